What follows belongs to an exercise in optimizing a design on an open flow for small area, a short achievable clock period and few clock cycles; a production flow would make more cautious choices. In this exercise RTL edits were held to simulation tests only and were not proved equivalent to the original. Runs are listed by start time; runs that overlapped did not see each other's results, and the first one shown may already differ from the original design. The series may have gaps, and a smaller design here may also do less where the tests do not look.

==> flow/design.v <==
package sos_pkg;
  typedef enum logic {
    OP_START = 1'b0,
    OP_STEP  = 1'b1
  } sos_op_e;
  typedef enum logic [1:0] {
    CAUSE_RUNNING  = 2'd0,
    CAUSE_ESCAPED  = 2'd1,
    CAUSE_CAPTURED = 2'd2
  } sos_cause_e;
  typedef enum logic [4:0] {
    ST_IDLE,
    ST_S_UQ,
    ST_S_TQ,
    ST_S_MQ,
    ST_THR,
    ST_THR_R,
    ST_HALVE,
    ST_HALVE_C,
    ST_P1,
    ST_P1R,
    ST_P2,
    ST_P2R,
    ST_P3,
    ST_P3R,
    ST_P4,
    ST_P4R,
    ST_P5,
    ST_P5R,
    ST_EMIT
  } sos_state_e;
  typedef struct packed {
    logic               op;   
    logic signed [31:0] start_angle;
    logic [31:0]        start_radius;
    logic signed [31:0] radius_rate;
    logic signed [31:0] angle_step;
  } sos_item_t;
  localparam logic [31:0] MASS_RESET = 32'd16777216;
  localparam logic [31:0] THRESH_Q28 = 32'd24159191;    
  localparam logic signed [31:0] S32_MAX = 32'sh7FFF_FFFF;
  localparam logic [63:0] CAPTURE_LIM = 64'h0008_0000_0000_0000;  
  localparam logic [63:0] ONE_Q44 = 64'h0000_1000_0000_0000;      
endpackage
module sos_front (
  input  logic                  clk_i,
  input  logic                  rst_ni,
  input  logic                  in_valid_i,
  output logic                  in_ready_o,
  input  logic                  req_type_i,
  input  logic signed [31:0]    start_angle_i,
  input  logic [31:0]           start_radius_i,
  input  logic signed [31:0]    radius_rate_i,
  input  logic signed [31:0]    angle_step_i,
  output logic                  q_valid_o,
  input  logic                  q_pop_i,
  output sos_pkg::sos_item_t    q_item_o
);
  sos_pkg::sos_item_t  mem0_q, mem1_q;
  sos_pkg::sos_item_t  item_in;
  logic       wr_ptr_q, rd_ptr_q;
  logic [1:0] cnt_q;
  logic       push, pop;
  assign in_ready_o = (cnt_q != 2'd2);
  assign q_valid_o  = (cnt_q != 2'd0);
  assign push       = in_valid_i && in_ready_o;
  assign pop        = q_pop_i && q_valid_o;
  assign q_item_o   = rd_ptr_q ? mem1_q : mem0_q;
  always_comb begin
    item_in.op           = req_type_i ? sos_pkg::OP_STEP : sos_pkg::OP_START;
    item_in.start_angle  = start_angle_i;
    item_in.start_radius = start_radius_i;
    item_in.radius_rate  = radius_rate_i;
    item_in.angle_step   = angle_step_i;
  end
  always_ff @(posedge clk_i) begin
    if (push && !wr_ptr_q) mem0_q <= item_in;
    if (push && wr_ptr_q) mem1_q <= item_in;
  end
  always_ff @(posedge clk_i or negedge rst_ni) begin
    if (!rst_ni) begin
      wr_ptr_q <= 1'b0;
      rd_ptr_q <= 1'b0;
      cnt_q    <= 2'd0;
    end else begin
      if (push) wr_ptr_q <= ~wr_ptr_q;
      if (pop) rd_ptr_q <= ~rd_ptr_q;
      cnt_q <= cnt_q + {1'b0, push} - {1'b0, pop};
    end
  end
endmodule
module sos_div (
  input  logic        clk_i,
  input  logic        rst_ni,
  input  logic        start_i,
  input  logic [63:0] dividend_i,
  input  logic [31:0] divisor_i,
  output logic [63:0] quot_o,
  output logic        done_o
);
  logic [31:0] rem_q, rem_d, dvs_q;
  logic [63:0] quot_q, quot_d;
  logic [4:0]  cnt_q;
  logic        busy_q, done_q;
  logic [32:0] trial;
  always_comb begin
    rem_d  = rem_q;
    quot_d = quot_q;
    trial  = '0;
    for (int k = 0; k < 2; k++) begin
      trial  = {rem_d, quot_d[63]};
      quot_d = {quot_d[62:0], 1'b0};
      if (trial >= {1'b0, dvs_q}) begin
        trial     = trial - {1'b0, dvs_q};
        quot_d[0] = 1'b1;
      end
      rem_d = trial[31:0];
    end
  end
  always_ff @(posedge clk_i) begin
    if (start_i) begin
      rem_q  <= '0;
      quot_q <= dividend_i;
      dvs_q  <= divisor_i;
    end else if (busy_q) begin
      rem_q  <= rem_d;
      quot_q <= quot_d;
    end
  end
  always_ff @(posedge clk_i or negedge rst_ni) begin
    if (!rst_ni) begin
      busy_q <= 1'b0;
      done_q <= 1'b0;
      cnt_q  <= '0;
    end else if (start_i) begin
      busy_q <= 1'b1;
      done_q <= 1'b0;
      cnt_q  <= '0;
    end else if (busy_q) begin
      cnt_q <= cnt_q + 5'd1;
      if (cnt_q == 5'd31) begin
        busy_q <= 1'b0;
        done_q <= 1'b1;
      end
    end
  end
  assign quot_o = quot_q;
  assign done_o = done_q;
endmodule
module sos_back #(
  parameter int MAX_HALVINGS = 49
) (
  input  logic                  clk_i,
  input  logic                  rst_ni,
  input  logic [31:0]           mass_i,
  input  logic                  q_valid_i,
  output logic                  q_pop_o,
  input  sos_pkg::sos_item_t    q_item_i,
  output logic                  out_valid_o,
  input  logic                  out_ready_i,
  output logic [31:0]           radius_o,
  output logic signed [31:0]    angle_o,
  output logic                  ended_o,
  output logic [1:0]            end_cause_o
);
  function automatic logic [31:0] mag32(input logic signed [31:0] v);
    mag32 = v[31] ? (~v + 32'd1) : v;
  endfunction
  function automatic logic signed [31:0] mulq_fin(input logic [63:0] p, input logic neg,
                                                  input int unsigned sh);
    logic [63:0] m;
    m = p >> sh;
    if (m > 64'h8000_0000) m = 64'h8000_0000;
    if (neg) mulq_fin = ~m[31:0] + 32'd1;
    else if (m[31]) mulq_fin = sos_pkg::S32_MAX;
    else mulq_fin = m[31:0];
  endfunction
  function automatic logic signed [31:0] sat32(input logic signed [35:0] v);
    if (v > 36'sh0_7FFF_FFFF) sat32 = sos_pkg::S32_MAX;
    else if (v < -36'sh0_8000_0000) sat32 = 32'sh8000_0000;
    else sat32 = v[31:0];
  endfunction
  localparam int NW = $clog2(MAX_HALVINGS + 2);
  localparam logic [NW-1:0] NMAX = NW'(MAX_HALVINGS);
  sos_pkg::sos_state_e state_q, state_d;
  logic signed [31:0] u_q, u_d, ur_q, ur_d, ang_q, ang_d, step_q, step_d;
  logic               fin_q, fin_d;
  sos_pkg::sos_cause_e         cause_q, cause_d;
  logic [31:0]        r0_q, r0_d, mr_q, mr_d, dm_q, dm_d, m_q, m_d;
  logic               rpn_q, rpn_d, dn_q, dn_d, opp_q, opp_d, rdiv_q, rdiv_d;
  logic [NW-1:0]      n_q, n_d;
  logic [63:0]        thr_q, thr_d, p_q;
  logic signed [31:0] tmp_q, tmp_d;
  logic               ov_q, ov_d;
  logic [31:0]        orad_q, orad_d;
  logic signed [31:0] oang_q, oang_d;
  logic               oend_q, oend_d;
  logic [1:0]         ocause_q, ocause_d;
  logic [31:0] mul_a, mul_b;
  logic        div_start, div_done;
  logic [63:0] div_dvd, div_q;
  logic [31:0] div_dvs;
  logic signed [31:0] mres;
  sos_div u_div (
    .clk_i     (clk_i),
    .rst_ni    (rst_ni),
    .start_i   (div_start),
    .dividend_i(div_dvd),
    .divisor_i (div_dvs),
    .quot_o    (div_q),
    .done_o    (div_done)
  );
  always_ff @(posedge clk_i) p_q <= mul_a * mul_b;
  always_comb begin
    state_d = state_q;
    u_d = u_q;  ur_d = ur_q;  ang_d = ang_q;  step_d = step_q;
    fin_d = fin_q;  cause_d = cause_q;
    r0_d = r0_q;  mr_d = mr_q;  dm_d = dm_q;  m_d = m_q;
    rpn_d = rpn_q;  dn_d = dn_q;  opp_d = opp_q;  rdiv_d = rdiv_q;
    n_d = n_q;  thr_d = thr_q;  tmp_d = tmp_q;
    ov_d = ov_q && !out_ready_i;
    orad_d = orad_q;  oang_d = oang_q;  oend_d = oend_q;  ocause_d = ocause_q;
    mul_a = '0;  mul_b = '0;
    div_start = 1'b0;  div_dvd = sos_pkg::ONE_Q44;  div_dvs = r0_q;
    q_pop_o = 1'b0;
    mres = '0;
    case (state_q)
      sos_pkg::ST_IDLE: begin
        if (q_valid_i && !ov_q) begin
          q_pop_o = 1'b1;
          if (q_item_i.op == sos_pkg::OP_START) begin
            ang_d = q_item_i.start_angle;
            r0_d  = q_item_i.start_radius;
            mr_d  = mag32(q_item_i.radius_rate);
            rpn_d = q_item_i.radius_rate[31];
            dn_d  = q_item_i.angle_step[31];
            dm_d  = mag32(q_item_i.angle_step);
            opp_d = (q_item_i.radius_rate[31] && $signed(q_item_i.angle_step) > 0) ||
                    ($signed(q_item_i.radius_rate) > 0 && q_item_i.angle_step[31]);
            n_d   = '0;
            if (q_item_i.start_radius == '0) begin
              u_d = sos_pkg::S32_MAX;
              m_d = (q_item_i.radius_rate != '0) ? sos_pkg::S32_MAX : '0;
              state_d = sos_pkg::ST_THR;
            end else begin
              div_start = 1'b1;
              div_dvs   = q_item_i.start_radius;
              state_d   = sos_pkg::ST_S_UQ;
            end
          end else if (!fin_q) begin
            oang_d = ang_q;
            rdiv_d = (u_q > 0);
            div_start = (u_q > 0);
            div_dvs   = u_q;
            state_d   = sos_pkg::ST_P1;
          end
        end
      end
      sos_pkg::ST_S_UQ: begin
        if (div_done) begin
          u_d = (div_q > 64'(sos_pkg::S32_MAX)) ? sos_pkg::S32_MAX : div_q[31:0];
          div_start = 1'b1;
          div_dvd   = {4'd0, mr_q, 28'd0};
          state_d   = sos_pkg::ST_S_TQ;
        end
      end
      sos_pkg::ST_S_TQ: begin
        if (div_done) begin
          if (div_q[63:48] != '0) begin
            m_d = sos_pkg::S32_MAX;
            state_d = sos_pkg::ST_THR;
          end else begin
            div_start = 1'b1;
            div_dvd   = {div_q[47:0], 16'd0};
            state_d   = sos_pkg::ST_S_MQ;
          end
        end
      end
      sos_pkg::ST_S_MQ: begin
        if (div_done) begin
          m_d = (div_q > 64'(sos_pkg::S32_MAX)) ? sos_pkg::S32_MAX : div_q[31:0];
          state_d = sos_pkg::ST_THR;
        end
      end
      sos_pkg::ST_THR: begin
        mul_a = r0_q;
        mul_b = sos_pkg::THRESH_Q28;
        state_d = sos_pkg::ST_THR_R;
      end
      sos_pkg::ST_THR_R: begin
        thr_d = p_q;
        state_d = sos_pkg::ST_HALVE;
      end
      sos_pkg::ST_HALVE, sos_pkg::ST_HALVE_C: begin
        if (state_q == sos_pkg::ST_HALVE_C && p_q > thr_q) begin
          dm_d = dm_q >> 1;
          n_d  = n_q + NW'(1);
          state_d = sos_pkg::ST_HALVE;
        end else if (state_q == sos_pkg::ST_HALVE && n_q < NMAX && opp_q && dm_q != '0) begin
          mul_a = mr_q;
          mul_b = dm_q;
          state_d = sos_pkg::ST_HALVE_C;
        end else begin
          step_d  = dn_q ? (~dm_q + 32'd1) : dm_q;
          ur_d    = rpn_q ? m_q : (~m_q + 32'd1);
          fin_d   = 1'b0;
          cause_d = sos_pkg::CAUSE_RUNNING;
          state_d = sos_pkg::ST_IDLE;
        end
      end
      sos_pkg::ST_P1: begin
        mul_a = mass_i;
        mul_b = mag32(u_q);
        state_d = sos_pkg::ST_P1R;
      end
      sos_pkg::ST_P1R: begin
        tmp_d = mulq_fin(p_q, u_q[31], 24);              
        state_d = sos_pkg::ST_P2;
      end
      sos_pkg::ST_P2: begin
        mul_a = mag32(tmp_q);
        mul_b = mag32(u_q);
        state_d = sos_pkg::ST_P2R;
      end
      sos_pkg::ST_P2R: begin
        mres  = mulq_fin(p_q, tmp_q[31] ^ u_q[31], 28);  
        tmp_d = sat32(36'(sat32(36'(mres) * 36'sd3)) - 36'(u_q));
        state_d = sos_pkg::ST_P3;
      end
      sos_pkg::ST_P3: begin
        mul_a = mag32(step_q);
        mul_b = mag32(tmp_q);
        state_d = sos_pkg::ST_P3R;
      end
      sos_pkg::ST_P3R: begin
        mres = mulq_fin(p_q, step_q[31] ^ tmp_q[31], 28);
        ur_d = sat32(36'(ur_q) + 36'(mres));
        state_d = sos_pkg::ST_P4;
      end
      sos_pkg::ST_P4: begin
        mul_a = mag32(step_q);
        mul_b = mag32(ur_q);
        state_d = sos_pkg::ST_P4R;
      end
      sos_pkg::ST_P4R: begin
        mres = mulq_fin(p_q, step_q[31] ^ ur_q[31], 28);
        u_d  = sat32(36'(u_q) + 36'(mres));
        if (u_d[31]) begin
          fin_d   = 1'b1;
          cause_d = sos_pkg::CAUSE_ESCAPED;
          state_d = sos_pkg::ST_EMIT;
        end else begin
          state_d = sos_pkg::ST_P5;
        end
      end
      sos_pkg::ST_P5: begin
        mul_a = mass_i;
        mul_b = u_q;
        state_d = sos_pkg::ST_P5R;
      end
      sos_pkg::ST_P5R: begin
        if (p_q > sos_pkg::CAPTURE_LIM) begin
          fin_d   = 1'b1;
          cause_d = sos_pkg::CAUSE_CAPTURED;
        end else begin
          ang_d = ang_q + (step_q >>> 4);
        end
        state_d = sos_pkg::ST_EMIT;
      end
      sos_pkg::ST_EMIT: begin
        if (!rdiv_q || div_done) begin
          orad_d   = (!rdiv_q || div_q[63:32] != '0) ? 32'hFFFF_FFFF : div_q[31:0];
          oend_d   = fin_q;
          ocause_d = cause_q;
          ov_d     = 1'b1;
          state_d  = sos_pkg::ST_IDLE;
        end
      end
      default: state_d = sos_pkg::ST_IDLE;
    endcase
  end
  always_ff @(posedge clk_i) begin
    r0_q <= r0_d;  mr_q <= mr_d;  dm_q <= dm_d;  m_q <= m_d;
    rpn_q <= rpn_d;  dn_q <= dn_d;  opp_q <= opp_d;  rdiv_q <= rdiv_d;
    n_q <= n_d;  thr_q <= thr_d;  tmp_q <= tmp_d;
    orad_q <= orad_d;  oang_q <= oang_d;  oend_q <= oend_d;  ocause_q <= ocause_d;
  end
  always_ff @(posedge clk_i or negedge rst_ni) begin
    if (!rst_ni) begin
      state_q <= sos_pkg::ST_IDLE;
      u_q     <= '0;
      ur_q    <= '0;
      ang_q   <= '0;
      step_q  <= '0;
      fin_q   <= 1'b1;
      cause_q <= sos_pkg::CAUSE_RUNNING;
      ov_q    <= 1'b0;
    end else begin
      state_q <= state_d;
      u_q     <= u_d;
      ur_q    <= ur_d;
      ang_q   <= ang_d;
      step_q  <= step_d;
      fin_q   <= fin_d;
      cause_q <= cause_d;
      ov_q    <= ov_d;
    end
  end
  assign out_valid_o = ov_q;
  assign radius_o    = orad_q;
  assign angle_o     = oang_q;
  assign ended_o     = oend_q;
  assign end_cause_o = ocause_q;
endmodule
module schwarzschild_orbit_stepper #(
  parameter int MAX_HALVINGS = 49
) (
  input  logic               clk_i,
  input  logic               rst_ni,
  input  logic               psel,
  input  logic               penable,
  input  logic               pwrite,
  input  logic [2:0]         paddr,
  input  logic [31:0]        pwdata,
  output logic [31:0]        prdata,
  output logic               pready,
  input  logic               in_valid_i,
  output logic               in_ready_o,
  input  logic               req_type_i,
  input  logic signed [31:0] start_angle_i,
  input  logic [31:0]        start_radius_i,
  input  logic signed [31:0] radius_rate_i,
  input  logic signed [31:0] angle_step_i,
  output logic               out_valid_o,
  input  logic               out_ready_i,
  output logic [31:0]        radius_o,
  output logic signed [31:0] angle_o,
  output logic               ended_o,
  output logic [1:0]         end_cause_o
);
  logic [31:0] mass_q;
  logic        q_valid, q_pop;
  sos_pkg::sos_item_t   q_item;
  assign pready = 1'b1;
  assign prdata = (paddr[2] == 1'b0) ? mass_q : 32'd0;
  always_ff @(posedge clk_i or negedge rst_ni) begin
    if (!rst_ni) begin
      mass_q <= sos_pkg::MASS_RESET;
    end else if (psel && penable && pwrite && pready && paddr[2] == 1'b0) begin
      mass_q <= pwdata;
    end
  end
  sos_front u_front (
    .clk_i         (clk_i),
    .rst_ni        (rst_ni),
    .in_valid_i    (in_valid_i),
    .in_ready_o    (in_ready_o),
    .req_type_i    (req_type_i),
    .start_angle_i (start_angle_i),
    .start_radius_i(start_radius_i),
    .radius_rate_i (radius_rate_i),
    .angle_step_i  (angle_step_i),
    .q_valid_o     (q_valid),
    .q_pop_i       (q_pop),
    .q_item_o      (q_item)
  );
  sos_back #(
    .MAX_HALVINGS(MAX_HALVINGS)
  ) u_back (
    .clk_i      (clk_i),
    .rst_ni     (rst_ni),
    .mass_i     (mass_q),
    .q_valid_i  (q_valid),
    .q_pop_o    (q_pop),
    .q_item_i   (q_item),
    .out_valid_o(out_valid_o),
    .out_ready_i(out_ready_i),
    .radius_o   (radius_o),
    .angle_o    (angle_o),
    .ended_o    (ended_o),
    .end_cause_o(end_cause_o)
  );
endmodule
==> flow/constraint.sdc <==
create_clock -name core_clock -period 13.0 [get_ports {clk_i}]
set_input_delay 2.6000 -clock core_clock [delete_from_list [all_inputs] [get_ports {clk_i}]]
set_output_delay 2.6000 -clock core_clock [all_outputs]
set_load 0.01 [all_outputs]
==> flow/config.mk <==
export PLATFORM = sky130hd
export DESIGN_NAME = schwarzschild_orbit_stepper
export DESIGN_NICKNAME = schwarzschild_orbit_stepper
export VERILOG_FILES = /design/flow/design.v
export SDC_FILE = /design/flow/constraint.sdc
export NUM_CORES = 4
export LEC_CHECK = 0
export CAP_MARGIN = 20
export CORE_MARGIN = 2
export CORE_UTILIZATION = 40
export PLACE_DENSITY = 0.6
export SLEW_MARGIN = 20
==> flow/run.sh <==
#!/bin/bash
# synth_recipe.tcl (not shown) runs the flow's synth.tcl, then flattens the netlist and writes it again
# the make line also repeats each setting of config.mk as NAME=value (left out here)
make -C /OpenROAD-flow-scripts/flow DESIGN_CONFIG=/design/flow/config.mk WORK_HOME=/design/flow/orfs CLKGATE_MAP_FILE= SYNTH_SCRIPT=/design/flow/synth_recipe.tcl finish
==> results of run 1 <==
[flip-flops by register name, summed over array words and instances, names as in the netlist, 5 cells and up]
signal,cells
u_front.mem0_q,129
u_front.mem1_q,129
u_back.p_q,64
u_back.thr_q,64
u_back.u_div.quot_q,64
mass_q,32
u_back.ang_q,32
u_back.dm_q,32
u_back.m_q,32
u_back.mr_q,32
u_back.oang_q,32
u_back.orad_q,32
u_back.r0_q,32
u_back.step_q,32
u_back.tmp_q,32
u_back.u_div.dvs_q,32
u_back.u_div.rem_q,32
u_back.u_q,32
u_back.ur_q,32
u_back.n_q,6
u_back.state_q,5
u_back.u_div.cnt_q,5
[logic make-up (layout without fill, tap and decap cells)]
kind of cell,count (synthesis),count (layout)
mux,241,241
fa+ha+maj,1500,1500
compound gates,2082,2082
xor+xnor,486,486
buf+inv,1865,2087
simple gates,2846,2846
other cells,2,9
flops,931,931
[metrics by stage]
stage	util	hold WS, ns	area (um2)	std cells	setup slack [ns]
6_report	0.449	0.462	102000	13200	0.388
2_1_floorplan	-	0.419	91800	9953	2.14
3_5_place_dp	0.433	0.448	98700	13000	0.703
5_1_grt	0.449	0.484	102000	13200	0.0967
3_3_place_gp	0.433	0.445	98700	13000	0.782
4_1_cts	0.448	0.462	102000	13200	0.658
[how the worst max path moves through the flow]
stage | end | slack, ns | cells after the start
2_1_floorplan | u_back.p_q[60] | 2.14 | 40
3_3_place_gp | u_back.p_q[56] | 0.78 | 35
3_5_place_dp | u_back.p_q[56] | 0.70 | 35
4_1_cts | u_back.p_q[56] | 0.66 | 35
5_1_grt | u_back.p_q[56] | 0.1 | 35
6_report | u_back.p_q[56] | 0.39 | 37
[worst reg2reg max path, delay by kind of cell (launching register included)]
family,cells,cell delay (ns)
AOI/OAI and AO/OA,10,3.30
xor gates and xnor gates,1,0.23
adders and majority gates,9,4.36
buffers and inverters,7,0.75
DFF,1,0.57
and+or+nand+nor,10,3.33
[per-layer routing]
metal	share of wire	vias up
met5	0.00035	-
met4	0.057	20
met3	0.095	770
met2	0.42	3894
met1	0.42	38700
li1	-	34000
[area by class of cell]
type | instances | area (um2)
Sequential cell | 931 | 26100
Clock inverter | 60 | 727
Tap cell | 3009 | 3760
Multi-Input combinational cell | 7157 | 59000
Timing Repair Buffer | 535 | 4750
Inverter | 1363 | 5120
Antenna cell | 7 | 17.5
Fill cell | 21800 | 126000
Clock buffer | 129 | 2690
[Yosys cell counts, drive strengths merged (41+ instances only)]
| library cell | n |
|---|---|
| a21o | 193 |
| a21oi | 542 |
| a222oi | 53 |
| a31oi | 92 |
| and2 | 91 |
| and3 | 43 |
| buf | 92 |
| clkbuf | 410 |
| dfrtp | 178 |
| dfxtp | 96 |
| edfxtp | 655 |
| fa | 903 |
| ha | 597 |
| inv | 1362 |
| mux2 | 84 |
| mux2i | 157 |
| nand2 | 1256 |
| nand2b | 106 |
| nand3 | 115 |
| nand4 | 58 |
| nor2 | 703 |
| nor2b | 76 |
| nor3 | 148 |
| nor4 | 70 |
| o21a | 76 |
| o21ai | 562 |
| o21bai | 41 |
| o31ai | 64 |
| or3 | 64 |
| xnor2 | 276 |
| xor2 | 210 |
==> impl_metrics.json, run 1 <==
{
  "gp_congestion": 1.02,
  "cts_sinks": 931,
  "tritoncts": "done",
  "synth_top_area_frac": 0.214,
  "path_clk_slew_ns": 0.06,
  "grt_overflow": 0,
  "holdPathStages": 0,
  "synth_comb_area_leader": "adder cells",
  "synth-seq-area-share": 0.284,
  "synth-compound-area-share": 0.147,
  "synthFlopType": "edfxtp_1",
  "drc": 0,
  "io-pin-count": 273,
  "post-cts-setup-buffer-count": 0,
  "synth_xor_area_frac": 0.0464,
  "drtIter0Drc": 9430,
  "wire_per_inst_um": 26.2,
  "synthSimpleGateAreaFrac": 0.139,
  "drive_gt1_frac": 0.0638,
  "grt_util_met2": 0.434,
  "coreArea_mm2": 0.228,
  "mostFrequentLayoutCell": "inv_1",
  "min_period_ns": 12.61,
  "path_buf_inv": 7,
  "start_kind": "flip-flop",
  "vias": 77300,
  "fmax_mhz": 79.3,
  "rows": 175,
  "ant_nets": 0,
  "crit_path_top_delay_cell": "o31a_2",
  "antenna_found_initial": 21,
  "critPathMaxFanout": 32,
  "hp-class": "reg2reg",
  "ys_warn_count": 4,
  "clk_latency_ns": 0.82,
  "cts_made_buffers": 100,
  "drtPass1Iterations": 12,
  "finalWirelength_um": 346000,
  "arrival_ns": 13.25,
  "synth-edff-count": 655,
  "ys_async_sr_fraction": 0.193,
  "final-setup-viol-count": 0,
  "rsz0062_at_grt": "false",
  "grt_max_degree": 85,
  "syn_area_mm2": 0.0918,
  "finalMaxSlewViolations": 0,
  "met1_usage": 0.411,
  "rrSetupSlack_ns": 0.39,
  "worstMarginPinSlew_ns": 1.22,
  "path_common_cell": "fa_1",
  "synth.area.top_cells": "edfxtp_1 21%, fa_1 20%, ha_1 8.1%",
  "ys_types": 100,
  "fin_crit_sh": 0.970,
  "synthToLayoutAreaGrowth_pct": 11.3,
  "grt_pass1_vias": 75000,
  "hold_violations": 0,
  "hold_path_end": "u_back.thr_q[7]",
  "dieArea_mm2": 0.233,
  "final_nets": 11800,
  "grt_pass1_wl_um": 504000,
  "status": "timing/DRC/antenna clean",
  "die_y_um": 483,
  "avgSynthCellArea_um2": 9.22,
  "initial_utilization": 0.403,
  "avgViaCountPerCell": 5.86,
  "crit_required_ns": 13.64,
  "maxCapViolations": 0,
  "use_met3": 0.0569,
  "hold_start": "u_back.p_q[7]",
  "htreeDepth": 3,
  "portBuffers": 269,
  "max_slew_margin": 0.177,
  "fp.dieW_um": 483,
  "layout_common_cells": "1361 x inv_1, 1253 x nand2_1, 903 x fa_1",
  "rr_startpoint": "u_back.dm_q[6]",
  "synthMuxAreaShare": 0.0274,
  "clockBufferDepth": 3,
  "r2r_cells": 37,
  "cpPeakStageDelay_ns": 0.65,
  "critPathCaptureType": "flip-flop",
  "postCtsResizedCells": 0,
  "busiest_layer": "met2",
  "reg2reg_to": "u_back.p_q[56]",
  "synthAdderAreaFrac": 0.278,
  "yosys.area.top_type": "edfxtp_1",
  "synth-seq-cells": 931,
  "hpwlAfterDp_um": 273000,
  "fin_tns_setup_ns": 0,
  "grt_usage": 0.293,
  "hold_buffers": 0,
  "synth_nets": 11600,
  "root_buffer": "clkbuf_16",
  "synthCells": 9953,
  "worstSetupPathType": "reg2reg",
  "finClkSkew_ns": 0.108,
  "setup.worst_path.start": "u_back.dm_q[6]",
  "crit_family": "adder cells"
}
Testbench counts, summed over its fixed seeds: cycles 221,928.
Power of run 1 is not shown: default switching activity piles up to over one toggle a cycle in this logic, so the estimate is an artifact.
==> run 2: changes to the inputs <==
==> flow/design.v (replaced) <==
package sos_pkg;
  localparam logic [31:0] MASS_RESET = 32'd16777216;
  localparam logic [31:0] THRESH_Q28 = 32'd24159191;    
  localparam logic [31:0] S32_MAX    = 32'h7FFF_FFFF;
endpackage
module sos_front (
  input  logic               clk_i,
  input  logic               rst_ni,
  input  logic               take_i,        
  input  logic signed [31:0] a0_i,
  input  logic [31:0]        r0_i,
  input  logic signed [31:0] rp_i,
  input  logic signed [31:0] h_i,
  input  logic               rel_i,         
  input  logic               thr_we_i,
  input  logic [56:0]        thr_i,
  output logic               pend_o,        
  output logic               done_o,        
  output logic [31:0]        a0_o,
  output logic [31:0]        r0_o,
  output logic [31:0]        mr_o,
  output logic [31:0]        dm_o,
  output logic               rpn_o,
  output logic               hn_o,
  output logic               opp_o,
  output logic [30:0]        u0_o,
  output logic [30:0]        m_o,
  output logic [56:0]        thr_o
);
  typedef enum logic [2:0] { S_IDLE, S_T, S_M, S_U, S_DONE } st_e;
  st_e st_q, st_d;
  logic [31:0] a0_q, r0_q, mr_q, dm_q;
  logic        rpn_q, hn_q, opp_q, tov_q, tov_d;
  logic [30:0] m_q, m_d;
  logic [31:0] rem_q, rem_d, rem_n;
  logic [50:0] quo_q, quo_d, quo_n;
  logic [4:0]  cnt_q, cnt_d;
  logic [31:0] mr_in, dm_in;
  logic        t33, t39;
  assign mr_in = rp_i[31] ? (~rp_i + 32'd1) : rp_i;
  assign dm_in = h_i[31] ? (~h_i + 32'd1) : h_i;
  assign t33   = {5'd0, mr_in[31:5]} < r0_i;     
  assign t39   = {11'd0, mr_in[31:11]} < r0_i;   
  always_comb begin
    logic [32:0] trial;
    logic [33:0] df;
    rem_n = rem_q;
    quo_n = quo_q;
    for (int k = 0; k < 3; k++) begin
      trial = {rem_n, quo_n[50]};
      df    = {1'b0, trial} - {2'b0, r0_q};
      quo_n = {quo_n[49:0], ~df[33]};
      rem_n = df[33] ? trial[31:0] : df[31:0];
    end
  end
  always_comb begin
    st_d  = st_q;
    rem_d = rem_n;
    quo_d = quo_n;
    cnt_d = cnt_q + 5'd1;
    m_d   = m_q;
    tov_d = tov_q;
    unique case (st_q)
      S_IDLE: begin
        rem_d = rem_q;
        quo_d = quo_q;
        if (take_i) begin
          if (mr_in == '0) begin          
            m_d   = '0;
            cnt_d = (r0_i[31:18] != '0) ? 5'd8 : 5'd6;
            rem_d = (r0_i[31:18] != '0) ? 32'd131072 : 32'd2048;
            quo_d = '0;
            st_d  = S_U;
          end else if (t33) begin         
            cnt_d = 5'd6;
            rem_d = {5'd0, mr_in[31:5]};
            quo_d = {mr_in[4:0], 28'd0, 18'd0};
            st_d  = S_T;
          end else if (t39) begin         
            cnt_d = 5'd4;
            rem_d = {11'd0, mr_in[31:11]};
            quo_d = {mr_in[10:0], 28'd0, 12'd0};
            st_d  = S_T;
          end else begin                  
            cnt_d = 5'd0;
            rem_d = {23'd0, mr_in[31:23]};
            quo_d = {mr_in[22:0], 28'd0};
            st_d  = S_T;
          end
        end
      end
      S_T: begin                          
        if (cnt_q == 5'd16) begin
          tov_d = (quo_n[50:48] != '0);   
          cnt_d = 5'd6;
          rem_d = {1'b0, quo_n[47:17]};   
          quo_d = {quo_n[16:0], 16'd0, 18'd0};
          st_d  = S_M;
        end
      end
      S_M: begin                          
        if (cnt_q == 5'd16) begin
          m_d   = (tov_q || quo_n[32:31] != '0) ? '1 : quo_n[30:0];
          cnt_d = (r0_q[31:18] != '0) ? 5'd8 : 5'd6;
          rem_d = (r0_q[31:18] != '0) ? 32'd131072 : 32'd2048;
          quo_d = '0;
          st_d  = S_U;
        end
      end
      S_U: begin                          
        if (cnt_q == 5'd16) st_d = S_DONE;
      end
      S_DONE: begin
        rem_d = rem_q;
        quo_d = quo_q;
        if (thr_we_i) {rem_d[5:0], quo_d} = thr_i;
        if (rel_i) st_d = S_IDLE;
      end
      default: st_d = S_IDLE;
    endcase
  end
  always_ff @(posedge clk_i) begin
    if (take_i && st_q == S_IDLE) begin
      a0_q  <= a0_i;
      r0_q  <= r0_i;
      mr_q  <= mr_in;
      dm_q  <= dm_in;
      rpn_q <= rp_i[31];
      hn_q  <= h_i[31];
      opp_q <= (rp_i[31] && h_i > 0) || (rp_i > 0 && h_i[31]);
      tov_q <= 1'b0;
    end else begin
      tov_q <= tov_d;
    end
    rem_q <= rem_d;
    quo_q <= quo_d;
    cnt_q <= cnt_d;
    m_q   <= m_d;
  end
  always_ff @(posedge clk_i or negedge rst_ni) begin
    if (!rst_ni) st_q <= S_IDLE;
    else         st_q <= st_d;
  end
  assign pend_o = (st_q != S_IDLE);
  assign done_o = (st_q == S_DONE);
  assign a0_o   = a0_q;
  assign r0_o   = r0_q;
  assign mr_o   = mr_q;
  assign dm_o   = dm_q;
  assign rpn_o  = rpn_q;
  assign hn_o   = hn_q;
  assign opp_o  = opp_q;
  assign u0_o   = (quo_q[32:31] != '0) ? 31'h7FFF_FFFF : quo_q[30:0];
  assign m_o    = m_q;
  assign thr_o  = {rem_q[5:0], quo_q};
endmodule
module sos_div (
  input  logic        clk_i,
  input  logic        rst_ni,
  input  logic        load_i,       
  input  logic        cancel_i,     
  input  logic [31:0] u_i,
  input  logic [31:0] phi_i,
  input  logic        fl_we_i,      
  input  logic        fl_end_i,
  input  logic [1:0]  fl_cause_i,
  input  logic        take_i,       
  output logic        occ_o,
  output logic        valid_o,
  output logic [31:0] radius_o,
  output logic [31:0] angle_o,
  output logic        ended_o,
  output logic [1:0]  cause_o
);
  logic        occ_q, fl_q, sat_q, end_q;
  logic [1:0]  cause_q;
  logic [3:0]  cnt_q;
  logic [30:0] rem_q, dvs_q, rem_d;
  logic [31:0] quo_q, quo_d, phi_q;
  always_comb begin
    logic [31:0] trial;
    logic [32:0] df;
    rem_d = rem_q;
    quo_d = quo_q;
    for (int k = 0; k < 3; k++) begin
      trial = {rem_d, 1'b0};
      df    = {1'b0, trial} - {2'b0, dvs_q};
      quo_d = {quo_d[30:0], ~df[32]};
      rem_d = df[32] ? trial[30:0] : df[30:0];
    end
  end
  always_ff @(posedge clk_i) begin
    if (load_i) begin
      rem_q <= 31'd2048;                 
      quo_q <= '0;
      dvs_q <= u_i[30:0];
      sat_q <= (u_i[31:13] == '0) && (u_i[12] == 1'b0 || u_i[11:0] == '0);   
      phi_q <= phi_i;
    end else if (cnt_q != 4'd11) begin
      rem_q <= rem_d;
      quo_q <= quo_d;
    end
    if (fl_we_i) begin
      end_q   <= fl_end_i;
      cause_q <= fl_cause_i;
    end
  end
  always_ff @(posedge clk_i or negedge rst_ni) begin
    if (!rst_ni) begin
      occ_q <= 1'b0;
      fl_q  <= 1'b0;
      cnt_q <= 4'd11;
    end else begin
      if (load_i) begin
        occ_q <= 1'b1;
        fl_q  <= 1'b0;
        cnt_q <= 4'd0;
      end else begin
        if (take_i || cancel_i) begin
          occ_q <= 1'b0;
          fl_q  <= 1'b0;
        end
        if (fl_we_i) fl_q <= 1'b1;
        if (cnt_q != 4'd11) cnt_q <= cnt_q + 4'd1;
      end
    end
  end
  assign occ_o    = occ_q;
  assign valid_o  = occ_q && fl_q && (cnt_q == 4'd11);
  assign radius_o = sat_q ? 32'hFFFF_FFFF : quo_q;
  assign angle_o  = phi_q;
  assign ended_o  = end_q;
  assign cause_o  = cause_q;
endmodule
module sos_mul (
  input  logic signed [32:0] x_i,
  input  logic signed [31:0] y_i,
  input  logic               rnd_i,
  input  logic signed [31:0] v_i,
  output logic signed [63:0] p_o
);
  localparam int N = 35;
  localparam logic [63:0] CST = 64'hAAAA_AAAC_0000_0000;
  logic [33:0]  yy;
  logic [N-1:0] r [16];
  logic [15:0]  neg;
  assign yy = {y_i, 1'b0};
  for (genvar j = 0; j < 16; j++) begin : g_pp
    logic one, two;
    logic [N-1:0] sel;
    assign one    = yy[2*j] ^ yy[2*j+1];
    assign two    = (yy[2*j+2] & ~yy[2*j+1] & ~yy[2*j]) | (~yy[2*j+2] & yy[2*j+1] & yy[2*j]);
    assign neg[j] = yy[2*j+2];
    assign sel    = one ? {{2{x_i[32]}}, x_i} : two ? {x_i[32], x_i, 1'b0} : '0;
    assign r[j]   = sel ^ {N{neg[j]}};
  end
  always_comb begin
    p_o = CST + {{4{v_i[31]}}, v_i, rnd_i ? 28'hFFF_FFFF : 28'd0};
    for (int j = 0; j < 16; j++)
      p_o = p_o + ({29'd0, ~r[j][N-1], r[j][N-2:0]} << (2*j)) + (64'(neg[j]) << (2*j));
  end
endmodule
module sos_back (
  input  logic        clk_i,
  input  logic        rst_ni,
  input  logic [31:0] mass_i,
  input  logic        m_wr_i,        
  input  logic        step_take_i,   
  output logic [5:0]  cnt_o,         
  input  logic        sp_done_i,
  input  logic [31:0] sp_a0_i,
  input  logic [31:0] sp_r0_i,
  input  logic [31:0] sp_mr_i,
  input  logic [31:0] sp_dm_i,
  input  logic        sp_rpn_i,
  input  logic        sp_hn_i,
  input  logic        sp_opp_i,
  input  logic [30:0] sp_u0_i,
  input  logic [30:0] sp_m_i,
  input  logic [56:0] sp_thr_i,
  output logic        sp_rel_o,
  output logic        sp_thr_we_o,
  output logic [56:0] sp_thr_o,
  output logic        out_valid_o,
  input  logic        out_ready_i,
  output logic [31:0] radius_o,
  output logic [31:0] angle_o,
  output logic        ended_o,
  output logic [1:0]  end_cause_o
);
  typedef enum logic [2:0] { P_IDLE, P_A, P_B, P_C, P_D, P_H0, P_H1, P_H2 } ph_e;
  ph_e ph_q, ph_d;
  logic        chk_q, chk_d, act_q, act_d, muok_q, muok_d, mwp_q, dsh_q, dsh_d;
  logic        cap_q, cap_d, esc_q, esc_d, hgt_q, hgt_d, upd_q, upd_d;
  logic [1:0]  wr_q, wr_d, rd_q, lu;
  logic [5:0]  cnt_q, cnt_d;
  logic [31:0] u_q, u_d, du_q, du_d, st_q, st_d, phi_q, phi_d;
  logic signed [32:0] x_q, x_d;
  logic signed [31:0] y_q, y_d;
  function automatic logic [1:0] inc3(input logic [1:0] v);
    inc3 = (v == 2'd2) ? 2'd0 : v + 2'd1;
  endfunction
  logic signed [63:0] p;
  logic [31:0] v;
  assign v = (ph_q == P_C) ? du_q : (ph_q == P_D) ? u_q : 32'd0;
  sos_mul u_mul (.x_i(x_q), .y_i(y_q), .rnd_i(x_q[32] ^ y_q[31]), .v_i(v), .p_o(p));
  logic [30:0] mu;
  logic        capt;
  assign mu   = (p[62:55] != '0) ? 31'h7FFF_FFFF : p[54:24];
  assign capt = (p[62:52] != '0) || (p[51] && p[50:0] != '0);
  logic [30:0] mu2;
  logic        sat3;
  logic [32:0] acc3;
  logic [31:0] acc;
  assign mu2  = p[58:28];
  assign sat3 = (p[62:59] != '0) || (mu2 > 31'd715827882);
  assign acc3 = {2'b0, mu2} + {1'b0, mu2, 1'b0} - {1'b0, u_q};
  assign acc  = sat3 ? {1'b0, ~u_q[30:0]} : acc3[31:0];
  logic signed [35:0] s36;
  logic signed [31:0] cv;
  logic [31:0] sres;
  logic        ovr;
  assign s36  = p[63:28];
  assign cv   = v[31] ? ({1'b0, v[30:0]} - 32'd1) : {1'b1, v[30:0]};
  assign ovr  = v[31] ? (s36 > 36'(cv)) : (s36 < 36'(cv));
  assign sres = ovr ? cv :
                (!s36[35] && s36[34:31] != '0) ? 32'h7FFF_FFFF :
                ( s36[35] && s36[34:31] != '1) ? 32'h8000_0000 : s36[31:0];
  logic [63:0] pc;
  assign pc = dsh_q ? {p[62:0], 1'b0} : p;
  logic [2:0]  occ, vld, ld, flwe, cnc;
  logic [31:0] rad [3];
  logic [31:0] ang [3];
  logic [2:0]  ue;
  logic [1:0]  uc [3];
  logic        fl_end;
  logic [1:0]  fl_cause;
  logic        take_res;
  logic [31:0] ld_phi;
  for (genvar i = 0; i < 3; i++) begin : g_unit
    sos_div u_div (
      .clk_i     (clk_i),
      .rst_ni    (rst_ni),
      .load_i    (ld[i]),
      .cancel_i  (cnc[i]),
      .u_i       (u_q),
      .phi_i     (ld_phi),
      .fl_we_i   (flwe[i]),
      .fl_end_i  (fl_end),
      .fl_cause_i(fl_cause),
      .take_i    (take_res && rd_q == i),
      .occ_o     (occ[i]),
      .valid_o   (vld[i]),
      .radius_o  (rad[i]),
      .angle_o   (ang[i]),
      .ended_o   (ue[i]),
      .cause_o   (uc[i])
    );
  end
  always_comb begin
    out_valid_o = vld[0];
    radius_o    = rad[0];
    angle_o     = ang[0];
    ended_o     = ue[0];
    end_cause_o = uc[0];
    if (rd_q == 2'd1) begin
      out_valid_o = vld[1];
      radius_o    = rad[1];
      angle_o     = ang[1];
      ended_o     = ue[1];
      end_cause_o = uc[1];
    end else if (rd_q == 2'd2) begin
      out_valid_o = vld[2];
      radius_o    = rad[2];
      angle_o     = ang[2];
      ended_o     = ue[2];
      end_cause_o = uc[2];
    end
  end
  assign take_res = out_valid_o && out_ready_i;
  assign lu       = (wr_q == 2'd0) ? 2'd2 : wr_q - 2'd1;    
  logic wfree, savail, begin_st, sw, clr, muv;
  logic [31:0] phi_nx;
  assign wfree  = !occ[wr_q] || (take_res && rd_q == wr_q);
  assign savail = (cnt_q != '0) || (step_take_i && act_q);
  assign phi_nx = phi_q + {{4{st_q[31]}}, st_q[31:4]};
  assign muv    = !m_wr_i && !mwp_q;
  always_comb begin
    ph_d = ph_q;  chk_d = chk_q;  act_d = act_q;  muok_d = muok_q && !m_wr_i;
    cap_d = 1'b0;  esc_d = esc_q;  hgt_d = hgt_q;  upd_d = 1'b0;
    u_d = u_q;  du_d = du_q;  st_d = st_q;  phi_d = phi_q;
    x_d = x_q;  y_d = y_q;  dsh_d = dsh_q;  wr_d = wr_q;
    ld = '0;  flwe = '0;  cnc = '0;  fl_end = 1'b0;  fl_cause = 2'd0;
    ld_phi = upd_q ? phi_nx : phi_q;
    begin_st = 1'b0;  sw = 1'b0;  clr = 1'b0;
    sp_rel_o = 1'b0;  sp_thr_we_o = 1'b0;  sp_thr_o = p[56:0];
    unique case (ph_q)
      P_IDLE: begin
        if (cap_q) begin              
          act_d = 1'b0;
          clr   = 1'b1;
        end else if (act_q && savail && wfree) begin
          if (muok_q && !m_wr_i) begin
            begin_st = 1'b1;
          end else begin
            ph_d  = P_A;
            chk_d = 1'b0;
            x_d   = {1'b0, mass_i};
            y_d   = u_q;
          end
        end else if (sp_done_i && (!act_q || cnt_q == '0)) begin
          sw = 1'b1;
        end
      end
      P_A: begin
        x_d    = {2'b0, mu};
        muok_d = muv;
        ph_d   = P_IDLE;
        if (chk_q) begin
          flwe[lu] = 1'b1;
          fl_end   = esc_q || capt;
          fl_cause = esc_q ? 2'd1 : capt ? 2'd2 : 2'd0;
          cap_d    = capt && !esc_q;
          upd_d    = !esc_q;
          ld_phi   = phi_nx;
        end
        if (chk_q && esc_q) begin
          act_d = 1'b0;
          clr   = 1'b1;
          if (sp_done_i) sw = 1'b1;
        end else if (chk_q && sp_done_i && cnt_q == '0) begin
          sw = 1'b1;                  
        end else if (savail && wfree && muv) begin
          begin_st = 1'b1;
        end
      end
      P_B: begin
        if (cap_q) begin              
          cnc[lu] = 1'b1;
          wr_d    = lu;
          act_d   = 1'b0;
          clr     = 1'b1;
          ph_d    = P_IDLE;
          if (sp_done_i) sw = 1'b1;
        end else begin
          x_d  = {acc[31], acc};
          y_d  = st_q;
          ph_d = P_C;
        end
      end
      P_C: begin
        du_d = sres;
        x_d  = {sres[31], sres};
        ph_d = P_D;
      end
      P_D: begin
        u_d   = sres;
        esc_d = sres[31];
        x_d   = {1'b0, mass_i};
        y_d   = sres;
        ph_d  = P_A;
        chk_d = 1'b1;
      end
      P_H0: begin                     
        sp_thr_we_o = 1'b1;
        x_d   = {1'b0, sp_mr_i};
        y_d   = st_q[31] ? {1'b0, st_q[31:1]} : st_q;
        dsh_d = st_q[31];
        ph_d  = P_H1;
      end
      P_H1: begin                     
        hgt_d = pc > {7'd0, sp_thr_i};
        y_d   = {1'b0, st_q[31:1]};
        dsh_d = 1'b0;
        ph_d  = P_H2;
      end
      P_H2: begin
        if (hgt_q && st_q[31:1] != '0) begin
          st_d = st_q >> 1;
          ph_d = P_H1;
        end else begin
          st_d     = sp_hn_i ? ~(hgt_q ? st_q >> 1 : st_q) + 32'd1 : (hgt_q ? st_q >> 1 : st_q);
          sp_rel_o = 1'b1;
          ph_d     = P_A;
          chk_d    = 1'b0;
          x_d      = {1'b0, mass_i};
          y_d      = u_q;
        end
      end
      default: ph_d = P_IDLE;
    endcase
    if (upd_q && !cap_q) phi_d = phi_nx;    
    if (begin_st) begin
      ld[wr_q] = 1'b1;
      wr_d     = inc3(wr_q);
      ph_d     = P_B;
      muok_d   = 1'b0;
    end
    if (sw) begin                     
      u_d    = {1'b0, sp_u0_i};
      du_d   = sp_rpn_i ? {1'b0, sp_m_i} : ~{1'b0, sp_m_i} + 32'd1;
      phi_d  = sp_a0_i;
      act_d  = 1'b1;
      muok_d = 1'b0;
      chk_d  = 1'b0;
      esc_d  = 1'b0;
      upd_d  = 1'b0;
      if (sp_opp_i && sp_dm_i != '0) begin
        st_d = sp_dm_i;
        x_d  = {1'b0, sp_r0_i};
        y_d  = sos_pkg::THRESH_Q28;
        ph_d = P_H0;
      end else begin
        st_d     = sp_hn_i ? ~sp_dm_i + 32'd1 : sp_dm_i;
        sp_rel_o = 1'b1;
        x_d      = {1'b0, mass_i};
        y_d      = {1'b0, sp_u0_i};
        ph_d     = P_A;
      end
    end
    if (clr) cnt_d = '0;
    else     cnt_d = cnt_q + {5'd0, step_take_i && act_q} - {5'd0, begin_st};
  end
  always_ff @(posedge clk_i) begin
    u_q   <= u_d;
    du_q  <= du_d;
    st_q  <= st_d;
    phi_q <= phi_d;
    x_q   <= x_d;
    y_q   <= y_d;
    dsh_q <= dsh_d;
    hgt_q <= hgt_d;
  end
  always_ff @(posedge clk_i or negedge rst_ni) begin
    if (!rst_ni) begin
      ph_q   <= P_IDLE;
      chk_q  <= 1'b0;
      act_q  <= 1'b0;
      muok_q <= 1'b0;
      mwp_q  <= 1'b0;
      cap_q  <= 1'b0;
      esc_q  <= 1'b0;
      upd_q  <= 1'b0;
      wr_q   <= 2'd0;
      rd_q   <= 2'd0;
      cnt_q  <= '0;
    end else begin
      ph_q   <= ph_d;
      chk_q  <= chk_d;
      act_q  <= act_d;
      muok_q <= muok_d;
      mwp_q  <= m_wr_i;
      cap_q  <= cap_d;
      esc_q  <= esc_d;
      upd_q  <= upd_d;
      wr_q   <= wr_d;
      if (take_res) rd_q <= inc3(rd_q);
      cnt_q  <= cnt_d;
    end
  end
  assign cnt_o = cnt_d;
endmodule
module schwarzschild_orbit_stepper #(
  parameter int MAX_HALVINGS = 49
) (
  input  logic               clk_i,
  input  logic               rst_ni,
  input  logic               psel,
  input  logic               penable,
  input  logic               pwrite,
  input  logic [2:0]         paddr,
  input  logic [31:0]        pwdata,
  output logic [31:0]        prdata,
  output logic               pready,
  input  logic               in_valid_i,
  output logic               in_ready_o,
  input  logic               req_type_i,
  input  logic signed [31:0] start_angle_i,
  input  logic [31:0]        start_radius_i,
  input  logic signed [31:0] radius_rate_i,
  input  logic signed [31:0] angle_step_i,
  output logic               out_valid_o,
  input  logic               out_ready_i,
  output logic [31:0]        radius_o,
  output logic signed [31:0] angle_o,
  output logic               ended_o,
  output logic [1:0]         end_cause_o
);
  logic [31:0] mass_q;
  logic        m_wr;
  assign pready = 1'b1;
  assign prdata = (paddr[2] == 1'b0) ? mass_q : 32'd0;
  assign m_wr   = psel && penable && pwrite && paddr[2] == 1'b0;
  always_ff @(posedge clk_i or negedge rst_ni) begin
    if (!rst_ni) begin
      mass_q <= sos_pkg::MASS_RESET;
    end else if (m_wr) begin
      mass_q <= pwdata;
    end
  end
  logic rdy_q, take_start, take_step;
  logic sp_pend, sp_done, sp_rel, sp_thr_we;
  logic [5:0]  cnt_nx;
  logic [31:0] sp_a0, sp_r0, sp_mr, sp_dm;
  logic        sp_rpn, sp_hn, sp_opp;
  logic [30:0] sp_u0, sp_m;
  logic [56:0] sp_thr, thr_wd;
  assign in_ready_o = rdy_q;
  assign take_start = in_valid_i && rdy_q && !req_type_i;
  assign take_step  = in_valid_i && rdy_q && req_type_i;
  always_ff @(posedge clk_i or negedge rst_ni) begin
    if (!rst_ni) rdy_q <= 1'b0;
    else         rdy_q <= !((sp_pend && !sp_rel) || take_start) && (cnt_nx < 6'd60);
  end
  sos_front u_front (
    .clk_i   (clk_i),
    .rst_ni  (rst_ni),
    .take_i  (take_start),
    .a0_i    (start_angle_i),
    .r0_i    (start_radius_i),
    .rp_i    (radius_rate_i),
    .h_i     (angle_step_i),
    .rel_i   (sp_rel),
    .thr_we_i(sp_thr_we),
    .thr_i   (thr_wd),
    .pend_o  (sp_pend),
    .done_o  (sp_done),
    .a0_o    (sp_a0),
    .r0_o    (sp_r0),
    .mr_o    (sp_mr),
    .dm_o    (sp_dm),
    .rpn_o   (sp_rpn),
    .hn_o    (sp_hn),
    .opp_o   (sp_opp),
    .u0_o    (sp_u0),
    .m_o     (sp_m),
    .thr_o   (sp_thr)
  );
  sos_back u_back (
    .clk_i      (clk_i),
    .rst_ni     (rst_ni),
    .mass_i     (mass_q),
    .m_wr_i     (m_wr),
    .step_take_i(take_step),
    .cnt_o      (cnt_nx),
    .sp_done_i  (sp_done),
    .sp_a0_i    (sp_a0),
    .sp_r0_i    (sp_r0),
    .sp_mr_i    (sp_mr),
    .sp_dm_i    (sp_dm),
    .sp_rpn_i   (sp_rpn),
    .sp_hn_i    (sp_hn),
    .sp_opp_i   (sp_opp),
    .sp_u0_i    (sp_u0),
    .sp_m_i     (sp_m),
    .sp_thr_i   (sp_thr),
    .sp_rel_o   (sp_rel),
    .sp_thr_we_o(sp_thr_we),
    .sp_thr_o   (thr_wd),
    .out_valid_o(out_valid_o),
    .out_ready_i(out_ready_i),
    .radius_o   (radius_o),
    .angle_o    (angle_o),
    .ended_o    (ended_o),
    .end_cause_o(end_cause_o)
  );
endmodule
--- a/flow/config.mk
+++ b/flow/config.mk
@@ -5,8 +5,10 @@
 export SDC_FILE = /design/flow/constraint.sdc
 export NUM_CORES = 4
 export LEC_CHECK = 0
+export ABC_AREA = 1
 export CAP_MARGIN = 20
 export CORE_MARGIN = 2
 export CORE_UTILIZATION = 40
 export PLACE_DENSITY = 0.6
+export SETUP_SLACK_MARGIN = 3
 export SLEW_MARGIN = 20
==> run 2 against run 1 <==
Against the previous run: still clean on timing, DRC and antenna; non-clock buffer count up 191; maximum frequency up 27%; wire length grew 32%; synthesized cell count up 47%; count of clock-buffer cells in the layout decreased by 5; sequential share of layout area shrank 4.9 points; final area is 19% higher; worst hold slack got worse by 0.0078 ns; critical path depth up 10; first-iteration DRC count rose by 25%.
==> impl_metrics.json, run 2 <==
{
  "hpwlAfterDp_um": 358000,
  "drive_gt1_frac": 0.0858,
  "clk_latency_ns": 0.83,
  "die_y_um": 519,
  "dieArea_mm2": 0.269,
  "synth-edff-count": 640,
  "finClkSkew_ns": 0.0808,
  "wire_per_inst_um": 24.7,
  "drtPass1Iterations": 7,
  "gp_congestion": 1.05,
  "fin_crit_sh": 0.763,
  "avgSynthCellArea_um2": 7.26,
  "ys_warn_count": 9,
  "hold_slack_ns": 0.454,
  "synth-seq-area-share": 0.236,
  "arrival_ns": 10.45,
  "htreeDepth": 3,
  "tritoncts": "done",
  "path_common_cell": "nand2_1",
  "layout_common_cells": "2982 x nand2_1, 2185 x inv_1, 1032 x o21ai_0",
  "vias": 104000,
  "hp-class": "reg2reg",
  "yosys.area.top_type": "edfxtp_1",
  "rows": 188,
  "avgViaCountPerCell": 5.64,
  "ys_types": 74,
  "cts_made_buffers": 112,
  "final-setup-viol-count": 0,
  "io-pin-count": 273,
  "synthToLayoutAreaGrowth_pct": 14.6,
  "synth.area.top_cells": "edfxtp_1 18%, nand2_1 11%, fa_1 10%",
  "finalWirelength_um": 456000,
  "netlist_top_cells_count": "3121 x nand2_1, 2233 x inv_1, 1066 x o21ai_0",
  "path_clk_slew_ns": 0.06,
  "cts_sinks": 910,
  "worstMarginPinSlew_ns": 1.27,
  "maxCapViolations": 0,
  "antenna_found_initial": 18,
  "fin_tns_setup_ns": 0,
  "crit_family": "adder cells",
  "grt_pass1_wl_um": 653000,
  "synthCells": 14600,
  "max_slew_margin": 0.145,
  "portBuffers": 269,
  "utilization": 0.462,
  "ant_nets": 0,
  "cpPeakStageDelay_ns": 0.58,
  "synth-seq-cells": 910,
  "syn_area_mm2": 0.106,
  "hold_violations": 0,
  "status": "timing/DRC/antenna clean",
  "grt_pass1_vias": 96900,
  "coreArea_mm2": 0.263,
  "drtIter0Drc": 11800,
  "critPathMaxFanout": 18,
  "fin_cells": 18500,
  "initial_utilization": 0.403,
  "synthFlopType": "edfxtp_1",
  "dpl.cell_count": 18100,
  "root_buffer": "clkbuf_16",
  "synth_nets": 16100,
  "grt_max_degree": 76,
  "rsz0062_at_grt": "true",
  "grt_usage": 0.325,
  "start_kind": "flip-flop",
  "mostFrequentLayoutCell": "nand2_1",
  "critPathCaptureType": "flip-flop",
  "crit_path_top_delay_cell": "fa_1",
  "worstSetupPathType": "reg2reg",
  "grt_overflow": 0,
  "fp.dieW_um": 519,
  "top_regs": "u_back.g_unit.u_div.phi_q: 96 flops, u_back.g_unit.u_div.quo_q: 96 flops",
  "path_buf_inv": 12,
  "ys_async_sr_fraction": 0.0813,
  "clockBufferDepth": 3,
  "drc": 0,
  "fmax_mhz": 101,
  "final_nets": 16400,
  "finalMaxSlewViolations": 0,
  "min_period_ns": 9.93,
  "crit_required_ns": 13.52,
  "yosysMostFrequentCell": "nand2_1",
  "synth_top_area_frac": 0.182
}
-- run 2: cell types whose count changed after synthesis, sizes merged, moves of 210 or more --
| cell | delta |
|---|---|
| ha | +212 |
| nor2 | +210 |
| a21oi | +503 |
| o22ai | +361 |
| nand3 | +529 |
| xor2 | +606 |
| inv | +916 |
| o21ai | +560 |
| fa | -364 |
| nand2 | +1881 |
-- run 2: stage by stage --
stage / setup slack (ns) / cell area [um2]
floorplan: 3.48 / 106000
global placement: 1.21 / 113000
detailed placement: 1.20 / 113000
CTS: 2.89 / 119000
global route: 2.88 / 121000
finish: 3.07 / 121000
-- run 2: layer usage --
metal / up-vias / GRT usage / part of all wire
met1: 49300 / 0.432 / 0.41
met3: 1030 / 0.0628 / 0.098
met2: 5136 / 0.489 / 0.42
met5: - / 0.00302 / 0.00047
met4: 12 / 0.192 / 0.073
li1: 48800 / - / -
-- run 2: repair_timing --
action                     4_1_cts  5_1_grt
gates cloned                     2        8
setup endpoints to repair      140      199
resized for setup              237      452
hold buffers                     0        0
setup buffers                   56      107
pin swaps                       15      128
-- run 2: path summary, 6_finish.rpt --
| check | start | end | slack [ns] | cells after the start |
|---|---|---|---|---|
| hold reg to reg | u_back.g_unit[2].u_div.quo_q[30] | u_back.g_unit[2].u_div.quo_q[30] | 0.45 | 2 |
| min in group asynchronous | rst_ni | u_back.g_unit[1].u_div.cnt_q[2] | 1.66 | 1 |
| setup / recovery | u_back.ph_q[1] | u_back.x_q[9] | 3.07 | 47 |
| setup reg to reg | u_back.ph_q[1] | u_back.x_q[9] | 3.07 | 47 |
| hold / removal | u_back.g_unit[2].u_div.quo_q[30] | u_back.g_unit[2].u_div.quo_q[30] | 0.45 | 2 |
| max in group asynchronous | rst_ni | mass_q[22] | 9.83 | 3 |
-- run 2: layout make-up --
type	instances	area [um2]
inverter	2331	8850
timing repair inverter	2	15.0
multi-input combinational	10800	72300
tap	3515	4400
antenna	8	20.0
clock inverter	89	1030
fill	26900	141000
sequential	910	25000
clock buffer	124	2900
timing repair buffer	726	6820
-- run 2: cell families after synthesis --
logic type               after synthesis  synth area share
AO/OA/AOI/OAI                       3190             0.171
XOR/XNOR                            1040            0.0863
adder cells (fa/ha/maj)             1348             0.197
buffers and inverters               2917             0.105
flip-flops                           910             0.236
multiplexers                          23           0.00217
other                                  1         0.0000354
AND/OR/NAND/NOR                     5163             0.202
-- run 2: worst min-delay path, stage by stage, from the launching register on --
cell and delay (ns):
dfxtp_1 0.32, a22oi_1 0.06, inv_1 0.05
Testbench counts for the RTL of run 2, summed over its fixed seeds: cycles 24,069.
Power of run 2 is not shown: the default activity estimate is doubtful for this run.
==> run 3: too many edits to list; what changed since run 2 <==
flow/design.v: 667 -> 1850 lines; modules unchanged: 0
  sos_mul: edited, 28 -> 1195 lines, shown in part
  sos_front: edited, 151 -> 157 lines
  sos_div: edited, 78 -> 81 lines
  sos_back: edited, 300 -> 303 lines
  schwarzschild_orbit_stepper: edited, 105 -> 109 lines
==> module sos_mul, changes in run 3, first 53 of 1218 lines <==
@@ -1,28 +1,1195 @@
 module sos_mul (
   input  logic signed [32:0] x_i,
-  input  logic signed [31:0] y_i,
+  input  logic [15:0]        one_i,    
+  input  logic [15:0]        two_i,    
+  input  logic [15:0]        neg_i,    
   input  logic               rnd_i,
   input  logic signed [31:0] v_i,
-  output logic signed [63:0] p_o
+  output logic [63:0]        s_o,
+  output logic [63:0]        c_o
 );
-  localparam int N = 35;
-  localparam logic [63:0] CST = 64'hAAAA_AAAC_0000_0000;
-  logic [33:0]  yy;
-  logic [N-1:0] r [16];
-  logic [15:0]  neg;
-  assign yy = {y_i, 1'b0};
-  for (genvar j = 0; j < 16; j++) begin : g_pp
-    logic one, two;
-    logic [N-1:0] sel;
-    assign one    = yy[2*j] ^ yy[2*j+1];
-    assign two    = (yy[2*j+2] & ~yy[2*j+1] & ~yy[2*j]) | (~yy[2*j+2] & yy[2*j+1] & yy[2*j]);
-    assign neg[j] = yy[2*j+2];
-    assign sel    = one ? {{2{x_i[32]}}, x_i} : two ? {x_i[32], x_i, 1'b0} : '0;
-    assign r[j]   = sel ^ {N{neg[j]}};
-  end
-  always_comb begin
-    p_o = CST + {{4{v_i[31]}}, v_i, rnd_i ? 28'hFFF_FFFF : 28'd0};
-    for (int j = 0; j < 16; j++)
-      p_o = p_o + ({29'd0, ~r[j][N-1], r[j][N-2:0]} << (2*j)) + (64'(neg[j]) << (2*j));
-  end
+  logic [15:0] neg;
+  assign neg = neg_i;
+  logic [34:0] r0;
+  logic [34:0] r1;
+  logic [34:0] r2;
+  logic [34:0] r3;
+  logic [34:0] r4;
+  logic [34:0] r5;
+  logic [34:0] r6;
+  logic [34:0] r7;
+  logic [34:0] r8;
+  logic [34:0] r9;
+  logic [34:0] r10;
+  logic [34:0] r11;
+  logic [34:0] r12;
+  logic [34:0] r13;
+  logic [34:0] r14;
+  logic [34:0] r15;
+  assign r0 = (one_i[0] ? {{2{x_i[32]}}, x_i} : two_i[0] ? {x_i[32], x_i, 1'b0} : 35'd0) ^ {35{neg[0]}};
+  assign r1 = (one_i[1] ? {{2{x_i[32]}}, x_i} : two_i[1] ? {x_i[32], x_i, 1'b0} : 35'd0) ^ {35{neg[1]}};
==> module sos_front as of run 3 <==
module sos_front (
  input  logic               clk_i,
  input  logic               rst_ni,
  input  logic               take_i,        
  input  logic signed [31:0] a0_i,
  input  logic [31:0]        r0_i,
  input  logic signed [31:0] rp_i,
  input  logic signed [31:0] h_i,
  input  logic               rel_i,         
  input  logic               thr_we_i,
  input  logic [56:0]        thr_i,
  output logic               pend_o,        
  output logic               done_o,        
  output logic [31:0]        a0_o,
  output logic [31:0]        r0_o,
  output logic [31:0]        mr_o,
  output logic [31:0]        dm_o,
  output logic               rpn_o,
  output logic               hn_o,
  output logic               opp_o,
  output logic [30:0]        u0_o,
  output logic [30:0]        m_o,
  output logic [56:0]        thr_o
);
  typedef enum logic [2:0] { S_IDLE, S_T, S_M, S_U, S_DONE } st_e;
  st_e st_q, st_d;
  logic [31:0] a0_q, r0_q, mr_q, dm_q;
  logic        rpn_q, hn_q, opp_q, tov_q, tov_d;
  logic [30:0] m_q, m_d;
  logic [31:0] rem_q, rem_d, rem_n;
  logic [51:0] quo_q, quo_d, quo_n;
  logic [4:0]  cnt_q, cnt_d;
  logic [31:0] mr_in, dm_in;
  logic        t32, t40;
  assign mr_in = rp_i[31] ? (~rp_i + 32'd1) : rp_i;
  assign dm_in = h_i[31] ? (~h_i + 32'd1) : h_i;
  assign t32   = {4'd0, mr_in[31:4]} < r0_i;     
  assign t40   = {12'd0, mr_in[31:12]} < r0_i;   
  function automatic logic [4:0] u0_cnt(input logic [31:0] r);
    u0_cnt = (r[31:21] != '0) ? 5'd7 : (r[31:17] != '0) ? 5'd6 : 5'd5;
  endfunction
  function automatic logic [31:0] u0_rem(input logic [31:0] r);
    u0_rem = (r[31:21] != '0) ? 32'd1048576 : (r[31:17] != '0) ? 32'd65536 : 32'd4096;
  endfunction
  always_comb begin
    logic [32:0] trial;
    logic [33:0] df;
    rem_n = rem_q;
    quo_n = quo_q;
    for (int k = 0; k < 4; k++) begin
      trial = {rem_n, quo_n[51]};
      df    = {1'b0, trial} - {2'b0, r0_q};
      quo_n = {quo_n[50:0], ~df[33]};
      rem_n = df[33] ? trial[31:0] : df[31:0];
    end
  end
  always_comb begin
    st_d  = st_q;
    rem_d = rem_n;
    quo_d = quo_n;
    cnt_d = cnt_q + 5'd1;
    m_d   = m_q;
    tov_d = tov_q;
    unique case (st_q)
      S_IDLE: begin
        rem_d = rem_q;
        quo_d = quo_q;
        if (take_i) begin
          if (mr_in == '0) begin          
            m_d   = '0;
            cnt_d = u0_cnt(r0_i);
            rem_d = u0_rem(r0_i);
            quo_d = '0;
            st_d  = S_U;
          end else if (t32) begin         
            cnt_d = 5'd5;
            rem_d = {4'd0, mr_in[31:4]};
            quo_d = {mr_in[3:0], 28'd0, 20'd0};
            st_d  = S_T;
          end else if (t40) begin         
            cnt_d = 5'd3;
            rem_d = {12'd0, mr_in[31:12]};
            quo_d = {mr_in[11:0], 28'd0, 12'd0};
            st_d  = S_T;
          end else begin                  
            cnt_d = 5'd0;
            rem_d = {24'd0, mr_in[31:24]};
            quo_d = {mr_in[23:0], 28'd0};
            st_d  = S_T;
          end
        end
      end
      S_T: begin                          
        if (cnt_q == 5'd12) begin
          tov_d = (quo_n[51:48] != '0);   
          cnt_d = 5'd5;
          rem_d = quo_n[47:16];           
          quo_d = {quo_n[15:0], 16'd0, 20'd0};
          st_d  = S_M;
        end
      end
      S_M: begin                          
        if (cnt_q == 5'd12) begin
          m_d   = (tov_q || quo_n[31]) ? '1 : quo_n[30:0];
          cnt_d = u0_cnt(r0_q);
          rem_d = u0_rem(r0_q);
          quo_d = '0;
          st_d  = S_U;
        end
      end
      S_U: begin                          
        if (cnt_q == 5'd12) st_d = S_DONE;
      end
      S_DONE: begin
        rem_d = rem_q;
        quo_d = quo_q;
        if (thr_we_i) {rem_d[4:0], quo_d} = thr_i;
        if (rel_i) st_d = S_IDLE;
      end
      default: st_d = S_IDLE;
    endcase
  end
  always_ff @(posedge clk_i) begin
    if (take_i && st_q == S_IDLE) begin
      a0_q  <= a0_i;
      r0_q  <= r0_i;
      mr_q  <= mr_in;
      dm_q  <= dm_in;
      rpn_q <= rp_i[31];
      hn_q  <= h_i[31];
      opp_q <= (rp_i[31] && h_i > 0) || (rp_i > 0 && h_i[31]);
      tov_q <= 1'b0;
    end else begin
      tov_q <= tov_d;
    end
    rem_q <= rem_d;
    quo_q <= quo_d;
    cnt_q <= cnt_d;
    m_q   <= m_d;
  end
  always_ff @(posedge clk_i or negedge rst_ni) begin
    if (!rst_ni) st_q <= S_IDLE;
    else         st_q <= st_d;
  end
  assign pend_o = (st_q != S_IDLE);
  assign done_o = (st_q == S_DONE);
  assign a0_o   = a0_q;
  assign r0_o   = r0_q;
  assign mr_o   = mr_q;
  assign dm_o   = dm_q;
  assign rpn_o  = rpn_q;
  assign hn_o   = hn_q;
  assign opp_o  = opp_q;
  assign u0_o   = quo_q[31] ? 31'h7FFF_FFFF : quo_q[30:0];
  assign m_o    = m_q;
  assign thr_o  = {rem_q[4:0], quo_q};
endmodule
==> module sos_div as of run 3 <==
module sos_div (
  input  logic        clk_i,
  input  logic        rst_ni,
  input  logic        load_i,       
  input  logic        cancel_i,     
  input  logic [31:0] u_i,
  input  logic [31:0] phi_i,
  input  logic        fl_we_i,      
  input  logic        fl_end_i,
  input  logic [1:0]  fl_cause_i,
  input  logic        take_i,       
  output logic        occ_o,
  output logic        valid_o,
  output logic [31:0] radius_o,
  output logic [31:0] angle_o,
  output logic        ended_o,
  output logic [1:0]  cause_o
);
  logic        occ_q, fl_q, sat_q, end_q;
  logic [1:0]  cause_q;
  logic [3:0]  cnt_q;
  logic [30:0] rem_q, dvs_q, rem_d;
  logic [31:0] quo_q, quo_d, phi_q;
  logic        big, mid;
  assign big = (u_i[31:21] != '0);       
  assign mid = (u_i[31:17] != '0);       
  always_comb begin
    logic [31:0] trial;
    logic [32:0] df;
    rem_d = rem_q;
    quo_d = quo_q;
    for (int k = 0; k < 4; k++) begin
      trial = {rem_d, 1'b0};
      df    = {1'b0, trial} - {2'b0, dvs_q};
      quo_d = {quo_d[30:0], ~df[32]};
      rem_d = df[32] ? trial[30:0] : df[30:0];
    end
  end
  always_ff @(posedge clk_i) begin
    if (load_i) begin
      rem_q <= big ? 31'd1048576 : mid ? 31'd65536 : 31'd4096;   
      quo_q <= '0;
      dvs_q <= u_i[30:0];
      sat_q <= (u_i[31:13] == '0) && (u_i[12] == 1'b0 || u_i[11:0] == '0);   
      phi_q <= phi_i;
    end else if (cnt_q != 4'd8) begin
      rem_q <= rem_d;
      quo_q <= quo_d;
    end
    if (fl_we_i) begin
      end_q   <= fl_end_i;
      cause_q <= fl_cause_i;
    end
  end
  always_ff @(posedge clk_i or negedge rst_ni) begin
    if (!rst_ni) begin
      occ_q <= 1'b0;
      fl_q  <= 1'b0;
      cnt_q <= 4'd8;
    end else begin
      if (load_i) begin
        occ_q <= 1'b1;
        fl_q  <= 1'b0;
        cnt_q <= big ? 4'd2 : mid ? 4'd1 : 4'd0;
      end else begin
        if (take_i || cancel_i) begin
          occ_q <= 1'b0;
          fl_q  <= 1'b0;
        end
        if (fl_we_i) fl_q <= 1'b1;
        if (cnt_q != 4'd8) cnt_q <= cnt_q + 4'd1;
      end
    end
  end
  assign occ_o    = occ_q;
  assign valid_o  = occ_q && fl_q && (cnt_q == 4'd8);
  assign radius_o = sat_q ? 32'hFFFF_FFFF : quo_q;
  assign angle_o  = phi_q;
  assign ended_o  = end_q;
  assign cause_o  = cause_q;
endmodule
==> module sos_back as of run 3 <==
module sos_back (
  input  logic        clk_i,
  input  logic        rst_ni,
  input  logic [31:0] mass_i,
  input  logic        m_wr_i,        
  input  logic        step_take_i,   
  output logic [5:0]  cnt_o,         
  output logic        hp_o,          
  input  logic        sp_done_i,
  input  logic [31:0] sp_a0_i,
  input  logic [31:0] sp_r0_i,
  input  logic [31:0] sp_mr_i,
  input  logic [31:0] sp_dm_i,
  input  logic        sp_rpn_i,
  input  logic        sp_hn_i,
  input  logic        sp_opp_i,
  input  logic [30:0] sp_u0_i,
  input  logic [30:0] sp_m_i,
  input  logic [56:0] sp_thr_i,
  output logic        sp_rel_o,
  output logic        sp_thr_we_o,
  output logic [56:0] sp_thr_o,
  output logic        out_valid_o,
  input  logic        out_ready_i,
  output logic [31:0] radius_o,
  output logic [31:0] angle_o,
  output logic        ended_o,
  output logic [1:0]  end_cause_o
);
  typedef enum logic [2:0] { P_IDLE, P_A, P_B, P_C, P_D, P_H0, P_H1 } ph_e;
  ph_e ph_q, ph_d;
  logic        chk_q, chk_d, act_q, act_d, muok_q, muok_d, mwp_q, dsh_q, dsh_d;
  logic        cap_q, cap_d, esc_q, esc_d, hgt_q, hgt_d, upd_q, upd_d, hp_q, hp_d;
  logic        wr_q, wr_d, rd_q, lu;
  logic [5:0]  cnt_q, cnt_d;
  logic [31:0] u_q, u_d, du_q, du_d, st_q, st_d, phi_q, phi_d;
  logic signed [32:0] x_q, x_d;
  logic [47:0] bo_q, bo_d;            
  function automatic logic [47:0] booth(input logic [31:0] y);
    logic [33:0] yy;
    logic [15:0] one, two, neg;
    yy = {y, 1'b0};
    for (int j = 0; j < 16; j++) begin
      one[j] = yy[2*j] ^ yy[2*j+1];
      two[j] = (yy[2*j+2] & ~yy[2*j+1] & ~yy[2*j]) | (~yy[2*j+2] & yy[2*j+1] & yy[2*j]);
      neg[j] = yy[2*j+2];
    end
    booth = {neg, two, one};
  endfunction
  logic [63:0] ps, pc2, p;
  logic [31:0] v;
  logic        cin;
  assign v = (ph_q == P_C) ? du_q : (ph_q == P_D) ? u_q : 32'd0;
  sos_mul u_mul (.x_i(x_q), .one_i(bo_q[15:0]), .two_i(bo_q[31:16]), .neg_i(bo_q[47:32]),
                 .rnd_i(x_q[32] ^ bo_q[47]), .v_i(v), .s_o(ps), .c_o(pc2));
  assign p   = ps + pc2;
  assign cin = ({1'b0, ps[27:0]} + {1'b0, pc2[27:0]}) >> 28;    
  logic [30:0] mu;
  logic        capt;
  assign mu   = (p[62:55] != '0) ? 31'h7FFF_FFFF : p[54:24];
  assign capt = (p[62:52] != '0) || (p[51] && p[50:0] != '0);
  logic        sat3, kb;
  logic [31:0] acc3, acc;
  assign sat3 = (p[62:59] != '0) || (p[58:28] > 31'd715827882);
  assign kb   = ps[59] ^ pc2[59];
  assign acc3 = {1'b0, ps[58:28]} + {ps[58:28], 1'b0} + {1'b0, pc2[58:28]} + {pc2[58:28], 1'b0}
              + {30'd0, cin, cin} + {kb, 31'd0} - {1'b0, u_q[30:0]};
  assign acc  = sat3 ? {1'b0, ~u_q[30:0]} : acc3;
  logic signed [35:0] s36, d36;
  logic [31:0] w, cv, sres;
  logic        ovr;
  assign s36  = p[63:28];
  assign w    = v ^ 32'h8000_0000;
  assign cv   = v[31] ? w - 32'd1 : w;
  assign d36  = ps[63:28] + pc2[63:28] + {35'd0, cin} - {{4{w[31]}}, w};
  assign ovr  = v[31] ? !d36[35] : d36[35];
  assign sres = ovr ? cv :
                (!s36[35] && s36[34:31] != '0) ? 32'h7FFF_FFFF :
                ( s36[35] && s36[34:31] != '1) ? 32'h8000_0000 : s36[31:0];
  logic [63:0] pc;
  assign pc = dsh_q ? {p[62:0], 1'b0} : p;
  logic [1:0]  occ, vld, ld, flwe, cnc;
  logic [31:0] rad [2];
  logic [31:0] ang [2];
  logic [1:0]  ue;
  logic [1:0]  uc [2];
  logic        fl_end;
  logic [1:0]  fl_cause;
  logic        take_res;
  logic [31:0] ld_phi;
  for (genvar i = 0; i < 2; i++) begin : g_unit
    sos_div u_div (
      .clk_i     (clk_i),
      .rst_ni    (rst_ni),
      .load_i    (ld[i]),
      .cancel_i  (cnc[i]),
      .u_i       (u_q),
      .phi_i     (ld_phi),
      .fl_we_i   (flwe[i]),
      .fl_end_i  (fl_end),
      .fl_cause_i(fl_cause),
      .take_i    (take_res && rd_q == i),
      .occ_o     (occ[i]),
      .valid_o   (vld[i]),
      .radius_o  (rad[i]),
      .angle_o   (ang[i]),
      .ended_o   (ue[i]),
      .cause_o   (uc[i])
    );
  end
  assign out_valid_o = vld[rd_q];
  assign radius_o    = rad[rd_q];
  assign angle_o     = ang[rd_q];
  assign ended_o     = ue[rd_q];
  assign end_cause_o = uc[rd_q];
  assign take_res = out_valid_o && out_ready_i;
  assign lu       = !wr_q;    
  logic wfree, savail, begin_st, sw, clr, muv;
  logic [31:0] phi_nx;
  assign wfree  = !occ[wr_q] || (take_res && rd_q == wr_q);
  assign savail = (cnt_q != '0) || (step_take_i && act_q);
  assign phi_nx = phi_q + {{4{st_q[31]}}, st_q[31:4]};
  assign muv    = !m_wr_i && !mwp_q;
  always_comb begin
    ph_d = ph_q;  chk_d = chk_q;  act_d = act_q;  muok_d = muok_q && !m_wr_i;
    cap_d = 1'b0;  esc_d = esc_q;  hgt_d = hgt_q;  upd_d = 1'b0;  hp_d = hp_q;
    u_d = u_q;  du_d = du_q;  st_d = st_q;  phi_d = phi_q;
    x_d = x_q;  bo_d = bo_q;  dsh_d = dsh_q;  wr_d = wr_q;
    ld = '0;  flwe = '0;  cnc = '0;  fl_end = 1'b0;  fl_cause = 2'd0;
    ld_phi = upd_q ? phi_nx : phi_q;
    begin_st = 1'b0;  sw = 1'b0;  clr = 1'b0;
    sp_rel_o = 1'b0;  sp_thr_we_o = 1'b0;  sp_thr_o = p[56:0];
    unique case (ph_q)
      P_IDLE: begin
        if (cap_q) begin              
          act_d = 1'b0;
          clr   = 1'b1;
        end else if (act_q && savail && wfree) begin
          if (muok_q && !m_wr_i) begin
            begin_st = 1'b1;
          end else begin
            ph_d  = P_A;
            chk_d = 1'b0;
            x_d   = {1'b0, mass_i};
            bo_d   = booth(u_q);
          end
        end else if (sp_done_i && (!act_q || cnt_q == '0)) begin
          sw = 1'b1;
        end
      end
      P_A: begin
        x_d    = {2'b0, mu};
        muok_d = muv;
        ph_d   = P_IDLE;
        if (hp_q) begin               
          if (hgt_q) st_d = st_q >> 1;
          if (!hgt_q || st_q[31:1] == '0) begin
            st_d     = sp_hn_i ? ~(hgt_q ? st_q >> 1 : st_q) + 32'd1 : (hgt_q ? st_q >> 1 : st_q);
            sp_rel_o = 1'b1;
            hp_d     = 1'b0;
          end
        end
        if (chk_q) begin
          flwe[lu] = 1'b1;
          fl_end   = esc_q || capt;
          fl_cause = esc_q ? 2'd1 : capt ? 2'd2 : 2'd0;
          cap_d    = capt && !esc_q;
          upd_d    = !esc_q;
          ld_phi   = phi_nx;
        end
        if (chk_q && esc_q) begin
          act_d = 1'b0;
          clr   = 1'b1;
          if (sp_done_i) sw = 1'b1;
        end else if (chk_q && sp_done_i && cnt_q == '0) begin
          sw = 1'b1;                  
        end else if (hp_q && hgt_q && st_q[31:1] != '0) begin
          x_d   = {1'b0, sp_mr_i};    
          bo_d   = booth({1'b0, st_q[31:1]});
          ph_d  = P_H1;
        end else if (savail && wfree && muv) begin
          begin_st = 1'b1;
        end
      end
      P_B: begin
        if (cap_q) begin              
          cnc[lu] = 1'b1;
          wr_d    = lu;
          act_d   = 1'b0;
          clr     = 1'b1;
          ph_d    = P_IDLE;
          if (sp_done_i) sw = 1'b1;
        end else begin
          x_d  = {acc[31], acc};
          bo_d  = booth(st_q);
          ph_d = P_C;
        end
      end
      P_C: begin
        du_d = sres;
        x_d  = {sres[31], sres};
        ph_d = P_D;
      end
      P_D: begin
        u_d   = sres;
        esc_d = sres[31];
        x_d   = {1'b0, mass_i};
        bo_d   = booth(sres);
        ph_d  = P_A;
        chk_d = 1'b1;
      end
      P_H0: begin                     
        sp_thr_we_o = 1'b1;
        x_d   = {1'b0, sp_mr_i};
        bo_d   = booth(st_q[31] ? {1'b0, st_q[31:1]} : st_q);
        dsh_d = st_q[31];
        ph_d  = P_H1;
      end
      P_H1: begin                     
        hgt_d = pc > {7'd0, sp_thr_i};
        dsh_d = 1'b0;
        ph_d  = P_A;
        chk_d = 1'b0;
        x_d   = {1'b0, mass_i};
        bo_d   = booth(u_q);
      end
      default: ph_d = P_IDLE;
    endcase
    if (upd_q && !cap_q) phi_d = phi_nx;    
    if (begin_st) begin
      ld[wr_q] = 1'b1;
      wr_d     = !wr_q;
      ph_d     = P_B;
      muok_d   = 1'b0;
    end
    if (sw) begin                     
      u_d    = {1'b0, sp_u0_i};
      du_d   = sp_rpn_i ? {1'b0, sp_m_i} : ~{1'b0, sp_m_i} + 32'd1;
      phi_d  = sp_a0_i;
      act_d  = 1'b1;
      muok_d = 1'b0;
      chk_d  = 1'b0;
      esc_d  = 1'b0;
      upd_d  = 1'b0;
      if (sp_opp_i && sp_dm_i != '0) begin
        st_d = sp_dm_i;
        x_d  = {1'b0, sp_r0_i};
        bo_d  = booth(sos_pkg::THRESH_Q28);
        ph_d = P_H0;
        hp_d = 1'b1;
      end else begin
        st_d     = sp_hn_i ? ~sp_dm_i + 32'd1 : sp_dm_i;
        sp_rel_o = 1'b1;
        x_d      = {1'b0, mass_i};
        bo_d      = booth({1'b0, sp_u0_i});
        ph_d     = P_A;
      end
    end
    if (clr) cnt_d = '0;
    else     cnt_d = cnt_q + {5'd0, step_take_i && act_q} - {5'd0, begin_st};
  end
  always_ff @(posedge clk_i) begin
    u_q   <= u_d;
    du_q  <= du_d;
    st_q  <= st_d;
    phi_q <= phi_d;
    x_q   <= x_d;
    bo_q  <= bo_d;
    dsh_q <= dsh_d;
    hgt_q <= hgt_d;
  end
  always_ff @(posedge clk_i or negedge rst_ni) begin
    if (!rst_ni) begin
      ph_q   <= P_IDLE;
      chk_q  <= 1'b0;
      act_q  <= 1'b0;
      muok_q <= 1'b0;
      mwp_q  <= 1'b0;
      cap_q  <= 1'b0;
      esc_q  <= 1'b0;
      upd_q  <= 1'b0;
      hp_q   <= 1'b0;
      wr_q   <= 1'b0;
      rd_q   <= 1'b0;
      cnt_q  <= '0;
    end else begin
      ph_q   <= ph_d;
      chk_q  <= chk_d;
      act_q  <= act_d;
      muok_q <= muok_d;
      mwp_q  <= m_wr_i;
      cap_q  <= cap_d;
      esc_q  <= esc_d;
      upd_q  <= upd_d;
      hp_q   <= hp_d;
      wr_q   <= wr_d;
      if (take_res) rd_q <= !rd_q;
      cnt_q  <= cnt_d;
    end
  end
  assign cnt_o = cnt_d;
  assign hp_o  = hp_d;
endmodule
==> module schwarzschild_orbit_stepper, changes in run 3 <==
@@ -39,6 +39,7 @@
   logic rdy_q, take_start, take_step;
   logic sp_pend, sp_done, sp_rel, sp_thr_we;
   logic [5:0]  cnt_nx;
+  logic        sp_hp;
   logic [31:0] sp_a0, sp_r0, sp_mr, sp_dm;
   logic        sp_rpn, sp_hn, sp_opp;
   logic [30:0] sp_u0, sp_m;
@@ -48,7 +49,9 @@
   assign take_step  = in_valid_i && rdy_q && req_type_i;
   always_ff @(posedge clk_i or negedge rst_ni) begin
     if (!rst_ni) rdy_q <= 1'b0;
-    else         rdy_q <= !((sp_pend && !sp_rel) || take_start) && (cnt_nx < 6'd60);
+    else         rdy_q <= (cnt_nx < 6'd60) &&
+                          (!((sp_pend && !sp_rel) || take_start) ||
+                           (sp_hp && in_valid_i && req_type_i && !rdy_q));
   end
   sos_front u_front (
     .clk_i   (clk_i),
@@ -81,6 +84,7 @@
     .m_wr_i     (m_wr),
     .step_take_i(take_step),
     .cnt_o      (cnt_nx),
+    .hp_o       (sp_hp),
     .sp_done_i  (sp_done),
     .sp_a0_i    (sp_a0),
     .sp_r0_i    (sp_r0),
==> run 3 against run 2 <==
Against the previous run: setup slack got worse by 0.19 ns; global-route usage grew 3.8 points; maximum frequency shrank 1.9%; cell count up 7.0%.
==> impl_metrics.json, run 3 <==
{
  "status": "timing/DRC/antenna clean",
  "wire_per_inst_um": 26.5,
  "drive_gt1_frac": 0.0884,
  "synth_nets": 17200,
  "mostFrequentLayoutCell": "nand2_1",
  "crit_path_top_delay_cell": "fa_1",
  "synthToLayoutAreaGrowth_pct": 14.8,
  "synthFlopType": "edfxtp_1",
  "top_regs": "u_back.g_unit.u_div.phi_q: 64 flops, u_back.g_unit.u_div.quo_q: 64 flops",
  "critPathCaptureType": "flip-flop",
  "hold_violations": 0,
  "portBuffers": 269,
  "grt_overflow": 0,
  "rows": 191,
  "min_period_ns": 10.11,
  "maxCapViolations": 0,
  "antenna_found_initial": 40,
  "fmax_mhz": 98.9,
  "grt_usage": 0.363,
  "avgSynthCellArea_um2": 6.95,
  "synth_top_area_frac": 0.180,
  "hpwlAfterDp_um": 413000,
  "critPathMaxFanout": 6,
  "cpPeakStageDelay_ns": 0.66,
  "dieArea_mm2": 0.277,
  "tritoncts": "done",
  "clk_latency_ns": 0.79,
  "final-setup-viol-count": 0,
  "start_kind": "flip-flop",
  "yosys.area.top_type": "edfxtp_1",
  "cts_made_buffers": 97,
  "grt_pass1_vias": 105000,
  "layout_common_cells": "3372 x nand2_1, 2530 x inv_1, 1855 x o21ai_0",
  "path_common_cell": "nand2_1",
  "hold_start": "u_back.g_unit[1].u_div.quo_q[28]",
  "ys_types": 79,
  "cts_sinks": 790,
  "grt_max_degree": 160,
  "finClkSkew_ns": 0.0505,
  "path_clk_slew_ns": 0.06,
  "synth-seq-area-share": 0.208,
  "synth-seq-cells": 790,
  "arrival_ns": 10.49,
  "drc": 0,
  "grt_pass1_wl_um": 735000,
  "vias": 113000,
  "drtIter0Drc": 14000,
  "synth.area.top_cells": "edfxtp_1 18%, nand2_1 12%, fa_1 12%",
  "root_buffer": "clkbuf_16",
  "clockBufferDepth": 3,
  "hold_path_end": "u_back.g_unit[1].u_div.quo_q[28]",
  "rrSetupSlack_ns": 2.89,
  "max_slew_margin": 0.109,
  "drtPass1Iterations": 10,
  "coreArea_mm2": 0.271,
  "fin_crit_sh": 0.778,
  "holdPathStages": 2,
  "htreeDepth": 3,
  "hold_buffers": 0,
  "fin_tns_setup_ns": 0,
  "syn_area_mm2": 0.109,
  "synth-edff-count": 652,
  "avgViaCountPerCell": 5.73,
  "rr_startpoint": "u_back.bo_q[17]",
  "crit_required_ns": 13.38,
  "die_y_um": 526,
  "ant_nets": 0,
  "reg2reg_to": "u_back.hgt_q",
  "yosysMostFrequentCell": "nand2_1",
  "initial_utilization": 0.402,
  "netlist_top_cells_count": "3422 x nand2_1, 2598 x inv_1, 1992 x o21ai_0",
  "finalWirelength_um": 524000,
  "finalMaxSlewViolations": 0,
  "synthCells": 15700,
  "final_nets": 17600,
  "worstSetupPathType": "reg2reg",
  "io-pin-count": 273,
  "worstMarginPinSlew_ns": 1.33,
  "fp.dieW_um": 526,
  "ys_async_sr_fraction": 0.0848,
  "ys_warn_count": 7,
  "r2r_cells": 35,
  "gp_congestion": 1.08,
  "rsz0062_at_grt": "true",
  "hp-class": "reg2reg"
}
[run 3: cell type report]
type,count,area [um2]
Inverter,2674,10300
Sequential cell,790,22700
Fill cell,28400,146000
Timing Repair inverter,7,52.6
Antenna cell,15,37.5
Tap cell,3570,4470
Clock inverter,57,576
Timing Repair Buffer,931,8560
Clock buffer,127,2700
Multi-Input combinational cell,11600,75700
[run 3: worst max path at each step]
stage	startpoint	end
2_1_floorplan	in_valid_i	u_front.a0_q[0]
3_3_place_gp	u_front.r0_q[1]	u_front.rem_q[18]
3_5_place_dp	u_front.r0_q[1]	u_front.rem_q[18]
4_1_cts	u_back.g_unit[1].u_div.dvs_q[0]	u_back.g_unit[1].u_div.rem_q[20]
5_1_grt	u_front.r0_q[29]	u_front.rem_q[31]
6_report	u_back.bo_q[17]	u_back.hgt_q
[run 3: kinds of logic (layout without fill, tap and decap cells)]
family,count (synthesis),in the layout,synth area share
AO/OA/AOI/OAI,3485,3485,0.174
buffers and inverters,3284,3796,0.115
XOR/XNOR,1089,1089,0.0877
adder cells (fa/ha/maj),1357,1357,0.200
flip-flops,790,790,0.208
other,1,16,0.0000344
AND/OR/NAND/NOR,5640,5641,0.213
multiplexers,23,23,0.00211
[run 3: what timing repair did]
| item | CTS | global route |
|---|---|---|
| gates cloned | 5 | 18 |
| pin swaps | 20 | 90 |
| gates resized for setup | 234 | 484 |
| setup buffers | 111 | 119 |
| endpoints found under the setup margin | 206 | 128 |
[run 3: through the flow]
step	setup WS, ns	hold slack [ns]	utilization	cells	cell area, um2
finish	2.89	0.459	0.462	19800	125000
global route	2.72	0.473	0.462	19800	125000
CTS	3.00	0.456	0.451	19600	122000
detailed placement	0.842	0.441	0.432	19300	117000
global placement	0.862	0.434	0.432	19300	117000
floorplan	3.98	0.423	-	15700	109000
[run 3: per-layer routing]
| layer | track usage | share of wire | vias to the layer above | wire, um |
|---|---|---|---|---|
| met5 | 0 | 0.00024 | - | 126 |
| met2 | 0.543 | 0.42 | 6398 | 220000 |
| met1 | 0.463 | 0.39 | 53400 | 204000 |
| li1 | - | - | 51900 | - |
| met3 | 0.0896 | 0.11 | 1561 | 56500 |
| met4 | 0.244 | 0.083 | 20 | 43300 |
[run 3: critical path, delay by kind of cell (launching register included)]
family / cells / cell delay, ns
AO/OA/AOI/OAI: 7 / 1.89
XOR/XNOR: 1 / 0.46
adder cells (fa/ha/maj): 8 / 4.00
buffers and inverters: 4 / 0.34
flip-flops: 1 / 0.51
AND/OR/NAND/NOR: 15 / 2.47
Testbench counts for the RTL of run 3, summed over its fixed seeds: cycles 22,877.
Power of run 3 is not shown: the default activity estimate is doubtful for this run.
==> run 4: changes to the inputs <==
==> flow/design.v (replaced) <==
package sos_pkg;
  localparam logic [31:0] MASS_RESET = 32'd16777216;
  localparam logic [31:0] THRESH_Q28 = 32'd24159191;    
  localparam logic [31:0] S32_MAX    = 32'h7FFF_FFFF;
endpackage
module sos_front (
  input  logic               clk_i,
  input  logic               rst_ni,
  input  logic               take_i,        
  input  logic signed [31:0] a0_i,
  input  logic [31:0]        r0_i,
  input  logic signed [31:0] rp_i,
  input  logic signed [31:0] h_i,
  input  logic               rel_i,         
  input  logic               thr_we_i,
  input  logic [56:0]        thr_i,
  output logic               pend_o,        
  output logic               done_o,        
  output logic [31:0]        a0_o,
  output logic [31:0]        r0_o,
  output logic [31:0]        mr_o,
  output logic [31:0]        dm_o,
  output logic               rpn_o,
  output logic               hn_o,
  output logic               opp_o,
  output logic [30:0]        u0_o,
  output logic [30:0]        m_o,
  output logic [56:0]        thr_o
);
  typedef enum logic [2:0] { S_IDLE, S_T, S_M, S_U, S_DONE } st_e;
  st_e st_q, st_d;
  logic [31:0] a0_q, r0_q, mr_q, dm_q;
  logic        rpn_q, hn_q, opp_q, tov_q, tov_d;
  logic [30:0] m_q, m_d;
  logic [31:0] rem_q, rem_d, rem_n;
  logic [51:0] quo_q, quo_d, quo_n;
  logic [4:0]  cnt_q, cnt_d;
  logic [31:0] mr_in, dm_in;
  logic        t32, t40;
  assign mr_in = rp_i[31] ? (~rp_i + 32'd1) : rp_i;
  assign dm_in = h_i[31] ? (~h_i + 32'd1) : h_i;
  assign t32   = {4'd0, mr_in[31:4]} < r0_i;     
  assign t40   = {12'd0, mr_in[31:12]} < r0_i;   
  function automatic logic [4:0] u0_cnt(input logic [31:0] r);
    u0_cnt = (r[31:21] != '0) ? 5'd7 : (r[31:17] != '0) ? 5'd6 : 5'd5;
  endfunction
  function automatic logic [31:0] u0_rem(input logic [31:0] r);
    u0_rem = (r[31:21] != '0) ? 32'd1048576 : (r[31:17] != '0) ? 32'd65536 : 32'd4096;
  endfunction
  always_comb begin
    logic [32:0] trial;
    logic [33:0] df;
    rem_n = rem_q;
    quo_n = quo_q;
    for (int k = 0; k < 4; k++) begin
      trial = {rem_n, quo_n[51]};
      df    = {1'b0, trial} - {2'b0, r0_q};
      quo_n = {quo_n[50:0], ~df[33]};
      rem_n = df[33] ? trial[31:0] : df[31:0];
    end
  end
  always_comb begin
    st_d  = st_q;
    rem_d = rem_n;
    quo_d = quo_n;
    cnt_d = cnt_q + 5'd1;
    m_d   = m_q;
    tov_d = tov_q;
    unique case (st_q)
      S_IDLE: begin
        rem_d = rem_q;
        quo_d = quo_q;
        if (take_i) begin
          if (mr_in == '0) begin          
            m_d   = '0;
            cnt_d = u0_cnt(r0_i);
            rem_d = u0_rem(r0_i);
            quo_d = '0;
            st_d  = S_U;
          end else if (t32) begin         
            cnt_d = 5'd5;
            rem_d = {4'd0, mr_in[31:4]};
            quo_d = {mr_in[3:0], 28'd0, 20'd0};
            st_d  = S_T;
          end else if (t40) begin         
            cnt_d = 5'd3;
            rem_d = {12'd0, mr_in[31:12]};
            quo_d = {mr_in[11:0], 28'd0, 12'd0};
            st_d  = S_T;
          end else begin                  
            cnt_d = 5'd0;
            rem_d = {24'd0, mr_in[31:24]};
            quo_d = {mr_in[23:0], 28'd0};
            st_d  = S_T;
          end
        end
      end
      S_T: begin                          
        if (cnt_q == 5'd12) begin
          tov_d = (quo_n[51:48] != '0);   
          cnt_d = 5'd5;
          rem_d = quo_n[47:16];           
          quo_d = {quo_n[15:0], 16'd0, 20'd0};
          st_d  = S_M;
        end
      end
      S_M: begin                          
        if (cnt_q == 5'd12) begin
          m_d   = (tov_q || quo_n[31]) ? '1 : quo_n[30:0];
          cnt_d = u0_cnt(r0_q);
          rem_d = u0_rem(r0_q);
          quo_d = '0;
          st_d  = S_U;
        end
      end
      S_U: begin                          
        if (cnt_q == 5'd12) st_d = S_DONE;
      end
      S_DONE: begin
        rem_d = rem_q;
        quo_d = quo_q;
        if (thr_we_i) {rem_d[4:0], quo_d} = thr_i;
        if (rel_i) st_d = S_IDLE;
      end
      default: st_d = S_IDLE;
    endcase
  end
  always_ff @(posedge clk_i) begin
    if (take_i && st_q == S_IDLE) begin
      a0_q  <= a0_i;
      r0_q  <= r0_i;
      mr_q  <= mr_in;
      dm_q  <= dm_in;
      rpn_q <= rp_i[31];
      hn_q  <= h_i[31];
      opp_q <= (rp_i[31] && h_i > 0) || (rp_i > 0 && h_i[31]);
      tov_q <= 1'b0;
    end else begin
      tov_q <= tov_d;
    end
    rem_q <= rem_d;
    quo_q <= quo_d;
    cnt_q <= cnt_d;
    m_q   <= m_d;
  end
  always_ff @(posedge clk_i or negedge rst_ni) begin
    if (!rst_ni) st_q <= S_IDLE;
    else         st_q <= st_d;
  end
  assign pend_o = (st_q != S_IDLE);
  assign done_o = (st_q == S_DONE);
  assign a0_o   = a0_q;
  assign r0_o   = r0_q;
  assign mr_o   = mr_q;
  assign dm_o   = dm_q;
  assign rpn_o  = rpn_q;
  assign hn_o   = hn_q;
  assign opp_o  = opp_q;
  assign u0_o   = quo_q[31] ? 31'h7FFF_FFFF : quo_q[30:0];
  assign m_o    = m_q;
  assign thr_o  = {rem_q[4:0], quo_q};
endmodule
module sos_div (
  input  logic        clk_i,
  input  logic        rst_ni,
  input  logic        load_i,       
  input  logic        cancel_i,     
  input  logic [31:0] u_i,
  input  logic [31:0] phi_i,
  input  logic        fl_we_i,      
  input  logic        fl_end_i,
  input  logic [1:0]  fl_cause_i,
  input  logic        take_i,       
  output logic        occ_o,
  output logic        valid_o,
  output logic [31:0] radius_o,
  output logic [31:0] angle_o,
  output logic        ended_o,
  output logic [1:0]  cause_o
);
  logic        occ_q, fl_q, sat_q, end_q;
  logic [1:0]  cause_q;
  logic [3:0]  cnt_q;
  logic [30:0] rem_q, dvs_q, rem_d;
  logic [31:0] quo_q, quo_d, phi_q;
  logic        big, mid;
  assign big = (u_i[31:21] != '0);       
  assign mid = (u_i[31:17] != '0);       
  always_comb begin
    logic [31:0] trial;
    logic [32:0] df;
    rem_d = rem_q;
    quo_d = quo_q;
    for (int k = 0; k < 4; k++) begin
      trial = {rem_d, 1'b0};
      df    = {1'b0, trial} - {2'b0, dvs_q};
      quo_d = {quo_d[30:0], ~df[32]};
      rem_d = df[32] ? trial[30:0] : df[30:0];
    end
  end
  always_ff @(posedge clk_i) begin
    if (load_i) begin
      rem_q <= big ? 31'd1048576 : mid ? 31'd65536 : 31'd4096;   
      quo_q <= '0;
      dvs_q <= u_i[30:0];
      sat_q <= (u_i[31:13] == '0) && (u_i[12] == 1'b0 || u_i[11:0] == '0);   
      phi_q <= phi_i;
    end else if (cnt_q != 4'd8) begin
      rem_q <= rem_d;
      quo_q <= quo_d;
    end
    if (fl_we_i) begin
      end_q   <= fl_end_i;
      cause_q <= fl_cause_i;
    end
  end
  always_ff @(posedge clk_i or negedge rst_ni) begin
    if (!rst_ni) begin
      occ_q <= 1'b0;
      fl_q  <= 1'b0;
      cnt_q <= 4'd8;
    end else begin
      if (load_i) begin
        occ_q <= 1'b1;
        fl_q  <= 1'b0;
        cnt_q <= big ? 4'd2 : mid ? 4'd1 : 4'd0;
      end else begin
        if (take_i || cancel_i) begin
          occ_q <= 1'b0;
          fl_q  <= 1'b0;
        end
        if (fl_we_i) fl_q <= 1'b1;
        if (cnt_q != 4'd8) cnt_q <= cnt_q + 4'd1;
      end
    end
  end
  assign occ_o    = occ_q;
  assign valid_o  = occ_q && fl_q && (cnt_q == 4'd8);
  assign radius_o = sat_q ? 32'hFFFF_FFFF : quo_q;
  assign angle_o  = phi_q;
  assign ended_o  = end_q;
  assign cause_o  = cause_q;
endmodule
module sos_mul (
  input  logic signed [32:0] x_i,
  input  logic signed [31:0] y_i,
  input  logic               rnd_i,
  input  logic signed [31:0] v_i,
  output logic signed [63:0] p_o
);
  localparam int N = 35;
  localparam logic [63:0] CST = 64'hAAAA_AAAC_0000_0000;
  logic [33:0]  yy;
  logic [N-1:0] r [16];
  logic [15:0]  neg;
  assign yy = {y_i, 1'b0};
  for (genvar j = 0; j < 16; j++) begin : g_pp
    logic one, two;
    logic [N-1:0] sel;
    assign one    = yy[2*j] ^ yy[2*j+1];
    assign two    = (yy[2*j+2] & ~yy[2*j+1] & ~yy[2*j]) | (~yy[2*j+2] & yy[2*j+1] & yy[2*j]);
    assign neg[j] = yy[2*j+2];
    assign sel    = one ? {{2{x_i[32]}}, x_i} : two ? {x_i[32], x_i, 1'b0} : '0;
    assign r[j]   = sel ^ {N{neg[j]}};
  end
  always_comb begin
    p_o = CST + {{4{v_i[31]}}, v_i, rnd_i ? 28'hFFF_FFFF : 28'd0};
    for (int j = 0; j < 16; j++)
      p_o = p_o + ({29'd0, ~r[j][N-1], r[j][N-2:0]} << (2*j)) + (64'(neg[j]) << (2*j));
  end
endmodule
module sos_back (
  input  logic        clk_i,
  input  logic        rst_ni,
  input  logic [31:0] mass_i,
  input  logic        m_wr_i,        
  input  logic        step_take_i,   
  input  logic        sp_pend_i,     
  output logic        full_o,        
  input  logic        sp_done_i,
  input  logic [31:0] sp_a0_i,
  input  logic [31:0] sp_r0_i,
  input  logic [31:0] sp_mr_i,
  input  logic [31:0] sp_dm_i,
  input  logic        sp_rpn_i,
  input  logic        sp_hn_i,
  input  logic        sp_opp_i,
  input  logic [30:0] sp_u0_i,
  input  logic [30:0] sp_m_i,
  input  logic [56:0] sp_thr_i,
  output logic        sp_rel_o,
  output logic        sp_thr_we_o,
  output logic [56:0] sp_thr_o,
  output logic        out_valid_o,
  input  logic        out_ready_i,
  output logic [31:0] radius_o,
  output logic [31:0] angle_o,
  output logic        ended_o,
  output logic [1:0]  end_cause_o
);
  typedef enum logic [2:0] { P_IDLE, P_A, P_B, P_C, P_D, P_H0, P_H1 } ph_e;
  ph_e ph_q, ph_d;
  logic        chk_q, chk_d, act_q, act_d, muok_q, muok_d, mwp_q, dsh_q, dsh_d;
  logic        cap_q, cap_d, esc_q, esc_d, hgt_q, hgt_d, upd_q, upd_d, hp_q, hp_d;
  logic        wr_q, wr_d, rd_q, lu;
  logic [5:0]  cnt_q, cnt_d, cnx_q, cnx_d;    
  logic        nxm;
  logic [31:0] u_q, u_d, du_q, du_d, st_q, st_d, phi_q, phi_d;
  logic signed [32:0] x_q, x_d;
  logic signed [31:0] y_q, y_d;
  logic signed [63:0] p;
  logic [31:0] v;
  assign v = (ph_q == P_C) ? du_q : (ph_q == P_D) ? u_q : 32'd0;
  sos_mul u_mul (.x_i(x_q), .y_i(y_q), .rnd_i(x_q[32] ^ y_q[31]), .v_i(v), .p_o(p));
  logic [30:0] mu;
  logic        capt;
  assign mu   = (p[62:55] != '0) ? 31'h7FFF_FFFF : p[54:24];
  assign capt = (p[62:52] != '0) || (p[51] && p[50:0] != '0);
  logic [30:0] mu2;
  logic        sat3;
  logic [32:0] acc3;
  logic [31:0] acc;
  assign mu2  = p[58:28];
  assign sat3 = (p[62:59] != '0) || (mu2 > 31'd715827882);
  assign acc3 = {2'b0, mu2} + {1'b0, mu2, 1'b0} - {1'b0, u_q};
  assign acc  = sat3 ? {1'b0, ~u_q[30:0]} : acc3[31:0];
  logic signed [35:0] s36;
  logic signed [31:0] cv;
  logic [31:0] sres;
  logic        ovr;
  assign s36  = p[63:28];
  assign cv   = v[31] ? ({1'b0, v[30:0]} - 32'd1) : {1'b1, v[30:0]};
  assign ovr  = v[31] ? (s36 > 36'(cv)) : (s36 < 36'(cv));
  assign sres = ovr ? cv :
                (!s36[35] && s36[34:31] != '0) ? 32'h7FFF_FFFF :
                ( s36[35] && s36[34:31] != '1) ? 32'h8000_0000 : s36[31:0];
  logic [63:0] pc;
  assign pc = dsh_q ? {p[62:0], 1'b0} : p;
  logic [1:0]  occ, vld, ld, flwe, cnc;
  logic [31:0] rad [2];
  logic [31:0] ang [2];
  logic [1:0]  ue;
  logic [1:0]  uc [2];
  logic        fl_end;
  logic [1:0]  fl_cause;
  logic        take_res;
  logic [31:0] ld_phi;
  for (genvar i = 0; i < 2; i++) begin : g_unit
    sos_div u_div (
      .clk_i     (clk_i),
      .rst_ni    (rst_ni),
      .load_i    (ld[i]),
      .cancel_i  (cnc[i]),
      .u_i       (u_q),
      .phi_i     (ld_phi),
      .fl_we_i   (flwe[i]),
      .fl_end_i  (fl_end),
      .fl_cause_i(fl_cause),
      .take_i    (take_res && rd_q == i),
      .occ_o     (occ[i]),
      .valid_o   (vld[i]),
      .radius_o  (rad[i]),
      .angle_o   (ang[i]),
      .ended_o   (ue[i]),
      .cause_o   (uc[i])
    );
  end
  assign out_valid_o = vld[rd_q];
  assign radius_o    = rad[rd_q];
  assign angle_o     = ang[rd_q];
  assign ended_o     = ue[rd_q];
  assign end_cause_o = uc[rd_q];
  assign take_res = out_valid_o && out_ready_i;
  assign lu       = !wr_q;    
  logic wfree, savail, begin_st, sw, clr, muv;
  logic [31:0] phi_nx;
  assign wfree  = !occ[wr_q] || (take_res && rd_q == wr_q);
  assign nxm    = sp_pend_i && !hp_q;        
  assign savail = (cnt_q != '0) || (step_take_i && act_q && !nxm);
  assign phi_nx = phi_q + {{4{st_q[31]}}, st_q[31:4]};
  assign muv    = !m_wr_i && !mwp_q;
  always_comb begin
    ph_d = ph_q;  chk_d = chk_q;  act_d = act_q;  muok_d = muok_q && !m_wr_i;
    cap_d = 1'b0;  esc_d = esc_q;  hgt_d = hgt_q;  upd_d = 1'b0;  hp_d = hp_q;
    u_d = u_q;  du_d = du_q;  st_d = st_q;  phi_d = phi_q;
    x_d = x_q;  y_d = y_q;  dsh_d = dsh_q;  wr_d = wr_q;
    ld = '0;  flwe = '0;  cnc = '0;  fl_end = 1'b0;  fl_cause = 2'd0;
    ld_phi = upd_q ? phi_nx : phi_q;
    begin_st = 1'b0;  sw = 1'b0;  clr = 1'b0;
    sp_rel_o = 1'b0;  sp_thr_we_o = 1'b0;  sp_thr_o = p[56:0];
    unique case (ph_q)
      P_IDLE: begin
        if (cap_q) begin              
          act_d = 1'b0;
          clr   = 1'b1;
        end else if (act_q && savail && wfree) begin
          if (muok_q && !m_wr_i) begin
            begin_st = 1'b1;
          end else begin
            ph_d  = P_A;
            chk_d = 1'b0;
            x_d   = {1'b0, mass_i};
            y_d   = u_q;
          end
        end else if (sp_done_i && (!act_q || cnt_q == '0)) begin
          sw = 1'b1;
        end
      end
      P_A: begin
        x_d    = {2'b0, mu};
        muok_d = muv;
        ph_d   = P_IDLE;
        if (hp_q) begin               
          if (hgt_q) st_d = st_q >> 1;
          if (!hgt_q || st_q[31:1] == '0) begin
            st_d     = sp_hn_i ? ~(hgt_q ? st_q >> 1 : st_q) + 32'd1 : (hgt_q ? st_q >> 1 : st_q);
            sp_rel_o = 1'b1;
            hp_d     = 1'b0;
          end
        end
        if (chk_q) begin
          flwe[lu] = 1'b1;
          fl_end   = esc_q || capt;
          fl_cause = esc_q ? 2'd1 : capt ? 2'd2 : 2'd0;
          cap_d    = capt && !esc_q;
          upd_d    = !esc_q;
          ld_phi   = phi_nx;
        end
        if (chk_q && esc_q) begin
          act_d = 1'b0;
          clr   = 1'b1;
          if (sp_done_i) sw = 1'b1;
        end else if (chk_q && sp_done_i && cnt_q == '0) begin
          sw = 1'b1;                  
        end else if (hp_q && hgt_q && st_q[31:1] != '0) begin
          x_d   = {1'b0, sp_mr_i};    
          y_d   = {1'b0, st_q[31:1]};
          ph_d  = P_H1;
        end else if (savail && wfree && muv) begin
          begin_st = 1'b1;
        end
      end
      P_B: begin
        if (cap_q) begin              
          cnc[lu] = 1'b1;
          wr_d    = lu;
          act_d   = 1'b0;
          clr     = 1'b1;
          ph_d    = P_IDLE;
          if (sp_done_i) sw = 1'b1;
        end else begin
          x_d  = {acc[31], acc};
          y_d  = st_q;
          ph_d = P_C;
        end
      end
      P_C: begin
        du_d = sres;
        x_d  = {sres[31], sres};
        ph_d = P_D;
      end
      P_D: begin
        u_d   = sres;
        esc_d = sres[31];
        x_d   = {1'b0, mass_i};
        y_d   = sres;
        ph_d  = P_A;
        chk_d = 1'b1;
      end
      P_H0: begin                     
        sp_thr_we_o = 1'b1;
        x_d   = {1'b0, sp_mr_i};
        y_d   = st_q[31] ? {1'b0, st_q[31:1]} : st_q;
        dsh_d = st_q[31];
        ph_d  = P_H1;
      end
      P_H1: begin                     
        hgt_d = pc > {7'd0, sp_thr_i};
        dsh_d = 1'b0;
        ph_d  = P_A;
        chk_d = 1'b0;
        x_d   = {1'b0, mass_i};
        y_d   = u_q;
      end
      default: ph_d = P_IDLE;
    endcase
    if (upd_q && !cap_q) phi_d = phi_nx;    
    if (begin_st) begin
      ld[wr_q] = 1'b1;
      wr_d     = !wr_q;
      ph_d     = P_B;
      muok_d   = 1'b0;
    end
    if (sw) begin                     
      u_d    = {1'b0, sp_u0_i};
      du_d   = sp_rpn_i ? {1'b0, sp_m_i} : ~{1'b0, sp_m_i} + 32'd1;
      phi_d  = sp_a0_i;
      act_d  = 1'b1;
      muok_d = 1'b0;
      chk_d  = 1'b0;
      esc_d  = 1'b0;
      upd_d  = 1'b0;
      if (sp_opp_i && sp_dm_i != '0) begin
        st_d = sp_dm_i;
        x_d  = {1'b0, sp_r0_i};
        y_d  = sos_pkg::THRESH_Q28;
        ph_d = P_H0;
        hp_d = 1'b1;
      end else begin
        st_d     = sp_hn_i ? ~sp_dm_i + 32'd1 : sp_dm_i;
        sp_rel_o = 1'b1;
        x_d      = {1'b0, mass_i};
        y_d      = {1'b0, sp_u0_i};
        ph_d     = P_A;
      end
    end
    cnx_d = cnx_q + {5'd0, step_take_i && nxm};
    if (sw) begin
      cnt_d = cnx_d;
      cnx_d = '0;
    end else if (clr) begin
      cnt_d = '0;
    end else begin
      cnt_d = cnt_q + {5'd0, step_take_i && act_q && !nxm} - {5'd0, begin_st};
    end
  end
  always_ff @(posedge clk_i) begin
    u_q   <= u_d;
    du_q  <= du_d;
    st_q  <= st_d;
    phi_q <= phi_d;
    x_q   <= x_d;
    y_q   <= y_d;
    dsh_q <= dsh_d;
    hgt_q <= hgt_d;
  end
  always_ff @(posedge clk_i or negedge rst_ni) begin
    if (!rst_ni) begin
      ph_q   <= P_IDLE;
      chk_q  <= 1'b0;
      act_q  <= 1'b0;
      muok_q <= 1'b0;
      mwp_q  <= 1'b0;
      cap_q  <= 1'b0;
      esc_q  <= 1'b0;
      upd_q  <= 1'b0;
      hp_q   <= 1'b0;
      wr_q   <= 1'b0;
      rd_q   <= 1'b0;
      cnt_q  <= '0;
      cnx_q  <= '0;
    end else begin
      ph_q   <= ph_d;
      chk_q  <= chk_d;
      act_q  <= act_d;
      muok_q <= muok_d;
      mwp_q  <= m_wr_i;
      cap_q  <= cap_d;
      esc_q  <= esc_d;
      upd_q  <= upd_d;
      hp_q   <= hp_d;
      wr_q   <= wr_d;
      if (take_res) rd_q <= !rd_q;
      cnt_q  <= cnt_d;
      cnx_q  <= cnx_d;
    end
  end
  assign full_o = (cnt_d >= 6'd60) || (cnx_d >= 6'd60);
endmodule
module schwarzschild_orbit_stepper #(
  parameter int MAX_HALVINGS = 49
) (
  input  logic               clk_i,
  input  logic               rst_ni,
  input  logic               psel,
  input  logic               penable,
  input  logic               pwrite,
  input  logic [2:0]         paddr,
  input  logic [31:0]        pwdata,
  output logic [31:0]        prdata,
  output logic               pready,
  input  logic               in_valid_i,
  output logic               in_ready_o,
  input  logic               req_type_i,
  input  logic signed [31:0] start_angle_i,
  input  logic [31:0]        start_radius_i,
  input  logic signed [31:0] radius_rate_i,
  input  logic signed [31:0] angle_step_i,
  output logic               out_valid_o,
  input  logic               out_ready_i,
  output logic [31:0]        radius_o,
  output logic signed [31:0] angle_o,
  output logic               ended_o,
  output logic [1:0]         end_cause_o
);
  logic [31:0] mass_q;
  logic        m_wr;
  assign pready = 1'b1;
  assign prdata = (paddr[2] == 1'b0) ? mass_q : 32'd0;
  assign m_wr   = psel && penable && pwrite && paddr[2] == 1'b0;
  always_ff @(posedge clk_i or negedge rst_ni) begin
    if (!rst_ni) begin
      mass_q <= sos_pkg::MASS_RESET;
    end else if (m_wr) begin
      mass_q <= pwdata;
    end
  end
  logic rdy_q, take_start, take_step;
  logic sp_pend, sp_done, sp_rel, sp_thr_we;
  logic        q_full;
  logic [31:0] sp_a0, sp_r0, sp_mr, sp_dm;
  logic        sp_rpn, sp_hn, sp_opp;
  logic [30:0] sp_u0, sp_m;
  logic [56:0] sp_thr, thr_wd;
  assign in_ready_o = rdy_q;
  assign take_start = in_valid_i && rdy_q && !req_type_i;
  assign take_step  = in_valid_i && rdy_q && req_type_i;
  always_ff @(posedge clk_i or negedge rst_ni) begin
    if (!rst_ni) rdy_q <= 1'b0;
    else         rdy_q <= !q_full &&
                          (!((sp_pend && !sp_rel) || take_start) ||
                           (in_valid_i && req_type_i && !rdy_q));
  end
  sos_front u_front (
    .clk_i   (clk_i),
    .rst_ni  (rst_ni),
    .take_i  (take_start),
    .a0_i    (start_angle_i),
    .r0_i    (start_radius_i),
    .rp_i    (radius_rate_i),
    .h_i     (angle_step_i),
    .rel_i   (sp_rel),
    .thr_we_i(sp_thr_we),
    .thr_i   (thr_wd),
    .pend_o  (sp_pend),
    .done_o  (sp_done),
    .a0_o    (sp_a0),
    .r0_o    (sp_r0),
    .mr_o    (sp_mr),
    .dm_o    (sp_dm),
    .rpn_o   (sp_rpn),
    .hn_o    (sp_hn),
    .opp_o   (sp_opp),
    .u0_o    (sp_u0),
    .m_o     (sp_m),
    .thr_o   (sp_thr)
  );
  sos_back u_back (
    .clk_i      (clk_i),
    .rst_ni     (rst_ni),
    .mass_i     (mass_q),
    .m_wr_i     (m_wr),
    .step_take_i(take_step),
    .sp_pend_i  (sp_pend),
    .full_o     (q_full),
    .sp_done_i  (sp_done),
    .sp_a0_i    (sp_a0),
    .sp_r0_i    (sp_r0),
    .sp_mr_i    (sp_mr),
    .sp_dm_i    (sp_dm),
    .sp_rpn_i   (sp_rpn),
    .sp_hn_i    (sp_hn),
    .sp_opp_i   (sp_opp),
    .sp_u0_i    (sp_u0),
    .sp_m_i     (sp_m),
    .sp_thr_i   (sp_thr),
    .sp_rel_o   (sp_rel),
    .sp_thr_we_o(sp_thr_we),
    .sp_thr_o   (thr_wd),
    .out_valid_o(out_valid_o),
    .out_ready_i(out_ready_i),
    .radius_o   (radius_o),
    .angle_o    (angle_o),
    .ended_o    (ended_o),
    .end_cause_o(end_cause_o)
  );
endmodule
--- a/flow/config.mk
+++ b/flow/config.mk
@@ -6,9 +6,9 @@
 export NUM_CORES = 4
 export LEC_CHECK = 0
 export ABC_AREA = 1
-export CAP_MARGIN = 20
+export CAP_MARGIN = 30
 export CORE_MARGIN = 2
 export CORE_UTILIZATION = 40
 export PLACE_DENSITY = 0.6
 export SETUP_SLACK_MARGIN = 3
-export SLEW_MARGIN = 20
+export SLEW_MARGIN = 30
==> run 4 against run 3 <==
Against the previous run: worst hold slack about the same; area after synthesis decreased by 5.7%; clock skew increased by 0.042 ns; die area decreased by 5.6%; count of clock-buffer cells in the layout increased by 7; flip-flop and latch count decreased by 10.
==> impl_metrics.json, run 4 <==
{
  "crit_path_top_delay_cell": "edfxtp_1",
  "wire_per_inst_um": 25.4,
  "synth-seq-cells": 780,
  "synth_xor_area_frac": 0.0914,
  "synth.area.top_cells": "edfxtp_1 19%, nand2_1 11%, fa_1 11%",
  "antenna_found_initial": 27,
  "critPathMaxFanout": 25,
  "critPathCaptureType": "flip-flop",
  "path_common_cell": "fa_1",
  "die_y_um": 511,
  "dieArea_mm2": 0.261,
  "maxCapViolations": 0,
  "mostFrequentLayoutCell": "nand2_1",
  "ys_async_sr_fraction": 0.0936,
  "crit_required_ns": 13.53,
  "yosys.area.top_type": "edfxtp_1",
  "ys_warn_count": 9,
  "portBuffers": 269,
  "hpwlAfterDp_um": 361000,
  "drtIter0Drc": 11700,
  "path_clk_slew_ns": 0.06,
  "synth-edff-count": 636,
  "drc": 0,
  "worstSetupPathType": "reg2reg",
  "multiInputGateArea_mm2": 0.0728,
  "synth-compound-area-share": 0.173,
  "tritoncts": "done",
  "cts_made_buffers": 101,
  "ys_types": 85,
  "grt_usage": 0.337,
  "initial_utilization": 0.401,
  "vias": 104000,
  "grt_max_degree": 84,
  "coreArea_mm2": 0.256,
  "min_period_ns": 10.05,
  "clockBufferDepth": 3,
  "fill_cells": 25900,
  "rsz0062_at_grt": "true",
  "register_area_mm2": 0.0224,
  "grt_pass1_vias": 96200,
  "start_kind": "flip-flop",
  "yosysMostFrequentCell": "nand2_1",
  "synthSimpleGateAreaFrac": 0.205,
  "fp.dieW_um": 511,
  "fin_crit_sh": 0.773,
  "layout_common_cells": "2946 x nand2_1, 2108 x inv_1, 976 x a21oi_1",
  "fin_tns_setup_ns": 0,
  "avgViaCountPerCell": 5.71,
  "utilization": 0.470,
  "gp_congestion": 1.07,
  "ant_nets": 0,
  "grt_pass1_wl_um": 653000,
  "synthMuxAreaShare": 0.00234,
  "syn_area_mm2": 0.103,
  "io-pin-count": 273,
  "drtPass1Iterations": 9,
  "synthCells": 14300,
  "status": "timing/DRC/antenna clean",
  "synthAdderAreaFrac": 0.203,
  "drive_gt1_frac": 0.114,
  "fmax_mhz": 99.6,
  "htreeDepth": 3,
  "hold_violations": 0,
  "top_regs": "u_back.g_unit.u_div.phi_q: 64 flops, u_back.g_unit.u_div.quo_q: 64 flops",
  "synthFlopType": "edfxtp_1",
  "fin_cells": 18200,
  "grt_overflow": 0,
  "final_nets": 16300,
  "synthToLayoutAreaGrowth_pct": 17.2,
  "worstMarginPinSlew_ns": 1.21,
  "finClkSkew_ns": 0.0927,
  "root_buffer": "clkbuf_16",
  "synth_nets": 15800,
  "hp-class": "reg2reg",
  "synth-seq-area-share": 0.217,
  "dpl.cell_count": 17700,
  "max_slew_margin": 0.187,
  "finalMaxSlewViolations": 0,
  "avgSynthCellArea_um2": 7.17,
  "cts_sinks": 780,
  "synth_top_area_frac": 0.186,
  "cpPeakStageDelay_ns": 0.94,
  "clk_latency_ns": 0.83,
  "rows": 186,
  "finalWirelength_um": 463000,
  "netlist_top_cells_count": "3094 x nand2_1, 2201 x inv_1, 1106 x o21ai_0",
  "arrival_ns": 10.58,
  "synth_comb_area_leader": "simple AND/OR/NAND/NOR gates",
  "final-setup-viol-count": 0,
  "hold_buffers": 0
}
[run 4: cells by family (layout without fill, tap and decap cells)]
group | count (synthesis) | after routing
and+or+nand+nor | 5070 | 5070
AOI/OAI and AO/OA | 3167 | 3167
buffers and inverters | 2873 | 3380
adders and majority gates | 1343 | 1343
xor gates and xnor gates | 1068 | 1068
DFF | 780 | 780
muxes | 24 | 24
other | 1 | 15
[run 4: metrics by stage]
step	cell area, um2	hold WS (ns)	worst slack, ns
after floorplan	103000	0.423	3.14
after global placement	110000	0.433	1.45
after detailed placement	110000	0.444	1.38
after CTS	116000	0.460	2.95
after global routing	120000	0.484	2.76
final	120000	0.458	2.95
[run 4: layer usage]
layer | part of all wire | track usage | vias to the layer above
li1 | - | - | 48100
met1 | 0.39 | 0.436 | 49300
met2 | 0.42 | 0.503 | 5398
met3 | 0.11 | 0.0834 | 1271
met4 | 0.076 | 0.212 | 16
met5 | 0.00025 | 0 | -
[run 4: final timing paths]
| check | to | startpoint | cells after the start | slack, ns |
|---|---|---|---|---|
| max | u_back.x_q[31] | u_back.x_q[22] | 39 | 2.95 |
| min | u_back.g_unit[0].u_div.quo_q[31] | u_back.g_unit[0].u_div.quo_q[31] | 2 | 0.46 |
| max reg2reg | u_back.x_q[31] | u_back.x_q[22] | 39 | 2.95 |
| min reg2reg | u_back.g_unit[0].u_div.quo_q[31] | u_back.g_unit[0].u_div.quo_q[31] | 2 | 0.46 |
| max in group asynchronous | mass_q[22] | rst_ni | 2 | 9.87 |
| min in group asynchronous | u_back.wr_q | rst_ni | 1 | 1.73 |
[run 4: layout make-up]
cell class	count	area share
multi-input combinational	10700	0.604
inverter	2282	0.0727
tap	3384	0.0351
antenna	14	0.000291
timing repair buffer	905	0.0722
clock buffer	134	0.0235
clock inverter	55	0.00617
sequential	780	0.186
timing repair inverter	4	0.000384
[run 4: repair_timing]
action | CTS | global route
resized for setup | 397 | 764
pin swaps | 51 | 211
cloned | 0 | 22
setup buffers | 129 | 139
setup endpoints to repair | 230 | 230
[run 4: worst max-delay path, delay by kind of cell, from the launching register on]
family          cells  cell delay (ns)
simple gates       10             0.96
compound gates      9             1.98
xor+xnor            1             0.25
fa+ha+maj           9             3.98
buf+inv            10             1.69
flops               1             0.94
Testbench counts for the RTL of run 4, summed over its fixed seeds: cycles 22,639.
Power of run 4 is left out: the tool's default activity adds up to more than one toggle a clock period on the data nets, which glitch-free logic cannot reach.
==> run 5: changes to the inputs <==
--- a/flow/config.mk
+++ b/flow/config.mk
@@ -8,7 +8,7 @@
 export ABC_AREA = 1
 export CAP_MARGIN = 30
 export CORE_MARGIN = 2
-export CORE_UTILIZATION = 40
-export PLACE_DENSITY = 0.6
-export SETUP_SLACK_MARGIN = 3
+export CORE_UTILIZATION = 45
+export PLACE_DENSITY = 0.65
+export SETUP_SLACK_MARGIN = 3.5
 export SLEW_MARGIN = 30
==> run 5 against run 4 <==
Against the previous run: cell count is 0.66% lower; maximum frequency is 1.5% higher; synthesized cell count stayed put; area after synthesis stayed put; sequential share of layout area is 0.97 points lower; critical path depth is 6 higher.
==> impl_metrics.json, run 5 <==
{
  "drc": 0,
  "finalMaxSlewViolations": 0,
  "rrSetupSlack_ns": 3.11,
  "grt_pass1_wl_um": 655000,
  "critPathCapture": "u_back.y_q[6]",
  "finalWirelength_um": 469000,
  "hold_buffers": 0,
  "mostFrequentLayoutCell": "nand2_1",
  "final-setup-viol-count": 0,
  "crit_required_ns": 13.35,
  "fp.dieW_um": 482,
  "die_y_um": 482,
  "fill_cells": 21500,
  "start_kind": "flip-flop",
  "grt_pass1_vias": 97900,
  "ys_warn_count": 9,
  "status": "timing/DRC/antenna clean",
  "yosys.area.top_type": "edfxtp_1",
  "dieArea_mm2": 0.232,
  "synth_nets": 15800,
  "fin_tns_setup_ns": 0,
  "ys_async_sr_fraction": 0.0936,
  "critPathCaptureType": "flip-flop",
  "cpPeakStageDelay_ns": 0.87,
  "ant_nets": 0,
  "synth_top_area_frac": 0.186,
  "cts_sinks": 780,
  "worstSetupPathDepth": 45,
  "yosysMostFrequentCell": "nand2_1",
  "finClkSkew_ns": 0.108,
  "avgViaCountPerCell": 5.91,
  "place_worst_setup_slack_ns": 0.892,
  "reg2reg_to": "u_back.y_q[6]",
  "grt_usage": 0.383,
  "clockBufferDepth": 3,
  "min_period_ns": 9.89,
  "arrival_ns": 10.24,
  "worstMarginPinSlew_ns": 1.37,
  "crit_family": "adder cells",
  "clk_latency_ns": 0.79,
  "rows": 175,
  "tritoncts": "done",
  "final_nets": 16500,
  "vias": 107000,
  "fin_crit_sh": 0.761,
  "avgSynthCellArea_um2": 7.17,
  "maxCapViolations": 0,
  "crit_path_top_delay_cell": "edfxtp_1",
  "root_buffer": "clkbuf_16",
  "htreeDepth": 3,
  "synth-seq-area-share": 0.217,
  "wire_per_inst_um": 25.9,
  "cts_made_buffers": 95,
  "grt_overflow": 0,
  "layout_common_cells": "2670 x nand2_1, 2005 x inv_1, 907 x a21oi_1",
  "synthFlopType": "edfxtp_1",
  "synth-edff-count": 636,
  "drtIter0Drc": 13600,
  "coreArea_mm2": 0.227,
  "io-pin-count": 273,
  "rsz0062_at_grt": "true",
  "grt_max_degree": 82,
  "worstSetupPathType": "reg2reg",
  "netlist_top_cells_count": "3094 x nand2_1, 2201 x inv_1, 1106 x o21ai_0",
  "top_regs": "u_back.g_unit.u_div.phi_q: 64 flops, u_back.g_unit.u_div.quo_q: 64 flops",
  "ys_types": 85,
  "synthCells": 14300,
  "r2r_cells": 45,
  "setup.worst_path.start": "u_back.x_q[20]",
  "hold_violations": 0,
  "hp-class": "reg2reg",
  "holdPathStages": 2,
  "synth-seq-cells": 780,
  "max_slew_margin": 0.0776,
  "layout_setup_ws_ns": 3.11,
  "gp_congestion": 1.07,
  "path_clk_slew_ns": 0.06,
  "hpwlAfterDp_um": 351000,
  "fmax_mhz": 101,
  "synth.area.top_cells": "edfxtp_1 19%, nand2_1 11%, fa_1 11%",
  "antenna_found_initial": 26,
  "drtPass1Iterations": 10,
  "syn_area_mm2": 0.103,
  "drive_gt1_frac": 0.181,
  "synthToLayoutAreaGrowth_pct": 23.7,
  "critPathMaxFanout": 12,
  "portBuffers": 269,
  "path_buf_inv": 10,
  "initial_utilization": 0.452,
  "rr_startpoint": "u_back.x_q[20]"
}
[run 5: final cells by class]
class	instances	area [um2]	share of cell area
Tap cell	3009	3760	0.0296
Multi-Input combinational cell	10700	77300	0.608
Timing Repair Buffer	1153	11500	0.0901
Clock inverter	60	729	0.00574
Sequential cell	780	22400	0.176
Clock buffer	119	2560	0.0201
Timing Repair inverter	5	48.8	0.000384
Inverter	2282	8860	0.0697
Antenna cell	17	42.5	0.000335
[run 5: worst min-delay path by stage]
stage	slack, ns	to	startpoint
2_1_floorplan	0.42	u_back.g_unit[0].u_div.quo_q[28]	u_back.g_unit[0].u_div.quo_q[28]
3_3_place_gp	0.44	u_back.g_unit[1].u_div.quo_q[31]	u_back.g_unit[1].u_div.quo_q[31]
3_5_place_dp	0.44	u_back.g_unit[1].u_div.quo_q[31]	u_back.g_unit[1].u_div.quo_q[31]
4_1_cts	0.46	u_back.g_unit[1].u_div.quo_q[31]	u_back.g_unit[1].u_div.quo_q[31]
5_1_grt	0.48	u_back.g_unit[1].u_div.quo_q[31]	u_back.g_unit[1].u_div.quo_q[31]
6_report	0.46	u_back.g_unit[1].u_div.quo_q[30]	u_back.g_unit[1].u_div.quo_q[30]
[run 5: timing repair]
item / in CTS / in global routing
pin swaps: 227 / 384
gates cloned: 31 / 23
resized for setup: 1010 / 1423
endpoints found under the setup margin: 235 / 230
setup buffers: 267 / 257
[run 5: cell families (layout without fill, tap and decap cells)]
family                     count (synthesis)  count (layout)  share of synthesized area
AOI/OAI and AO/OA                       3167            3168                      0.173
adders and majority gates               1343            1343                      0.203
muxes                                     24              24                    0.00234
other                                      1              18                  0.0000365
DFF                                      780             780                      0.217
xor gates and xnor gates                1068            1068                     0.0914
buffers and inverters                   2873            3619                      0.108
and+or+nand+nor                         5070            5081                      0.205
[run 5: worst min-delay path, cell delays in order, from the launching register on]
cell     delay [ns]
dfxtp_1        0.32
nand2_1        0.05
o21ai_0        0.05
[run 5: per-stage QoR]
| step | instance area [um2] | utilization | instances | hold slack [ns] |
|---|---|---|---|---|
| 4_1_cts | 119000 | 0.525 | 17800 | 0.455 |
| 2_1_floorplan | 103000 | - | 14300 | 0.423 |
| 3_3_place_gp | 109000 | 0.481 | 17300 | 0.436 |
| 6_report | 127000 | 0.559 | 18100 | 0.457 |
| 5_1_grt | 127000 | 0.559 | 18100 | 0.482 |
| 3_5_place_dp | 109000 | 0.482 | 17300 | 0.440 |
[run 5: metal layers]
layer | wire length, um | track usage | vias to the layer above
li1 | - | - | 48700
met1 | 176000 | 0.480 | 50400
met2 | 195000 | 0.564 | 6425
met3 | 58200 | 0.117 | 1615
met5 | 238 | 0.00331 | -
met4 | 40500 | 0.259 | 20
Power of run 5 is left out for the same reason.
==> run 6: changes to the inputs <==
--- a/flow/config.mk
+++ b/flow/config.mk
@@ -10,5 +10,5 @@
 export CORE_MARGIN = 2
 export CORE_UTILIZATION = 45
 export PLACE_DENSITY = 0.65
-export SETUP_SLACK_MARGIN = 3.5
+export SETUP_SLACK_MARGIN = 2.5
 export SLEW_MARGIN = 30
==> run 6 against run 5 <==
Against the previous run: highest routed layer unchanged; via count down 3.7%; global-route usage down 0.98 points; die area unchanged; flip-flop and latch count unchanged; utilization down 4.7 points; worst hold slack worse by 0.0036 ns; register-to-register slack worse by 0.49 ns; cell count down 2.3%; clock skew down 0.037 ns.
==> impl_metrics.json, run 6 <==
{
  "portBuffers": 269,
  "fin_crit_sh": 0.798,
  "drtIter0Drc": 12900,
  "layout_common_cells": "3018 x nand2_1, 2167 x inv_1, 1025 x o21ai_0",
  "final_nets": 16100,
  "crit_required_ns": 13.35,
  "rsz0062_at_grt": "true",
  "fp.dieW_um": 482,
  "yosys.area.top_type": "edfxtp_1",
  "die_y_um": 482,
  "synthToLayoutAreaGrowth_pct": 13.3,
  "synth-edff-count": 636,
  "setup.worst_path.start": "u_back.y_q[31]",
  "drive_gt1_frac": 0.0801,
  "avgSynthCellArea_um2": 7.17,
  "hp-class": "reg2reg",
  "ys_warn_count": 9,
  "critPathMaxFanout": 7,
  "dieArea_mm2": 0.232,
  "min_period_ns": 10.38,
  "synth_comb_area_leader": "simple AND/OR/NAND/NOR gates",
  "tritoncts": "done",
  "synth-seq-cells": 780,
  "rows": 175,
  "coreArea_mm2": 0.227,
  "wire_per_inst_um": 25.2,
  "synth_xor_area_frac": 0.0914,
  "start_kind": "flip-flop",
  "cpPeakStageDelay_ns": 0.62,
  "synth-compound-area-share": 0.173,
  "path_common_cell": "nand2_1",
  "root_buffer": "clkbuf_16",
  "grt_usage": 0.373,
  "synthMuxAreaShare": 0.00234,
  "grt_max_degree": 75,
  "worstSetupPathType": "reg2reg",
  "fill_cells": 22700,
  "top_regs": "u_back.g_unit.u_div.phi_q: 64 flops, u_back.g_unit.u_div.quo_q: 64 flops",
  "synth_top_area_frac": 0.186,
  "worstMarginPinSlew_ns": 1.18,
  "gp_congestion": 1.08,
  "ys_async_sr_fraction": 0.0936,
  "final_area_mm2": 0.116,
  "finalWirelength_um": 446000,
  "grt_pass1_wl_um": 640000,
  "grt_overflow": 0,
  "synthSimpleGateAreaFrac": 0.205,
  "finalMaxSlewViolations": 0,
  "crit_path_top_delay_cell": "edfxtp_1",
  "hpwlAfterDp_um": 350000,
  "postPlaceCellArea_mm2": 0.109,
  "drtPass1Iterations": 10,
  "status": "timing/DRC/antenna clean",
  "maxCapViolations": 0,
  "rr_startpoint": "u_back.y_q[31]",
  "ant_nets": 0,
  "final-setup-viol-count": 0,
  "initial_utilization": 0.452,
  "netlist_top_cells_count": "3094 x nand2_1, 2201 x inv_1, 1106 x o21ai_0",
  "hold_buffers": 0,
  "syn_area_mm2": 0.103,
  "cts_made_buffers": 95,
  "fin_tns_setup_ns": 0,
  "synthFlopType": "edfxtp_1",
  "cts_sinks": 780,
  "clockBufferDepth": 3,
  "max_slew_margin": 0.204,
  "synthAdderAreaFrac": 0.203,
  "synthCells": 14300,
  "synth-seq-area-share": 0.217,
  "avgViaCountPerCell": 5.83,
  "synth.area.top_cells": "edfxtp_1 19%, nand2_1 11%, fa_1 11%",
  "hold_start": "u_back.g_unit[1].u_div.quo_q[31]",
  "arrival_ns": 10.73,
  "drc": 0,
  "yosysMostFrequentCell": "nand2_1",
  "finClkSkew_ns": 0.0706,
  "hold_slack_ns": 0.453,
  "critPathCaptureType": "flip-flop",
  "fmax_mhz": 96.4,
  "grt_pass1_vias": 95700,
  "vias": 103000,
  "io-pin-count": 273,
  "htreeDepth": 3,
  "path_clk_slew_ns": 0.07,
  "hold_violations": 0,
  "antenna_found_initial": 24,
  "mostFrequentLayoutCell": "nand2_1",
  "clk_latency_ns": 0.81,
  "ys_types": 85,
  "synth_nets": 15800
}
[run 6: worst paths after layout]
check                                                         to  slack (ns)  depth (start not counted)
worst min register to register  u_back.g_unit[1].u_div.quo_q[31]        0.45                          2
max in group asynchronous                            u_back.rd_q        9.94                          2
worst min-delay path            u_back.g_unit[1].u_div.quo_q[31]        0.45                          2
worst max register to register                     u_back.y_q[3]        2.62                         41
min in group asynchronous                              mass_q[2]        1.82                          1
worst max-delay path                               u_back.y_q[3]        2.62                         41
[run 6: cells by family after synthesis]
logic type / count (synthesis)
muxes: 24
other: 1
DFF: 780
and+or+nand+nor: 5070
adders and majority gates: 1343
AOI/OAI and AO/OA: 3167
xor gates and xnor gates: 1068
buffers and inverters: 2873
[run 6: area by class of cell]
cell class	instances	area (um2)	area share
clock inverters	65	887	0.00762
diodes	20	50.0	0.000430
multi-input cells	10700	71200	0.611
well taps	3009	3760	0.0323
flip-flops and latches	780	22400	0.192
repair buffers	753	6950	0.0597
clock buffers	114	2590	0.0223
inverters	2282	8680	0.0746
[run 6: per-stage QoR]
stage               setup slack (ns)  std cells   util
floorplan                       3.14      14300      -
global placement                1.23      17300  0.481
detailed placement              1.23      17300  0.481
CTS                             2.49      17600  0.502
global route                    2.42      17700  0.512
finish                          2.62      17700  0.512
[run 6: routing by layer]
| layer | GRT usage | vias to the layer above | routed length, um |
|---|---|---|---|
| met4 | 0.241 | 22 | 35400 |
| met1 | 0.476 | 48200 | 171000 |
| met3 | 0.108 | 1330 | 52800 |
| li1 | - | 47800 | - |
| met2 | 0.550 | 5795 | 186000 |
| met5 | 0.00518 | - | 176 |
[run 6: what timing repair did]
action,4_1_cts,5_1_grt
hold endpoints to repair,0,0
setup buffers,61,99
gates resized for setup,164,395
pin swaps,13,65
endpoints found under the setup margin,230,230
cloned,5,4
[run 6: critical path, delay by kind of cell, from the launching register on]
family                     cells  cell delay, ns
adders and majority gates      8            3.86
and+or+nand+nor               15            2.10
AOI/OAI and AO/OA              7            1.65
buffers and inverters         10            1.47
DFF                            1            0.62
xor gates and xnor gates       1            0.21
Power of run 6 is left out for the same reason.
==> run 7: changes to the inputs <==
--- a/flow/config.mk
+++ b/flow/config.mk
@@ -8,7 +8,7 @@
 export ABC_AREA = 1
 export CAP_MARGIN = 30
 export CORE_MARGIN = 2
-export CORE_UTILIZATION = 45
-export PLACE_DENSITY = 0.65
-export SETUP_SLACK_MARGIN = 2.5
+export CORE_UTILIZATION = 40
+export PLACE_DENSITY = 0.6
+export SETUP_SLACK_MARGIN = 2.75
 export SLEW_MARGIN = 30
==> run 7 against run 6 <==
Against the previous run: critical endpoint is now u_back.x_q[23]; cell count is 2.5% higher; via count barely moved; final area is 1.8% higher; register-to-register slack improved by 0.16 ns; clock skew is 0.025 ns higher; synthesized cell count is the same; non-clock buffer count rose by 71.
==> impl_metrics.json, run 7 <==
{
  "hold_violations": 0,
  "hpwlAfterDp_um": 361000,
  "path_common_cell": "nand2_2",
  "drive_gt1_frac": 0.0973,
  "synth.area.top_cells": "edfxtp_1 19%, nand2_1 11%, fa_1 11%",
  "ys_async_sr_fraction": 0.0936,
  "crit_required_ns": 13.49,
  "fmax_mhz": 97.9,
  "final_area_mm2": 0.119,
  "synth-edff-count": 636,
  "postPlaceCellArea_mm2": 0.110,
  "yosysMostFrequentCell": "nand2_1",
  "portBuffers": 269,
  "layout_common_cells": "2978 x nand2_1, 2126 x inv_1, 1000 x a21oi_1",
  "hold_buffers": 0,
  "wire_per_inst_um": 25.3,
  "ys_types": 85,
  "drtIter0Drc": 11900,
  "worstMarginPinSlew_ns": 1.16,
  "drtPass1Iterations": 6,
  "ys_warn_count": 9,
  "layout_setup_ws_ns": 2.78,
  "cts_made_buffers": 101,
  "drc": 0,
  "synthToLayoutAreaGrowth_pct": 15.4,
  "arrival_ns": 10.70,
  "finalMaxSlewViolations": 0,
  "max_slew_margin": 0.222,
  "cpPeakStageDelay_ns": 0.93,
  "root_buffer": "clkbuf_16",
  "critPathCaptureType": "flip-flop",
  "tritoncts": "done",
  "avgViaCountPerCell": 5.69,
  "min_period_ns": 10.22,
  "grt_pass1_vias": 95700,
  "start_kind": "flip-flop",
  "clk_latency_ns": 0.82,
  "grt_usage": 0.336,
  "fp.dieW_um": 511,
  "path_clk_slew_ns": 0.06,
  "grt_max_degree": 84,
  "avgSynthCellArea_um2": 7.17,
  "maxCapViolations": 0,
  "syn_area_mm2": 0.103,
  "finClkSkew_ns": 0.0954,
  "fin_crit_sh": 0.786,
  "initial_utilization": 0.401,
  "hp-class": "reg2reg",
  "synthCells": 14300,
  "synth_top_area_frac": 0.186,
  "clockBufferDepth": 3,
  "ant_nets": 0,
  "synth-seq-area-share": 0.217,
  "wl_met2_um": 193000,
  "top_regs": "u_back.g_unit.u_div.phi_q: 64 flops, u_back.g_unit.u_div.quo_q: 64 flops",
  "final-setup-viol-count": 0,
  "yosys.area.top_type": "edfxtp_1",
  "netlist_top_cells_count": "3094 x nand2_1, 2201 x inv_1, 1106 x o21ai_0",
  "place_worst_setup_slack_ns": 1.38,
  "synth_nets": 15800,
  "die_y_um": 511,
  "mostFrequentLayoutCell": "nand2_1",
  "synthFlopType": "edfxtp_1",
  "utilization": 0.463,
  "met3WireLength_um": 49300,
  "dieArea_mm2": 0.261,
  "synth-seq-cells": 780,
  "antenna_found_initial": 23,
  "gp_congestion": 1.07,
  "worstSetupPathType": "reg2reg",
  "m1WireLength_um": 181000,
  "critPathMaxFanout": 9,
  "grt_pass1_wl_um": 652000,
  "grt_overflow": 0,
  "rows": 186,
  "crit_path_top_delay_cell": "edfxtp_1",
  "routed.top_layer": "met5",
  "final_nets": 16200,
  "cts_sinks": 780,
  "fin_tns_setup_ns": 0,
  "status": "timing/DRC/antenna clean",
  "io-pin-count": 273,
  "rsz0062_at_grt": "true",
  "htreeDepth": 3,
  "vias": 103000,
  "coreArea_mm2": 0.256,
  "finalWirelength_um": 458000
}
-- run 7: changes by cell type in the layout (fill, tap and decap cells not counted), moves of 14 or more --
cell / before / now
a21oi_2: 39 / 61
inv_2: 47 / 81
a21oi_1: 1019 / 1000
o21ai_1: 135 / 149
buf_4: 412 / 451
nor2_1: 860 / 839
nand2_2: 68 / 108
nand2_1: 3018 / 2978
o21ai_0: 1025 / 998
ha_1: 757 / 726
inv_1: 2167 / 2126
ha_4: 23 / 46
-- run 7: repair_timing --
item / in CTS / in global routing
pin swaps: 19 / 144
setup buffers: 91 / 106
endpoints found under the hold margin: 0 / 0
cloned: 0 / 8
resized for setup: 252 / 610
setup endpoints to repair: 230 / 227
-- run 7: final timing paths --
path	start	endpoint	slack, ns	depth (start not counted)
max reg2reg	u_back.x_q[16]	u_back.x_q[23]	2.78	46
min in group asynchronous	rst_ni	u_back.wr_q	1.74	1
min	u_back.g_unit[0].u_div.quo_q[31]	u_back.g_unit[0].u_div.quo_q[31]	0.46	2
min reg2reg	u_back.g_unit[0].u_div.quo_q[31]	u_back.g_unit[0].u_div.quo_q[31]	0.46	2
max	u_back.x_q[16]	u_back.x_q[23]	2.78	46
max in group asynchronous	rst_ni	mass_q[22]	9.86	2
-- run 7: critical path: cells and delay by family, from the launching register on --
kind / cells / cell delay (ns)
XOR/XNOR: 2 / 0.30
adder cells (fa/ha/maj): 10 / 4.42
flip-flops: 1 / 0.93
buffers and inverters: 9 / 1.39
AND/OR/NAND/NOR: 20 / 2.26
AO/OA/AOI/OAI: 5 / 0.64
-- run 7: cells by family (layout without fill, tap and decap cells) --
group / count (synthesis) / in the layout / synth area share
compound gates: 3167 / 3167 / 0.173
flops: 780 / 780 / 0.217
fa+ha+maj: 1343 / 1343 / 0.203
simple gates: 5070 / 5070 / 0.205
other cells: 1 / 8 / 0.0000365
buf+inv: 2873 / 3296 / 0.108
xor+xnor: 1068 / 1068 / 0.0914
mux: 24 / 24 / 0.00234
-- run 7: final cells by class --
class | count | area, um2
sequential | 780 | 22400
timing repair buffer | 824 | 7820
fill | 26000 | 138000
inverter | 2282 | 8720
antenna | 7 | 17.5
tap | 3384 | 4230
multi-input combinational | 10700 | 71900
clock buffer | 134 | 2830
clock inverter | 55 | 743
timing repair inverter | 1 | 8.76
-- run 7: layer usage --
| layer | global-route usage | vias up |
|---|---|---|
| li1 | - | 47900 |
| met1 | 0.437 | 48700 |
| met2 | 0.501 | 5339 |
| met3 | 0.0806 | 1178 |
| met4 | 0.213 | 14 |
| met5 | 0 | - |
-- run 7: per-stage QoR --
step / std cells / hold slack [ns]
global route: 18100 / 0.484
global placement: 17700 / 0.433
detailed placement: 17700 / 0.444
CTS: 18000 / 0.460
finish: 18100 / 0.458
floorplan: 14300 / 0.423
Power of run 7 is left out for the same reason.

## separate check: timing with driven ports
The results above use ideal ports. As a check the final layouts listed here were re-extracted and re-timed, cells and wires unchanged.
Step 1, drivers: a clkbuf_16 drives clk_i and a buf_2 each remaining input, both assumed.
Step 2 adds t to the input delays and takes it off the output delays; t is the mean of the earliest and latest rising clock arrival at the registers after step 1. Input paths then give back, and output paths get back, about the clock's delay inside the block.
Three values: ideal, step 1, step 2; two values: the first two.
run | shift t [ns] | setup slack, ns | hold slack, ns | latest minus earliest clock arrival (ns)
run 1 | 0.848 | 0.388 / 0.388 / 0.388 | 0.462 / 0.462 / 0.462 | 0.108 / 0.108
run 2 | 0.887 | 3.075 / 3.075 / 3.075 | 0.454 / 0.454 / 0.454 | 0.080 / 0.081
run 3 | 0.861 | 2.885 / 2.885 / 2.885 | 0.459 / 0.459 / 0.459 | 0.057 / 0.057
run 4 | 0.893 | 2.955 / 2.955 / 2.955 | 0.458 / 0.458 / 0.458 | 0.095 / 0.095
run 5 | 0.835 | 3.108 / 3.108 / 3.108 | 0.457 / 0.457 / 0.457 | 0.107 / 0.108
run 6 | 0.891 | 2.622 / 2.622 / 2.622 | 0.453 / 0.453 / 0.453 | 0.070 / 0.070
run 7 | 0.879 | 2.783 / 2.783 / 2.783 | 0.458 / 0.458 / 0.458 | 0.096 / 0.097
After both steps every run listed still meets setup and hold.
